From an optimization exercise on the open Yosys and OpenROAD flow, aimed at small area and a short achievable clock period; shortcuts taken in it are not production practice. Only simulation tests tie the RTL to the original design; equivalence was not proved. Runs are listed by start time; runs that overlapped did not see each other's results, and the first one shown may already differ from the original design. Not every run is shown, and edits may drop behaviour that the tests do not exercise. No activity file was given, so power comes from the tool's default toggle rates.

==> flow/design.v <==
module frame_writer #(
  parameter int ROWS = 10,
  parameter int COLS = 20,
  parameter int DW   = 12,
  parameter int AW   = 10
)(
  input  logic          clk,
  input  logic          rst_n,
  input  logic          start,
  input  logic          in_valid,
  output logic          in_ready,
  input  logic [DW-1:0] in_data,
  input  logic [AW-1:0] rd_x,
  input  logic [AW-1:0] rd_y,
  output logic [DW-1:0] rd_data,
  output logic [AW-1:0] wr_x,
  output logic [AW-1:0] wr_y,
  output logic          busy,
  output logic          done
);
  localparam int XW = ROWS > 1 ? $clog2(ROWS) : 1;
  localparam int YW = COLS > 1 ? $clog2(COLS) : 1;
  localparam logic [AW-1:0] LAST_X = AW'(ROWS - 1);
  localparam logic [AW-1:0] LAST_Y = AW'(COLS - 1);
  typedef enum logic [1:0] {IDLE, FILL, DONE} state_t;
  state_t state, state_n;
  logic [AW-1:0] x_n, y_n;
  logic [DW-1:0] mem [ROWS][COLS];
  logic accept, last_col, last_row;
  assign busy     = state == FILL;
  assign in_ready = busy;
  assign done     = state == DONE;
  assign accept   = in_valid && busy;
  assign last_col = wr_y == LAST_Y;
  assign last_row = wr_x == LAST_X;
  always_comb begin
    state_n = state;
    x_n = wr_x;
    y_n = wr_y;
    case (state)
      IDLE: if (start) begin
        state_n = FILL;
        x_n = '0;
        y_n = '0;
      end
      FILL: if (accept) begin
        state_n = last_col && last_row ? DONE : FILL;
        x_n = last_col ? (last_row ? '0 : wr_x + 1'b1) : wr_x;
        y_n = last_col ? '0 : wr_y + 1'b1;
      end
      default: state_n = IDLE;
    endcase
  end
  always_ff @(posedge clk or negedge rst_n)
    if (!rst_n) begin
      state <= IDLE;
      wr_x <= '0;
      wr_y <= '0;
    end else begin
      state <= state_n;
      wr_x <= x_n;
      wr_y <= y_n;
    end
  always_ff @(posedge clk)
    if (accept) mem[wr_x[XW-1:0]][wr_y[YW-1:0]] <= in_data;
  assign rd_data = ({1'b0, rd_x} < (AW+1)'(ROWS) && {1'b0, rd_y} < (AW+1)'(COLS))
                   ? mem[rd_x[XW-1:0]][rd_y[YW-1:0]] : '0;
endmodule
==> flow/run.sh <==
#!/bin/bash
# synth_recipe.tcl (not shown) runs the flow's synth.tcl, then flattens the netlist and writes it again
# the make line also repeats each setting of config.mk as NAME=value (left out here)
make -C /OpenROAD-flow-scripts/flow DESIGN_CONFIG=/design/flow/config.mk WORK_HOME=/design/flow/orfs CLKGATE_MAP_FILE= SYNTH_SCRIPT=/design/flow/synth_recipe.tcl finish
==> flow/config.mk <==
export PLATFORM = sky130hd
export DESIGN_NAME = frame_writer
export DESIGN_NICKNAME = frame_writer
export VERILOG_FILES = /design/flow/design.v
export SDC_FILE = /design/flow/constraint.sdc
export NUM_CORES = 4
export LEC_CHECK = 0
export CAP_MARGIN = 20
export CORE_MARGIN = 2
export CORE_UTILIZATION = 40
export SLEW_MARGIN = 20
==> flow/constraint.sdc <==
create_clock -name core_clock -period 10.0 [get_ports {clk}]
set_input_delay 2.0000 -clock core_clock [delete_from_list [all_inputs] [get_ports {clk}]]
set_output_delay 2.0000 -clock core_clock [all_outputs]
set_load 0.01 [all_outputs]
==> impl_results.md, run 1 <==
- Die Width: 493 µm
- Grt ovf: 0
- Startpoint Class: primary input
- Yosys cell types: 74
- Max cap viols: 0
- Worst Path Required: 8.00 ns
- Hold depth: 2
- Cts repair resizes: 0
- Die H: 493 µm
- Setup TNS: 0 ns
- Period minus WS final: 9.27 ns
- CTS root buf: clkbuf_16
- Seq cells post-synth: 2422
- Most common cell after layout, fill and taps aside: edfxtp_1
- Fill count: 19800
- Dpl hpwl: 161 mm
- Routed wire length per instance: 31.5 µm
- Pwr Total: 22.4 mW
- Async S/R FF share, synth: 0.908%
- Cell area after synthesis: 95500 µm²
- Share of layout cells above drive strength 1: 23.4%
- CTS tree: built
- Sequential fraction of the synthesis area: 76.0%
- Clock Sinks: 2422
- Area Growth Syn to Fin: 13.6%
- Critical R2R Capture: mem[182][7]
- HP Start: state[1]
- Final nets: 4993
- Hold WC Path Type: flop to flop
- Status: complete, no violations
- Port buffer count: 70
- Leakage: 34.7 nW
- Total wire length: 262 mm
- Router iterations before antenna repair: 6
- Critical path capture point type: output pin
- Initial Utilization: 40.2%
- Period utilisation layout: 92.7%
- # IOs: 71
- GRT Max-Usage Layer: met2
- Worst Path Arrival: 7.27 ns
- Synthesized area per cell: 20.8 µm²
- Vias: 48600
- Reg2Reg Setup Slack: 5.20 ns
- Placement Rows: 179
- Setup bufs post-CTS: 0
- GR Util met1: 29.1%
- Setup Skew: 0.0268 ns
- Worst vdd rail ir drop: 0.162 mV
- Core area: 238000 µm²
- Die area: 243000 µm²
- Primary FF master, synth: edfxtp_1
- Worst skew pair latency: 0.90 ns
- Rel. slew slack: 24.2%
- Reg2reg start: wr_x[1]
- First-pass GRT wire length: 369 mm
- CP Class: primary input to output pin
- Pwr dens: 206 nW/µm²
- Max Slew Vio Count: 0
- Finish-stage setup viols: 0
- Layout Utilization: 45.7%
- Worst-path maximum fanout: 32
- Drc violations: 0
- Number of global-route vias before repair: 47700
- Final ANT Viol Nets: 0
- Clock transition at the registers of the reported paths: 0.06 ns
- Initial antenna violation count: 7
- RSZ-0062 raised after global routing: false
- Worst-Margin Slew: 1.14 ns
- Largest net degree at the start of global routing: 134
- Endpoint, Worst Hold: wr_x[9]
- Hold Violations, Final: 0
- Synth Instances: 4583
- Grt met2 use: 34.2%
- Worst R2R Path Depth: 10
- Inserted Clock Buffers: 235
- Achievable Freq: 0.108 GHz
- Max clock buf depth: 3
- Yosys warns: 1
- Leading cell types in the layout, fill and taps excluded: edfxtp_1, mux4_2, mux2i_1
- Placer Congestion: 0.893
- Total track usage: 21.3%
- Post-synth EDFFs: 2400
- Vias/cell: 5.85
- H-tree depth: 4
- Initial detailed-routing violation count: 6248
- Met3 Track Usage GR: 3.59%
- Hold buffers post-CTS: 0
## registers in the layout, summed over array words and instances, names as in the netlist
| register | cells |
|---|---|
| wr_y | 10 |
| wr_x | 10 |
| state | 2 |
| mem | 2400 |
## Yosys cell counts, types with 15 or more instances
cell | number | share of area [%]
mux2i_1 | 347 | 3.6
a21oi_1 | 68 | 0.36
mux4_2 | 469 | 11
nor2_1 | 246 | 0.97
nor3_1 | 38 | 0.20
nand2_1 | 115 | 0.45
clkbuf_1 | 70 | 0.28
nand3_1 | 40 | 0.21
a31oi_1 | 15 | 0.098
o22ai_1 | 16 | 0.10
and3_1 | 15 | 0.098
clkbuf_4 | 19 | 0.15
mux4_1 | 17 | 0.47
buf_8 | 32 | 0.50
a221oi_1 | 120 | 1.1
a221o_1 | 25 | 0.26
buf_6 | 57 | 0.67
dfrtp_1 | 22 | 0.58
buf_2 | 55 | 0.29
ha_1 | 19 | 0.25
a22oi_1 | 40 | 0.31
buf_4 | 18 | 0.14
o221ai_1 | 18 | 0.17
o21ai_0 | 90 | 0.47
edfxtp_1 | 2400 | 75
## final cells by class
type	count	area [µm²]	area share [%]
antenna	2	5.00	0.00461
clock buffer	293	6140	5.66
clock inverter	145	1280	1.18
inverter	14	65.1	0.0600
multi-input combinational	1876	21000	19.4
sequential	2422	72600	66.9
tap	3167	3960	3.65
timing repair buffer	385	3430	3.16
## metal layers
layer  routed length (µm)  vias up  part of all wire [%]
li1                     -    19900                     -
met5                    0        -                     0
met3                19500      440                   7.4
met1               105000    26000                    40
met4                10600        0                   4.1
met2               127000     2215                    49
## report_power, final
| group | switching, mW | internal, mW | leakage, nW |
|---|---|---|---|
| registers | 0.0497 | 11.3 | 21.9 |
| logic | 1.75 | 0.711 | 9.17 |
| clock network | 3.84 | 4.75 | 3.62 |
## cell families after synthesis
| family | count (synthesis) | synth area share [%] |
|---|---|---|
| flops | 2422 | 76.0 |
| fa+ha+maj | 23 | 0.333 |
| xor+xnor | 24 | 0.220 |
| compound gates | 478 | 3.65 |
| mux | 838 | 15.2 |
| buf+inv | 285 | 2.24 |
| simple gates | 513 | 2.32 |
## worst max-delay path by stage
stage	start	endpoint	cells past startpoint
after floorplan	rd_x[0]	rd_data[2]	11
after global placement	rd_x[0]	rd_data[6]	12
after CTS	rd_x[0]	rd_data[0]	13
final	rd_x[0]	rd_data[0]	14
after detailed placement	rd_x[0]	rd_data[0]	14
after global routing	rd_x[0]	rd_data[0]	14
## through the flow
step	cells	hold WS, ns	setup slack (ns)	instance area [µm²]
floorplan	4583	0.516	3.28	95500
global placement	7862	0.551	0.419	101000
detailed placement	7863	0.562	0.820	101000
CTS	8301	0.575	0.819	108000
global route	8303	0.616	0.664	109000
finish	8304	0.574	0.728	109000
## worst max-delay path, stage by stage
cell and delay, ns:
clkdlybuf4s50_1 0.77, ha_4 0.21, inv_1 0.05, fa_4 0.95, inv_8 0.22, buf_4 0.27
mux4_2 0.33, nand2_1 0.06, and3_1 0.20, a311oi_1 0.60, buf_4 0.23, a31oi_1 0.11
o22ai_1 0.56, clkdlybuf4s50_1 0.66
==> run 2, diff against run 1 <==
==> flow/design.v (replaced) <==
module frame_writer #(
  parameter int ROWS = 10,
  parameter int COLS = 20,
  parameter int DW   = 12,
  parameter int AW   = 10
)(
  input  logic          clk,
  input  logic          rst_n,
  input  logic          start,
  input  logic          in_valid,
  output logic          in_ready,
  input  logic [DW-1:0] in_data,
  input  logic [AW-1:0] rd_x,
  input  logic [AW-1:0] rd_y,
  output logic [DW-1:0] rd_data,
  output logic [AW-1:0] wr_x,
  output logic [AW-1:0] wr_y,
  output logic          busy,
  output logic          done
);
  localparam int XW = ROWS > 1 ? $clog2(ROWS) : 1;
  localparam int YW = COLS > 1 ? $clog2(COLS) : 1;
  logic          busy_q, done_q;
  logic [XW-1:0] x_q;
  logic [YW-1:0] y_q;
  logic          accept, last_col, last_row;
  assign busy     = busy_q;
  assign in_ready = busy_q;
  assign done     = done_q;
  assign wr_x     = AW'(x_q);
  assign wr_y     = AW'(y_q);
  assign accept   = in_valid && busy_q;
  assign last_col = y_q == YW'(COLS - 1);
  assign last_row = x_q == XW'(ROWS - 1);
  always_ff @(posedge clk or negedge rst_n)
    if (!rst_n) begin
      busy_q <= 1'b0;
      done_q <= 1'b0;
      x_q    <= '0;
      y_q    <= '0;
    end else begin
      done_q <= accept && last_col && last_row;
      if (busy_q) begin
        if (accept) begin
          if (last_col && last_row) busy_q <= 1'b0;
          y_q <= last_col ? '0 : y_q + 1'b1;
          if (last_col) x_q <= last_row ? '0 : x_q + 1'b1;
        end
      end else if (!done_q && start) begin
        busy_q <= 1'b1;
      end
    end
  logic [ROWS-1:0] wrow;
  logic [COLS-1:0] wcol;
  always_comb begin
    for (int x = 0; x < ROWS; x++) wrow[x] = accept && x_q == XW'(x);
    for (int y = 0; y < COLS; y++) wcol[y] = y_q == YW'(y);
  end
  logic [ROWS*COLS-1:0][DW-1:0] pix;
  for (genvar x = 0; x < ROWS; x++) begin : g_row
    for (genvar y = 0; y < COLS; y++) begin : g_col
      always_ff @(posedge clk)
        if (wrow[x] && wcol[y]) pix[x*COLS+y] <= in_data;
    end
  end
  logic [ROWS-1:0] rrow;
  logic [COLS-1:0] rcol;
  logic [ROWS*COLS-1:0] rsel;
  logic rd_ok;
  always_comb begin
    for (int x = 0; x < ROWS; x++) rrow[x] = rd_x[XW-1:0] == XW'(x);
    for (int y = 0; y < COLS; y++) rcol[y] = rd_y[YW-1:0] == YW'(y);
    for (int i = 0; i < ROWS*COLS; i++) rsel[i] = rrow[i / COLS] && rcol[i % COLS];
  end
  assign rd_ok = {1'b0, rd_x} < (AW+1)'(ROWS) && {1'b0, rd_y} < (AW+1)'(COLS);
  for (genvar b = 0; b < DW; b++) begin : g_bit
    logic [ROWS*COLS-1:0] col;
    for (genvar i = 0; i < ROWS*COLS; i++) begin : g_i
      assign col[i] = pix[i][b];
    end
    fw_andor u_sel (.d(col), .s(rsel), .ok(rd_ok), .y(rd_data[b]));
  end
endmodule
module fw_andor (
  input  logic [199:0] d,
  input  logic [199:0] s,
  input  logic         ok,
  output logic         y
);
  logic [66:0] l0;
  for (genvar g = 0; g < 66; g++) begin : g_leaf
    fw_aoi222 u (.a(d[3*g]), .b(s[3*g]), .c(d[3*g+1]), .d(s[3*g+1]), .e(d[3*g+2]), .f(s[3*g+2]), .y(l0[g]));
  end
  fw_aoi22 u_leaf_last (.a(d[198]), .b(s[198]), .c(d[199]), .d(s[199]), .y(l0[66]));
  logic [16:0] l1;
  fw_nand4 u_l1_0 (.a(l0[0]), .b(l0[1]), .c(l0[2]), .d(l0[3]), .y(l1[0]));
  fw_nand4 u_l1_1 (.a(l0[4]), .b(l0[5]), .c(l0[6]), .d(l0[7]), .y(l1[1]));
  fw_nand4 u_l1_2 (.a(l0[8]), .b(l0[9]), .c(l0[10]), .d(l0[11]), .y(l1[2]));
  fw_nand4 u_l1_3 (.a(l0[12]), .b(l0[13]), .c(l0[14]), .d(l0[15]), .y(l1[3]));
  fw_nand4 u_l1_4 (.a(l0[16]), .b(l0[17]), .c(l0[18]), .d(l0[19]), .y(l1[4]));
  fw_nand4 u_l1_5 (.a(l0[20]), .b(l0[21]), .c(l0[22]), .d(l0[23]), .y(l1[5]));
  fw_nand4 u_l1_6 (.a(l0[24]), .b(l0[25]), .c(l0[26]), .d(l0[27]), .y(l1[6]));
  fw_nand4 u_l1_7 (.a(l0[28]), .b(l0[29]), .c(l0[30]), .d(l0[31]), .y(l1[7]));
  fw_nand4 u_l1_8 (.a(l0[32]), .b(l0[33]), .c(l0[34]), .d(l0[35]), .y(l1[8]));
  fw_nand4 u_l1_9 (.a(l0[36]), .b(l0[37]), .c(l0[38]), .d(l0[39]), .y(l1[9]));
  fw_nand4 u_l1_10 (.a(l0[40]), .b(l0[41]), .c(l0[42]), .d(l0[43]), .y(l1[10]));
  fw_nand4 u_l1_11 (.a(l0[44]), .b(l0[45]), .c(l0[46]), .d(l0[47]), .y(l1[11]));
  fw_nand4 u_l1_12 (.a(l0[48]), .b(l0[49]), .c(l0[50]), .d(l0[51]), .y(l1[12]));
  fw_nand4 u_l1_13 (.a(l0[52]), .b(l0[53]), .c(l0[54]), .d(l0[55]), .y(l1[13]));
  fw_nand4 u_l1_14 (.a(l0[56]), .b(l0[57]), .c(l0[58]), .d(l0[59]), .y(l1[14]));
  fw_nand4 u_l1_15 (.a(l0[60]), .b(l0[61]), .c(l0[62]), .d(l0[63]), .y(l1[15]));
  fw_nand3 u_l1_16 (.a(l0[64]), .b(l0[65]), .c(l0[66]), .y(l1[16]));
  logic [8:0] l2;
  fw_nor2 u_l2_0 (.a(l1[0]), .b(l1[1]), .y(l2[0]));
  fw_nor2 u_l2_1 (.a(l1[2]), .b(l1[3]), .y(l2[1]));
  fw_nor2 u_l2_2 (.a(l1[4]), .b(l1[5]), .y(l2[2]));
  fw_nor2 u_l2_3 (.a(l1[6]), .b(l1[7]), .y(l2[3]));
  fw_nor2 u_l2_4 (.a(l1[8]), .b(l1[9]), .y(l2[4]));
  fw_nor2 u_l2_5 (.a(l1[10]), .b(l1[11]), .y(l2[5]));
  fw_nor2 u_l2_6 (.a(l1[12]), .b(l1[13]), .y(l2[6]));
  fw_nor2 u_l2_7 (.a(l1[14]), .b(l1[15]), .y(l2[7]));
  fw_inv u_l2_8 (.a(l1[16]), .y(l2[8]));
  logic [2:0] l3;
  fw_nand3 u_l3_0 (.a(l2[0]), .b(l2[1]), .c(l2[2]), .y(l3[0]));
  fw_nand3 u_l3_1 (.a(l2[3]), .b(l2[4]), .c(l2[5]), .y(l3[1]));
  fw_nand3 u_l3_2 (.a(l2[6]), .b(l2[7]), .c(l2[8]), .y(l3[2]));
  logic [0:0] l4;
  fw_nor3 u_l4_0 (.a(l3[0]), .b(l3[1]), .c(l3[2]), .y(l4[0]));
  logic ok_n;
  assign ok_n = ~ok;
  fw_nor2 u_out (.a(l4[0]), .b(ok_n), .y(y));
endmodule
module fw_aoi222 (input logic a, b, c, d, e, f, output logic y);
  assign y = ~((a & b) | (c & d) | (e & f));
endmodule
module fw_aoi22 (input logic a, b, c, d, output logic y);
  assign y = ~((a & b) | (c & d));
endmodule
module fw_inv (input logic a, output logic y);
  assign y = ~a;
endmodule
module fw_nand2 (input logic a, b, output logic y);
  assign y = ~(a & b);
endmodule
module fw_nand3 (input logic a, b, c, output logic y);
  assign y = ~(a & b & c);
endmodule
module fw_nand4 (input logic a, b, c, d, output logic y);
  assign y = ~(a & b & c & d);
endmodule
module fw_nor2 (input logic a, b, output logic y);
  assign y = ~(a | b);
endmodule
module fw_nor3 (input logic a, b, c, output logic y);
  assign y = ~(a | b | c);
endmodule
module fw_nor4 (input logic a, b, c, d, output logic y);
  assign y = ~(a | b | c | d);
endmodule
--- a/flow/config.mk
+++ b/flow/config.mk
@@ -8,4 +8,10 @@
 export CAP_MARGIN = 20
 export CORE_MARGIN = 2
-export CORE_UTILIZATION = 40
+export CORE_UTILIZATION = 50
+export CTS_CLUSTER_DIAMETER = 80
+export CTS_CLUSTER_SIZE = 22
+export PLACE_DENSITY = 0.65
+export SETUP_SLACK_MARGIN = 4.5
 export SLEW_MARGIN = 20
+export SYNTH_HIERARCHICAL = 1
+export SYNTH_MINIMUM_KEEP_SIZE = 0
==> impl_results.md, run 2 <==
- Layout Cells excl Fill: 6973 (-16%)
- Setup TNS: 0 ns (unchanged)
- Reg2Reg Setup Slack: 6.24 ns (+1.04 ns)
- Delay-heaviest family, CP: simple AND/OR/NAND/NOR gates
- Sw frac: 21.2% (-4.0 points)
- Final nets: 4761 (-4.6%)
- Fill count: 12400 (-37%)
- RSZ-0062 raised after global routing: true
- Yosys cell types: 45 (-39%)
- Grt ovf: 0 (unchanged)
- Placement Rows: 151 (-16%)
- Routed wire length per instance: 35.6 µm (+13%)
- Router iterations before antenna repair: 14 (+8)
- Port buffer count: 59 (-16%)
- Combinational power share: 4.1% (-6.9 points)
- First-pass GRT wire length: 346 mm (-6.2%)
- Startpoint Class: primary input
- Most common cell after layout, fill and taps aside: edfxtp_1
- N_diodes: 0 (-2)
- Die area: 174000 µm² (-29%)
- Max Slew Vio Count: 0 (unchanged)
- Synthesized area per cell: 20.3 µm² (-2.7%)
- Yosys warns: 7 (+6)
- H-tree depth: 4 (unchanged)
- Cell area after synthesis: 85100 µm² (-11%)
- Hold WC Path Type: flop to flop
- P_int: 13.8 mW (-17%)
- Inst Count DP: 6653 (-15%)
- Crit-path cells: buf_12 -> nor2b_4 -> nand4b_1 -> buf_6 -> buf_8 -> nor2_4 -> buf_6 -> a222oi_1 -> nand4_1 -> nor2_2 -> nand3_4 -> nor3_4 -> nor2_2 -> buf_4 -> buf_6
- Critical path capture point type: output pin
- Clock Sinks: 2411 (-0.45%)
- Primary FF master, synth: edfxtp_1
- Buf+Inv Stages, Crit Path: 6 (unchanged)
- Share of layout cells above drive strength 1: 20.4% (-3.0 points)
- Hold_ws: 0.594 ns (+0.0202 ns)
- Setup Skew: 0.0419 ns (+0.0151 ns)
- Sequential fraction of the synthesis area: 85.0% (+9.0 points)
- Worst skew pair latency: 0.81 ns (-0.09 ns)
- Sequential Power Share: 63.4% (+13 points)
- CP Class: primary input to output pin
- Synth Instances: 4199 (-8.4%)
- Post-synth EDFFs: 2400 (unchanged)
- Area Growth Syn to Fin: 14.6%
- Hold depth: 1 (-1)
- CTS tree: built
- CP peak stage delay: 0.73 ns (-0.22 ns)
- Sw Pwr: 3.72 mW (-34%)
- Max cap viols: 0 (unchanged)
- Seq cells post-synth: 2411 (-0.45%)
- Status: complete, no violations
- CP Depth: 15 (+1)
- Total wire length: 248 mm (-5.2%)
- Inserted Clock Buffers: 130 (-45%)
- Initial detailed-routing violation count: 10600 (+70%)
- Worst-Margin Slew: 1.18 ns (+0.0458 ns)
- Cell with the most instances after synthesis: edfxtp_1
- Clock transition at the registers of the reported paths: 0.09 ns (+0.03 ns)
- Worst vdd rail ir drop: 0.166 mV (+2.6%)
- Placer Congestion: 0.903 (+1.1%)
- Period utilisation layout: 70.2% (-23 points)
- Initial antenna violation count: 1 (-6)
- Synth top area share: 84.7% (+9.2 points)
- Slowest stage cell, crit path: a222oi_1
- Rel. slew slack: 21.1% (-3.1 points)
- Worst Path Required: 8.00 ns (about the same)
- Layout Utilization: 57.6% (+12 points)
- Vias/cell: 7.02 (+20%)
- Total track usage: 28.0% (+6.7 points)
- CP most frequent cell: buf_6
- Worst Path Arrival: 5.02 ns (-2.25 ns)
- Number of global-route vias before repair: 46500 (-2.5%)
- Most instantiated cells after synthesis: edfxtp_1, a222oi_1, nor2_1, nand4_1, nand3_1
- Final ANT Viol Nets: 0 (unchanged)
- Largest net degree at the start of global routing: 139 (+3.7%)
- Period minus WS final: 7.02 ns (-2.25 ns)
- # IOs: 71 (unchanged)
- Vias: 49000 (+0.86%)
- Largest cells by area after synthesis: edfxtp_1, a222oi_1, nor2_1, nand4_1, nand3_1
- Leakage: 29.9 nW (-14%)
- Hold Violations, Final: 0 (unchanged)
- Worst R2R Path Depth: 4 (-6)
- Max reg flops: 2400 (unchanged)
- Initial Utilization: 50.3% (+10 points)
- Achievable Freq: 0.142 GHz (+32%)
- Drc violations: 0 (unchanged)
- Pwr dens: 180 nW/µm² (-13%)
- Leading cell types in the layout, fill and taps excluded: edfxtp_1, a222oi_1, buf_4
- Core area: 169000 µm² (-29%)
- Async S/R FF share, synth: 0.456% (-0.45 points)
- Dpl hpwl: 150 mm (-6.6%)
- CTS root buf: clkbuf_16
- Max clock buf depth: 3 (unchanged)
- Die Width: 417 µm (-15%)
- Clk pwr share: 32.5% (-5.9 points)
- Hold buffers post-CTS: 0 (unchanged)
- Largest area contributor in the netlist: edfxtp_1
- Worst-path maximum fanout: 8 (-75%)
- Die H: 417 µm (-15%)
- Finish-stage setup viols: 0 (unchanged)
## run 2: cell count changes in the layout (fill, tap and decap cells not counted), sizes merged, moves of 28 or more
cell,delta
a221oi,-124
clkdlybuf4s50,-28
nand4,+192
a22oi,-28
mux2i,-346
nor2,+270
mux4,-486
a21oi,-67
a222oi,+790
nand2,-70
buf,+67
clkinv,-106
clkbuf,-133
o21ai,-89
## run 2: worst paths after layout
check	endpoint	startpoint
max	rd_data[1]	rd_y[1]
min	x_q[0]	x_q[0]
max reg2reg	pix[1606]	y_q[2]
min reg2reg	x_q[0]	x_q[0]
max in group asynchronous	y_q[1]	rst_n
min in group asynchronous	done_q	rst_n
## run 2: Yosys stat by module (local to each module, per instance)
| module | area [µm²] | copies in the design | cells inside | flip-flops and latches |
|---|---|---|---|---|
| fw_nor2 | 3.75 | 108 | 1 | 0 |
| fw_aoi22 | 12.5 | 12 | 1 | 0 |
| fw_nor3 | 10.0 | 12 | 1 | 0 |
| fw_nand3 | 5.00 | 48 | 1 | 0 |
| fw_andor | 3.75 | 12 | 1 | 0 |
| fw_aoi222 | 10.0 | 792 | 1 | 0 |
| fw_inv | 3.75 | 12 | 1 | 0 |
| fw_nand4 | 6.26 | 192 | 1 | 0 |
| frame_writer | 75000 | 1 | 3011 | 2411 |
## run 2: worst register-to-register path: stages (launching register included)
cell and delay, ns:
dfrtp_1 0.53, nor2b_1 0.51, nand3_1 0.89, buf_4 0.57, nor2_1 0.86
## run 2: cell type report
class	count	area (µm²)	share of cell area [%]
sequential	2411	72300	74.2
tap	2218	2780	2.85
timing repair buffer	441	4310	4.42
multi-input combinational	1706	14200	14.6
clock buffer	147	3440	3.53
inverter	30	113	0.115
clock inverter	20	315	0.323
## run 2: metal layers
| metal | GRT usage (%) | vias to the layer above | share of wire, % |
|---|---|---|---|
| li1 | - | 19800 | - |
| met4 | 13.3 | 2 | 4.9 |
| met2 | 44.7 | 3461 | 48 |
| met3 | 5.52 | 533 | 11 |
| met1 | 37.3 | 25100 | 35 |
| met5 | 0 | - | 0.0052 |
## run 2: what timing repair did
item                       in CTS  in global routing
setup endpoints to repair      12                 12
pin swaps                     208                103
cloned                          6                  1
gates resized for setup       526                 69
setup buffers                 112                 24
## run 2: power groups by stage
stage	combinational [mW]	sequential [mW]	clock [mW]
2_1_floorplan	0.142	11.4	0
3_3_place_gp	0.609	11.4	0
3_5_place_dp	0.622	11.4	0
4_1_cts	0.680	11.1	5.73
5_1_grt	0.724	11.1	6.06
6_report	0.719	11.1	5.70
## run 2: stage by stage
step           setup slack, ns  power, mW  instance area (µm²)
6_report                  2.98       17.6                97500
5_1_grt                   3.02       17.9                97500
4_1_cts                   3.06       17.5                96700
3_5_place_dp             0.812       12.0                90100
3_3_place_gp             0.858       12.0                90000
2_1_floorplan             4.20       11.5                85200
## run 2: kinds of logic (layout without fill, tap and decap cells)
family / after synthesis / in the layout / synth area share, %
other cells: 1 / 11 / 0.00441
mux: 1 / 1 / 0.0118
simple gates: 871 / 871 / 4.82
buf+inv: 92 / 638 / 0.492
compound gates: 815 / 815 / 9.58
fa+ha+maj: 5 / 5 / 0.0735
flops: 2411 / 2411 / 85.0
xor+xnor: 3 / 3 / 0.0309
==> run 3, diff against run 2 <==
--- a/flow/design.v
+++ b/flow/design.v
@@ -88,46 +88,61 @@
   output logic         y
 );
-  logic [66:0] l0;
-  for (genvar g = 0; g < 66; g++) begin : g_leaf
-    fw_aoi222 u (.a(d[3*g]), .b(s[3*g]), .c(d[3*g+1]), .d(s[3*g+1]), .e(d[3*g+2]), .f(s[3*g+2]), .y(l0[g]));
+  logic [24:0] l0;
+  for (genvar g = 0; g < 25; g++) begin : g_leaf
+    fw_or8 u (.d(d[8*g +: 8]), .s(s[8*g +: 8]), .y(l0[g]));
   end
-  fw_aoi22 u_leaf_last (.a(d[198]), .b(s[198]), .c(d[199]), .d(s[199]), .y(l0[66]));
-  logic [16:0] l1;
-  fw_nand4 u_l1_0 (.a(l0[0]), .b(l0[1]), .c(l0[2]), .d(l0[3]), .y(l1[0]));
-  fw_nand4 u_l1_1 (.a(l0[4]), .b(l0[5]), .c(l0[6]), .d(l0[7]), .y(l1[1]));
-  fw_nand4 u_l1_2 (.a(l0[8]), .b(l0[9]), .c(l0[10]), .d(l0[11]), .y(l1[2]));
-  fw_nand4 u_l1_3 (.a(l0[12]), .b(l0[13]), .c(l0[14]), .d(l0[15]), .y(l1[3]));
-  fw_nand4 u_l1_4 (.a(l0[16]), .b(l0[17]), .c(l0[18]), .d(l0[19]), .y(l1[4]));
-  fw_nand4 u_l1_5 (.a(l0[20]), .b(l0[21]), .c(l0[22]), .d(l0[23]), .y(l1[5]));
-  fw_nand4 u_l1_6 (.a(l0[24]), .b(l0[25]), .c(l0[26]), .d(l0[27]), .y(l1[6]));
-  fw_nand4 u_l1_7 (.a(l0[28]), .b(l0[29]), .c(l0[30]), .d(l0[31]), .y(l1[7]));
-  fw_nand4 u_l1_8 (.a(l0[32]), .b(l0[33]), .c(l0[34]), .d(l0[35]), .y(l1[8]));
-  fw_nand4 u_l1_9 (.a(l0[36]), .b(l0[37]), .c(l0[38]), .d(l0[39]), .y(l1[9]));
-  fw_nand4 u_l1_10 (.a(l0[40]), .b(l0[41]), .c(l0[42]), .d(l0[43]), .y(l1[10]));
-  fw_nand4 u_l1_11 (.a(l0[44]), .b(l0[45]), .c(l0[46]), .d(l0[47]), .y(l1[11]));
-  fw_nand4 u_l1_12 (.a(l0[48]), .b(l0[49]), .c(l0[50]), .d(l0[51]), .y(l1[12]));
-  fw_nand4 u_l1_13 (.a(l0[52]), .b(l0[53]), .c(l0[54]), .d(l0[55]), .y(l1[13]));
-  fw_nand4 u_l1_14 (.a(l0[56]), .b(l0[57]), .c(l0[58]), .d(l0[59]), .y(l1[14]));
-  fw_nand4 u_l1_15 (.a(l0[60]), .b(l0[61]), .c(l0[62]), .d(l0[63]), .y(l1[15]));
-  fw_nand3 u_l1_16 (.a(l0[64]), .b(l0[65]), .c(l0[66]), .y(l1[16]));
-  logic [8:0] l2;
-  fw_nor2 u_l2_0 (.a(l1[0]), .b(l1[1]), .y(l2[0]));
-  fw_nor2 u_l2_1 (.a(l1[2]), .b(l1[3]), .y(l2[1]));
-  fw_nor2 u_l2_2 (.a(l1[4]), .b(l1[5]), .y(l2[2]));
-  fw_nor2 u_l2_3 (.a(l1[6]), .b(l1[7]), .y(l2[3]));
-  fw_nor2 u_l2_4 (.a(l1[8]), .b(l1[9]), .y(l2[4]));
-  fw_nor2 u_l2_5 (.a(l1[10]), .b(l1[11]), .y(l2[5]));
-  fw_nor2 u_l2_6 (.a(l1[12]), .b(l1[13]), .y(l2[6]));
-  fw_nor2 u_l2_7 (.a(l1[14]), .b(l1[15]), .y(l2[7]));
-  fw_inv u_l2_8 (.a(l1[16]), .y(l2[8]));
-  logic [2:0] l3;
-  fw_nand3 u_l3_0 (.a(l2[0]), .b(l2[1]), .c(l2[2]), .y(l3[0]));
-  fw_nand3 u_l3_1 (.a(l2[3]), .b(l2[4]), .c(l2[5]), .y(l3[1]));
-  fw_nand3 u_l3_2 (.a(l2[6]), .b(l2[7]), .c(l2[8]), .y(l3[2]));
-  logic [0:0] l4;
-  fw_nor3 u_l4_0 (.a(l3[0]), .b(l3[1]), .c(l3[2]), .y(l4[0]));
+  logic [8:0] l1;
+  fw_nor3 u_l1_0 (.a(l0[0]), .b(l0[1]), .c(l0[2]), .y(l1[0]));
+  fw_nor3 u_l1_1 (.a(l0[3]), .b(l0[4]), .c(l0[5]), .y(l1[1]));
+  fw_nor3 u_l1_2 (.a(l0[6]), .b(l0[7]), .c(l0[8]), .y(l1[2]));
+  fw_nor3 u_l1_3 (.a(l0[9]), .b(l0[10]), .c(l0[11]), .y(l1[3]));
+  fw_nor3 u_l1_4 (.a(l0[12]), .b(l0[13]), .c(l0[14]), .y(l1[4]));
+  fw_nor3 u_l1_5 (.a(l0[15]), .b(l0[16]), .c(l0[17]), .y(l1[5]));
+  fw_nor3 u_l1_6 (.a(l0[18]), .b(l0[19]), .c(l0[20]), .y(l1[6]));
+  fw_nor2 u_l1_7 (.a(l0[21]), .b(l0[22]), .y(l1[7]));
+  fw_nor2 u_l1_8 (.a(l0[23]), .b(l0[24]), .y(l1[8]));
+  logic [2:0] l2;
+  fw_nand3 u_l2_0 (.a(l1[0]), .b(l1[1]), .c(l1[2]), .y(l2[0]));
+  fw_nand3 u_l2_1 (.a(l1[3]), .b(l1[4]), .c(l1[5]), .y(l2[1]));
+  fw_nand3 u_l2_2 (.a(l1[6]), .b(l1[7]), .c(l1[8]), .y(l2[2]));
+  logic [0:0] l3;
+  fw_nor3 u_l3_0 (.a(l2[0]), .b(l2[1]), .c(l2[2]), .y(l3[0]));
   logic ok_n;
   assign ok_n = ~ok;
-  fw_nor2 u_out (.a(l4[0]), .b(ok_n), .y(y));
+  fw_nor2 u_out (.a(l3[0]), .b(ok_n), .y(y));
+endmodule
+module fw_or9 #(
+  parameter int N = 9
+)(
+  input  logic [N-1:0] p,
+  output logic         y
+);
+  logic [8:0] q;
+  logic [2:0] n;
+  assign q = 9'(p);
+  for (genvar i = 0; i < 3; i++) begin : g_nor
+    assign n[i] = ~|q[3*i +: 3];
+  end
+  assign y = ~&n;
+endmodule
+module fw_or_ok #(
+  parameter int N = 25
+)(
+  input  logic [N-1:0] p,
+  input  logic         ok,
+  output logic         y
+);
+  assign y = ok & (|p);
+endmodule
+module fw_or8 (
+  input  logic [7:0] d,
+  input  logic [7:0] s,
+  output logic       y
+);
+  logic [3:0] n;
+  for (genvar i = 0; i < 4; i++) begin : g_pair
+    assign n[i] = ~((d[2*i] & s[2*i]) | (d[2*i+1] & s[2*i+1]));
+  end
+  assign y = ~&n;
 endmodule
 module fw_aoi222 (input logic a, b, c, d, e, f, output logic y);
@@ -149,4 +164,7 @@
   assign y = ~(a & b & c & d);
 endmodule
+module fw_and2 (input logic a, b, output logic y);
+  assign y = a & b;
+endmodule
 module fw_nor2 (input logic a, b, output logic y);
   assign y = ~(a | b);
==> flow/flow/run.sh (new file) <==
#!/bin/bash
# Standard synthesis, then the standard layout steps with the delay-buffer cells added to the
# platform's don't-use list, so that port buffering and timing repair use plain buffers.
set -euo pipefail
bash standard.sh synth > synth.log 2>&1
DONT_USE="sky130_fd_sc_hd__probe_p_8 sky130_fd_sc_hd__probec_p_8 sky130_fd_sc_hd__lpflow_bleeder_1 sky130_fd_sc_hd__lpflow_clkbufkapwr_1 sky130_fd_sc_hd__lpflow_clkbufkapwr_16 sky130_fd_sc_hd__lpflow_clkbufkapwr_2 sky130_fd_sc_hd__lpflow_clkbufkapwr_4 sky130_fd_sc_hd__lpflow_clkbufkapwr_8 sky130_fd_sc_hd__lpflow_clkinvkapwr_1 sky130_fd_sc_hd__lpflow_clkinvkapwr_16 sky130_fd_sc_hd__lpflow_clkinvkapwr_2 sky130_fd_sc_hd__lpflow_clkinvkapwr_4 sky130_fd_sc_hd__lpflow_clkinvkapwr_8 sky130_fd_sc_hd__lpflow_decapkapwr_12 sky130_fd_sc_hd__lpflow_decapkapwr_3 sky130_fd_sc_hd__lpflow_decapkapwr_4 sky130_fd_sc_hd__lpflow_decapkapwr_6 sky130_fd_sc_hd__lpflow_decapkapwr_8 sky130_fd_sc_hd__lpflow_inputiso0n_1 sky130_fd_sc_hd__lpflow_inputiso0p_1 sky130_fd_sc_hd__lpflow_inputiso1n_1 sky130_fd_sc_hd__lpflow_inputiso1p_1 sky130_fd_sc_hd__lpflow_inputisolatch_1 sky130_fd_sc_hd__lpflow_isobufsrc_1 sky130_fd_sc_hd__lpflow_isobufsrc_16 sky130_fd_sc_hd__lpflow_isobufsrc_2 sky130_fd_sc_hd__lpflow_isobufsrc_4 sky130_fd_sc_hd__lpflow_isobufsrc_8 sky130_fd_sc_hd__lpflow_isobufsrckapwr_16 sky130_fd_sc_hd__lpflow_lsbuf_lh_hl_isowell_tap_1 sky130_fd_sc_hd__lpflow_lsbuf_lh_hl_isowell_tap_2 sky130_fd_sc_hd__lpflow_lsbuf_lh_hl_isowell_tap_4 sky130_fd_sc_hd__lpflow_lsbuf_lh_isowell_4 sky130_fd_sc_hd__lpflow_lsbuf_lh_isowell_tap_1 sky130_fd_sc_hd__lpflow_lsbuf_lh_isowell_tap_2 sky130_fd_sc_hd__lpflow_lsbuf_lh_isowell_tap_4 sky130_fd_sc_hd__fill_1 sky130_fd_sc_hd__fill_2 sky130_fd_sc_hd__fill_4 sky130_fd_sc_hd__fill_8 "
DONT_USE="$DONT_USE sky130_fd_sc_hd__clkdlybuf4s15_1 sky130_fd_sc_hd__clkdlybuf4s15_2 sky130_fd_sc_hd__clkdlybuf4s18_1 sky130_fd_sc_hd__clkdlybuf4s18_2 sky130_fd_sc_hd__clkdlybuf4s25_1 sky130_fd_sc_hd__clkdlybuf4s25_2 sky130_fd_sc_hd__clkdlybuf4s50_1 sky130_fd_sc_hd__clkdlybuf4s50_2"
bash standard.sh "DONT_USE_CELLS=$DONT_USE" finish > layout.log 2>&1
==> flow/standard.sh (new file) <==
#!/bin/bash
# synth_recipe.tcl (not shown) runs the flow's synth.tcl, then flattens the netlist and writes it again
# the make line also repeats each setting of config.mk as NAME=value (left out here)
make -C /OpenROAD-flow-scripts/flow DESIGN_CONFIG=/design/flow/config.mk WORK_HOME=/design/flow/orfs CLKGATE_MAP_FILE= SYNTH_SCRIPT=/design/flow/synth_recipe.tcl "${@:-finish}"
removed: flow/run.sh
==> impl_results.md, run 3 <==
- Worst Path Required: 8.00 ns (about the same)
- Placer Congestion: 0.904 (about the same)
- Multi-input logic area: 18000 µm² (+27%)
- Finish-stage setup viols: 0 (unchanged)
- Largest net degree at the start of global routing: 98 (-29%)
- Port buffer count: 59 (unchanged)
- Max clock buf depth: 3 (unchanged)
- Achievable Freq: 0.151 GHz (+6.1%)
- Core area: 174000 µm² (+2.6%)
- CP Class: primary input to output pin
- Critical path capture point type: output pin
- CTS tree: built
- Leakage: 29.0 nW (-3.0%)
- Period utilisation layout: 66.1% (-4.0 points)
- Most instantiated cells after synthesis: edfxtp_1, a22oi_1, nor2_1, nand4_1, nor3_2
- Yosys cell types: 44 (-2.2%)
- Largest cells by area after synthesis: edfxtp_1, a22oi_1, nand4_1, nor2_1, nor3_2
- Synth Instances: 4691 (+12%)
- Adder-cell share of the synthesized area: 0.0718% (-0.0017 points)
- Share of layout cells above drive strength 1: 18.9% (-1.5 points)
- Slowest stage cell, crit path: nor3_4
- Reg2Reg Setup Slack: 6.17 ns (-0.07 ns)
- Rel. slew slack: 15.8% (-5.4 points)
- CTS root buf: clkbuf_16
- Placement Rows: 153 (+1.3%)
- Reg area: 72300 µm² (unchanged)
- CP peak stage delay: 0.40 ns (-0.33 ns)
- Max Slew Vio Count: 0 (unchanged)
- Router iterations before antenna repair: 8 (-6)
- Clock Sinks: 2411 (unchanged)
- Vias/cell: 6.63 (-5.7%)
- # IOs: 71 (unchanged)
- RSZ-0062 raised after global routing: true
- Compound-Gate Fraction of Synth Area: 10.4% (+0.84 points)
- Setup TNS: 0 ns (unchanged)
- Total track usage: 27.2% (-0.80 points)
- Yosys warns: 7 (unchanged)
- Die area: 178000 µm² (+2.4%)
- Synth top area share: 82.7% (-2.0 points)
- First-pass GRT wire length: 348 mm (+0.55%)
- Mux contribution to synthesized area: 0.0115% (-0.00028 points)
- Status: complete, no violations
- Setup Skew: 0.0455 ns (+0.00361 ns)
- Simple-gate share of the synthesized area: 6.07% (+1.2 points)
- Fill count: 12800 (+3.6%)
- Largest family of logic cells by synthesized area: compound AO/OA/AOI/OAI gates
- Dpl hpwl: 154 mm (+2.9%)
- Largest area contributor in the netlist: edfxtp_1
- Hold_ws: 0.602 ns (+0.00838 ns)
- Inserted Clock Buffers: 132 (+1.5%)
- Die Width: 422 µm (+1.2%)
- Vias: 49600 (+1.2%)
- H-tree depth: 4 (unchanged)
- Primary FF master, synth: edfxtp_1
- Grt ovf: 0 (unchanged)
- Max reg flops: 2400 (unchanged)
- Synthesized area per cell: 18.6 µm² (-8.3%)
- Initial detailed-routing violation count: 7213 (-32%)
- Leading cell types in the layout, fill and taps excluded: edfxtp_1, a22oi_1, nand4_1
- Final ANT Viol Nets: 0 (unchanged)
- Async S/R FF share, synth: 0.456% (unchanged)
- Sequential fraction of the synthesis area: 83.0% (-2.0 points)
- Worst skew pair latency: 0.82 ns (about the same)
- Routed wire length per instance: 32.8 µm (-7.9%)
- Die H: 422 µm (+1.2%)
- Initial Utilization: 50.2% (-0.066 points)
- Cell with the most instances after synthesis: edfxtp_1
- Worst-path maximum fanout: 12 (+4)
- Total wire length: 245 mm (-1.2%)
- Final design area excluding fillers: 99600 µm² (+2.2%)
- Seq cells post-synth: 2411 (unchanged)
- Crit-path cells: buf_6 -> nor3b_4 -> buf_6 -> nand2_8 -> buf_1 -> nor2_4 -> a22oi_1 -> nand4_1 -> nor3_4 -> nand3_4 -> nor3_4 -> nor2_1 -> buf_1
- Cell area after synthesis: 87200 µm² (+2.4%)
- Hold WC Path Type: flop to flop
- Pwr dens: 176 nW/µm² (-2.0%)
- DP Area: 90800 µm² (+0.82%)
- Initial antenna violation count: 6 (+5)
- Period minus WS final: 6.61 ns (-0.404 ns)
- Worst-Margin Slew: 1.25 ns (+0.0719 ns)
- Post-synth EDFFs: 2400 (unchanged)
- Most common cell after layout, fill and taps aside: edfxtp_1
- Worst Path Arrival: 4.61 ns (-0.41 ns)
- Startpoint Class: primary input
- Worst vdd rail ir drop: 0.195 mV (+17%)
- Number of global-route vias before repair: 47400 (+1.9%)
- Final nets: 5156 (+8.3%)
- Hold Violations, Final: 0 (unchanged)
- Max cap viols: 0 (unchanged)
- Post-synthesis xor/xnor area fraction: 0.0301% (-0.00073 points)
- Clock transition at the registers of the reported paths: 0.09 ns (about the same)
- Drc violations: 0 (unchanged)
- Area Growth Syn to Fin: 14.2%
[run 3: changes by cell type after synthesis]
cell | before | now
nand3_1 | 63 | 51
inv_1 | 29 | 17
nand4_1 | 195 | 303
a22oi_1 | 0 | 1200
a222oi_1 | 792 | 0
a22oi_2 | 12 | 0
nor3_2 | 13 | 97
nor2_1 | 505 | 433
[run 3: cell families (layout without fill, tap and decap cells)]
| kind of cell | after synthesis | count (layout) |
|---|---|---|
| adders and majority gates | 5 | 5 |
| muxes | 1 | 1 |
| buffers and inverters | 80 | 522 |
| and+or+nand+nor | 979 | 986 |
| DFF | 2411 | 2411 |
| other | 1 | 18 |
| AOI/OAI and AO/OA | 1211 | 1211 |
| xor gates and xnor gates | 3 | 3 |
[run 3: through the flow]
stage / util, % / setup slack, ns / power [mW] / std cells
floorplan: - / 4.19 / 11.5 / 4701
global placement: 52.2 / 1.36 / 11.9 / 7143
detailed placement: 52.3 / 1.82 / 12.0 / 7148
CTS: 56.9 / 3.46 / 17.6 / 7439
global route: 57.4 / 3.43 / 18.0 / 7482
finish: 57.4 / 3.39 / 17.6 / 7482
[run 3: path summary, 6_finish.rpt]
kind | end | depth (start not counted) | from
setup / recovery | rd_data[2] | 13 | rd_y[0]
hold / removal | busy_q | 2 | done_q
setup reg to reg | pix[902] | 6 | y_q[0]
hold reg to reg | busy_q | 2 | done_q
max in group asynchronous | y_q[4] | 1 | rst_n
min in group asynchronous | busy_q | 1 | rst_n
[run 3: power breakdown]
part,switching [mW],internal [mW],leakage [nW]
clock,3.16,2.57,1.84
combinational,0.586,0.118,5.45
sequential,0.0336,11.1,21.7
[run 3: modules after synthesis (local to each module, per instance)]
module        cells  cell area (µm²)  copies in the design
fw_nand3          1             5.00                    36
fw_or8            5             36.3                   300
frame_writer   3011            75000                     1
fw_nor3           1             10.0                    96
fw_andor          1             3.75                    12
fw_nor2           1             3.75                    36
[run 3: cell type report]
cell class | count | share of cell area, %
repair buffers | 335 | 2.53
diodes | 7 | 0.0176
clock inverters | 22 | 0.300
inverters | 18 | 0.0678
clock buffers | 147 | 3.48
multi-input cells | 2217 | 18.1
well taps | 2325 | 2.92
flip-flops and latches | 2411 | 72.6
[run 3: metal layers]
metal	vias to the layer above	global-route usage [%]	wire, µm
met1	25700	37.6	93500
met2	2807	42.4	115000
li1	20600	-	-
met5	-	0	25
met4	4	12.0	12000
met3	484	5.22	24500
[run 3: critical path: cells and delay by family]
family | cells | cell delay, ns
buffers and inverters | 4 | 0.61
AOI/OAI and AO/OA | 1 | 0.27
and+or+nand+nor | 8 | 1.70
[run 3: repair_timing]
| action | in CTS | in global routing |
|---|---|---|
| resized for setup | 756 | 90 |
| endpoints found under the setup margin | 12 | 12 |
| hold buffers | 0 | 0 |
| gates cloned | 5 | 2 |
| setup buffers | 117 | 28 |
| pin swaps | 182 | 98 |
==> run 4, diff against run 3 <==
--- a/flow/config.mk
+++ b/flow/config.mk
@@ -8,9 +8,9 @@
 export CAP_MARGIN = 20
 export CORE_MARGIN = 2
-export CORE_UTILIZATION = 50
+export CORE_UTILIZATION = 60
 export CTS_CLUSTER_DIAMETER = 80
 export CTS_CLUSTER_SIZE = 22
-export PLACE_DENSITY = 0.65
-export SETUP_SLACK_MARGIN = 4.5
+export PLACE_DENSITY = 0.72
+export SETUP_SLACK_MARGIN = 5
 export SLEW_MARGIN = 20
 export SYNTH_HIERARCHICAL = 1
==> impl_results.md, run 4 <==
- Period utilisation layout: 68.0% (+1.9 points)
- Final design area excluding fillers: 98500 µm² (-1.1%)
- Leading cell types in the layout, fill and taps excluded: edfxtp_1, a22oi_1, nand4_1
- Post-synthesis xor/xnor area fraction: 0.0301% (unchanged)
- Pwr Total: 17.5 mW (-0.15%)
- Clock Sinks: 2411 (unchanged)
- Adder-cell share of the synthesized area: 0.0718% (unchanged)
- CTS tree: built
- First-pass GRT wire length: 346 mm (-0.41%)
- Worst Path Arrival: 4.80 ns (+0.19 ns)
- Die area: 148000 µm² (-17%)
- Synthesized area per cell: 18.6 µm² (unchanged)
- Total track usage: 33.4% (+6.2 points)
- Worst-path maximum fanout: 12 (unchanged)
- Inserted Clock Buffers: 130 (-1.5%)
- Initial antenna violation count: 9 (+3)
- # IOs: 71 (unchanged)
- Status: complete, no violations
- H-tree depth: 4 (unchanged)
- Dpl hpwl: 151 mm (-2.4%)
- Cell area after synthesis: 87200 µm² (unchanged)
- Max clock buf depth: 3 (unchanged)
- Combinational power share: 4.3% (+0.3 points)
- Worst-Margin Slew: 1.25 ns (-0.00779 ns)
- Setup Skew: 0.0291 ns (-0.0164 ns)
- Hold Violations, Final: 0 (unchanged)
- Synth top area share: 82.7% (unchanged)
- Hold buffers post-CTS: 0 (unchanged)
- Core area: 144000 µm² (-17%)
- Compound-Gate Fraction of Synth Area: 10.4% (unchanged)
- Seq cells post-synth: 2411 (unchanged)
- Placement Rows: 139 (-9.2%)
- CP Class: primary input to output pin
- Drc violations: 0 (unchanged)
- Clk pwr share: 32.3% (-0.3 points)
- Port buffer count: 59 (unchanged)
- Largest cells by area after synthesis: edfxtp_1, a22oi_1, nand4_1, nor2_1, nor3_2
- Die Width: 385 µm (-8.6%)
- Router iterations before antenna repair: 6 (-2)
- Max Slew Vio Count: 0 (unchanged)
- Total wire length: 249 mm (+1.4%)
- Primary FF master, synth: edfxtp_1
- Period minus WS final: 6.80 ns (+0.187 ns)
- Worst vdd rail ir drop: 0.187 mV (-4.0%)
- Startpoint Class: primary input
- Critical path capture point type: output pin
- Max cap viols: 0 (unchanged)
- Leakage: 28.7 nW (-0.80%)
- Pwr dens: 178 nW/µm² (+0.94%)
- Post-synth EDFFs: 2400 (unchanged)
- Initial Utilization: 60.5% (+10 points)
- Die H: 385 µm (-8.6%)
- DP Area: 90200 µm² (-0.75%)
- Sequential Power Share: 63.5% (about the same)
- Finish-stage setup viols: 0 (unchanged)
- Initial detailed-routing violation count: 8082 (+12%)
- Hold WC Path Type: flop to flop
- Grt ovf: 0 (unchanged)
- Worst skew pair latency: 0.81 ns (about the same)
- Setup TNS: 0 ns (unchanged)
- Async S/R FF share, synth: 0.456% (unchanged)
- Achievable Freq: 0.147 GHz (-2.7%)
- Mux contribution to synthesized area: 0.0115% (unchanged)
- Yosys warns: 7 (unchanged)
- Synth Instances: 4691 (unchanged)
- Largest area contributor in the netlist: edfxtp_1
- Cell with the most instances after synthesis: edfxtp_1
- Fill count: 8904 (-30%)
- Clock transition at the registers of the reported paths: 0.08 ns (about the same)
- Most common cell after layout, fill and taps aside: edfxtp_1
- Worst Path Required: 8.00 ns (about the same)
- Share of layout cells above drive strength 1: 17.8% (-1.1 points)
- Simple-gate share of the synthesized area: 6.07% (unchanged)
- Largest net degree at the start of global routing: 127 (+30%)
- Most instantiated cells after synthesis: edfxtp_1, a22oi_1, nor2_1, nand4_1, nor3_2
- Vias: 50600 (+2.1%)
- CTS root buf: clkbuf_16
- Number of global-route vias before repair: 47400 (+0.017%)
- Area Growth Syn to Fin: 13.0%
- Placer Congestion: 0.986 (+9.1%)
- Final nets: 5088 (-1.3%)
- Rel. slew slack: 16.9% (+1.1 points)
- Vias/cell: 7.24 (+9.2%)
- RSZ-0062 raised after global routing: true
- Yosys cell types: 44 (unchanged)
- P_int: 13.8 mW (about the same)
- Sw Pwr: 3.76 mW (-0.54%)
- Max reg flops: 2400 (unchanged)
- Sequential fraction of the synthesis area: 83.0% (unchanged)
- Routed wire length per instance: 35.6 µm (+8.5%)
- Sw frac: 21.4% (-0.085 points)
- Largest family of logic cells by synthesized area: compound AO/OA/AOI/OAI gates
- Final ANT Viol Nets: 0 (unchanged)
## run 4: per-layer routing
layer / wire [µm] / track usage, % / vias up
met5: 81 / 0 / -
met4: 11400 / 13.5 / 12
met3: 35000 / 10.7 / 594
met2: 113000 / 49.5 / 3733
met1: 89500 / 46.4 / 25700
li1: - / - / 20500
## run 4: worst max-delay path, cell delays in order
cell	delay (ns)
buf_12	0.11
nor3b_4	0.14
buf_6	0.16
buf_6	0.13
nand3_4	0.09
buf_6	0.11
buf_12	0.16
buf_1	0.16
nor2_4	0.11
a22oi_1	0.36
nand4_1	0.26
nor2_1	0.20
nand3_2	0.19
nor3_4	0.37
nor2_1	0.09
buf_1	0.14
## run 4: per-module statistics from Yosys (local to each module, per instance)
| module | times used | cells |
|---|---|---|
| fw_nor2 | 36 | 1 |
| frame_writer | 1 | 3011 |
| fw_nand3 | 36 | 1 |
| fw_or8 | 300 | 5 |
| fw_andor | 12 | 1 |
| fw_nor3 | 96 | 1 |
## run 4: power groups by stage
| stage | sequential (mW) | clock, mW | combinational, mW |
|---|---|---|---|
| 2_1_floorplan | 11.4 | 0 | 0.144 |
| 3_5_place_dp | 11.4 | 0 | 0.604 |
| 4_1_cts | 11.1 | 5.66 | 0.682 |
| 3_3_place_gp | 11.4 | 0 | 0.591 |
| 5_1_grt | 11.1 | 6.00 | 0.747 |
| 6_report | 11.1 | 5.67 | 0.746 |
## run 4: logic make-up after synthesis
| kind of cell | after synthesis |
|---|---|
| other | 1 |
| multiplexers | 1 |
| XOR/XNOR | 3 |
| adder cells (fa/ha/maj) | 5 |
| buffers and inverters | 80 |
| AND/OR/NAND/NOR | 979 |
| flip-flops | 2411 |
| AO/OA/AOI/OAI | 1211 |
## run 4: what timing repair did
action                                 CTS  global route
setup endpoints to repair               12            12
endpoints found under the hold margin    0             0
setup buffers                           89            32
cloned                                  10             1
resized for setup                      644           152
pin swaps                              125            92
## run 4: path summary, 6_finish.rpt
kind / startpoint / to / slack [ns] / cells after the start
max: rd_y[0] / rd_data[8] / 3.20 / 16
min: done_q / busy_q / 0.62 / 2
max reg2reg: y_q[0] / pix[679] / 6.10 / 6
min reg2reg: done_q / busy_q / 0.62 / 2
max in group asynchronous: rst_n / x_q[0] / 8.49 / 1
min in group asynchronous: rst_n / y_q[1] / 1.15 / 1
## run 4: stage by stage
step | worst slack, ns | utilization (%) | cells | hold slack, ns
5_1_grt | 3.22 | 68.4 | 6986 | 0.639
3_3_place_gp | 1.46 | 62.5 | 6679 | 0.576
3_5_place_dp | 1.70 | 62.6 | 6684 | 0.597
6_report | 3.20 | 68.4 | 6993 | 0.618
4_1_cts | 3.33 | 67.6 | 6951 | 0.613
2_1_floorplan | 4.19 | - | 4701 | 0.589
## run 4: area by class of cell
| class | instances | area [µm²] | area share [%] |
|---|---|---|---|
| inverter | 18 | 67.6 | 0.0686 |
| antenna | 7 | 17.5 | 0.0178 |
| tap | 1903 | 2380 | 2.42 |
| timing repair buffer | 268 | 2240 | 2.27 |
| sequential | 2411 | 72300 | 73.4 |
| multi-input combinational | 2218 | 17700 | 18.0 |
| clock buffer | 147 | 3440 | 3.50 |
| clock inverter | 21 | 297 | 0.301 |
==> run 5, diff against run 4 <==
--- a/flow/design.v
+++ b/flow/design.v
@@ -57,19 +57,19 @@
     for (int y = 0; y < COLS; y++) wcol[y] = y_q == YW'(y);
   end
-  logic [ROWS*COLS-1:0][DW-1:0] pix;
+  logic [ROWS*COLS-1:0][DW-1:0] pix_n;
   for (genvar x = 0; x < ROWS; x++) begin : g_row
     for (genvar y = 0; y < COLS; y++) begin : g_col
       always_ff @(posedge clk)
-        if (wrow[x] && wcol[y]) pix[x*COLS+y] <= in_data;
+        if (wrow[x] && wcol[y]) pix_n[x*COLS+y] <= ~in_data;
     end
   end
   logic [ROWS-1:0] rrow;
   logic [COLS-1:0] rcol;
-  logic [ROWS*COLS-1:0] rsel;
+  logic [ROWS*COLS-1:0] rsel_n;
   logic rd_ok;
   always_comb begin
     for (int x = 0; x < ROWS; x++) rrow[x] = rd_x[XW-1:0] == XW'(x);
     for (int y = 0; y < COLS; y++) rcol[y] = rd_y[YW-1:0] == YW'(y);
-    for (int i = 0; i < ROWS*COLS; i++) rsel[i] = rrow[i / COLS] && rcol[i % COLS];
+    for (int i = 0; i < ROWS*COLS; i++) rsel_n[i] = !(rrow[i / COLS] && rcol[i % COLS]);
   end
   assign rd_ok = {1'b0, rd_x} < (AW+1)'(ROWS) && {1'b0, rd_y} < (AW+1)'(COLS);
@@ -77,38 +77,58 @@
     logic [ROWS*COLS-1:0] col;
     for (genvar i = 0; i < ROWS*COLS; i++) begin : g_i
-      assign col[i] = pix[i][b];
+      assign col[i] = pix_n[i][b];
     end
-    fw_andor u_sel (.d(col), .s(rsel), .ok(rd_ok), .y(rd_data[b]));
+    fw_andor u_sel (.q(col), .sn(rsel_n), .ok(rd_ok), .y(rd_data[b]));
   end
 endmodule
 module fw_andor (
-  input  logic [199:0] d,
-  input  logic [199:0] s,
+  input  logic [199:0] q,
+  input  logic [199:0] sn,
   input  logic         ok,
   output logic         y
 );
-  logic [24:0] l0;
-  for (genvar g = 0; g < 25; g++) begin : g_leaf
-    fw_or8 u (.d(d[8*g +: 8]), .s(s[8*g +: 8]), .y(l0[g]));
+  logic [49:0] l0;
+  for (genvar g = 0; g < 50; g++) begin : g_leaf
+    fw_nor4cell u (.q(q[4*g +: 4]), .sn(sn[4*g +: 4]), .y_n(l0[g]));
   end
-  logic [8:0] l1;
-  fw_nor3 u_l1_0 (.a(l0[0]), .b(l0[1]), .c(l0[2]), .y(l1[0]));
-  fw_nor3 u_l1_1 (.a(l0[3]), .b(l0[4]), .c(l0[5]), .y(l1[1]));
-  fw_nor3 u_l1_2 (.a(l0[6]), .b(l0[7]), .c(l0[8]), .y(l1[2]));
-  fw_nor3 u_l1_3 (.a(l0[9]), .b(l0[10]), .c(l0[11]), .y(l1[3]));
-  fw_nor3 u_l1_4 (.a(l0[12]), .b(l0[13]), .c(l0[14]), .y(l1[4]));
-  fw_nor3 u_l1_5 (.a(l0[15]), .b(l0[16]), .c(l0[17]), .y(l1[5]));
-  fw_nor3 u_l1_6 (.a(l0[18]), .b(l0[19]), .c(l0[20]), .y(l1[6]));
-  fw_nor2 u_l1_7 (.a(l0[21]), .b(l0[22]), .y(l1[7]));
-  fw_nor2 u_l1_8 (.a(l0[23]), .b(l0[24]), .y(l1[8]));
-  logic [2:0] l2;
-  fw_nand3 u_l2_0 (.a(l1[0]), .b(l1[1]), .c(l1[2]), .y(l2[0]));
-  fw_nand3 u_l2_1 (.a(l1[3]), .b(l1[4]), .c(l1[5]), .y(l2[1]));
-  fw_nand3 u_l2_2 (.a(l1[6]), .b(l1[7]), .c(l1[8]), .y(l2[2]));
-  logic [0:0] l3;
-  fw_nor3 u_l3_0 (.a(l2[0]), .b(l2[1]), .c(l2[2]), .y(l3[0]));
+  logic [12:0] l1;
+  fw_nand4 u_l1_0 (.a(l0[0]), .b(l0[1]), .c(l0[2]), .d(l0[3]), .y(l1[0]));
+  fw_nand4 u_l1_1 (.a(l0[4]), .b(l0[5]), .c(l0[6]), .d(l0[7]), .y(l1[1]));
+  fw_nand4 u_l1_2 (.a(l0[8]), .b(l0[9]), .c(l0[10]), .d(l0[11]), .y(l1[2]));
+  fw_nand4 u_l1_3 (.a(l0[12]), .b(l0[13]), .c(l0[14]), .d(l0[15]), .y(l1[3]));
+  fw_nand4 u_l1_4 (.a(l0[16]), .b(l0[17]), .c(l0[18]), .d(l0[19]), .y(l1[4]));
+  fw_nand4 u_l1_5 (.a(l0[20]), .b(l0[21]), .c(l0[22]), .d(l0[23]), .y(l1[5]));
+  fw_nand4 u_l1_6 (.a(l0[24]), .b(l0[25]), .c(l0[26]), .d(l0[27]), .y(l1[6]));
+  fw_nand4 u_l1_7 (.a(l0[28]), .b(l0[29]), .c(l0[30]), .d(l0[31]), .y(l1[7]));
+  fw_nand4 u_l1_8 (.a(l0[32]), .b(l0[33]), .c(l0[34]), .d(l0[35]), .y(l1[8]));
+  fw_nand4 u_l1_9 (.a(l0[36]), .b(l0[37]), .c(l0[38]), .d(l0[39]), .y(l1[9]));
+  fw_nand4 u_l1_10 (.a(l0[40]), .b(l0[41]), .c(l0[42]), .d(l0[43]), .y(l1[10]));
+  fw_nand3 u_l1_11 (.a(l0[44]), .b(l0[45]), .c(l0[46]), .y(l1[11]));
+  fw_nand3 u_l1_12 (.a(l0[47]), .b(l0[48]), .c(l0[49]), .y(l1[12]));
+  logic [4:0] l2;
+  fw_nor3 u_l2_0 (.a(l1[0]), .b(l1[1]), .c(l1[2]), .y(l2[0]));
+  fw_nor3 u_l2_1 (.a(l1[3]), .b(l1[4]), .c(l1[5]), .y(l2[1]));
+  fw_nor3 u_l2_2 (.a(l1[6]), .b(l1[7]), .c(l1[8]), .y(l2[2]));
+  fw_nor2 u_l2_3 (.a(l1[9]), .b(l1[10]), .y(l2[3]));
+  fw_nor2 u_l2_4 (.a(l1[11]), .b(l1[12]), .y(l2[4]));
+  logic [1:0] l3;
+  fw_nand3 u_l3_0 (.a(l2[0]), .b(l2[1]), .c(l2[2]), .y(l3[0]));
+  fw_nand2 u_l3_1 (.a(l2[3]), .b(l2[4]), .y(l3[1]));
+  logic [0:0] l4;
+  fw_nor2 u_l4_0 (.a(l3[0]), .b(l3[1]), .y(l4[0]));
   logic ok_n;
   assign ok_n = ~ok;
-  fw_nor2 u_out (.a(l3[0]), .b(ok_n), .y(y));
+  fw_nor2 u_out (.a(l4[0]), .b(ok_n), .y(y));
+endmodule
+module fw_nor4cell (
+  input  logic [3:0] q,
+  input  logic [3:0] sn,
+  output logic       y_n
+);
+  logic [1:0] t;
+  for (genvar i = 0; i < 2; i++) begin : g_pair
+    assign t[i] = ~((sn[2*i] | q[2*i]) & (sn[2*i+1] | q[2*i+1]));
+  end
+  assign y_n = ~|t;
 endmodule
 module fw_or9 #(
--- a/flow/config.mk
+++ b/flow/config.mk
@@ -8,9 +8,9 @@
 export CAP_MARGIN = 20
 export CORE_MARGIN = 2
-export CORE_UTILIZATION = 60
+export CORE_UTILIZATION = 50
 export CTS_CLUSTER_DIAMETER = 80
 export CTS_CLUSTER_SIZE = 22
-export PLACE_DENSITY = 0.72
-export SETUP_SLACK_MARGIN = 5
+export PLACE_DENSITY = 0.65
+export SETUP_SLACK_MARGIN = 4.5
 export SLEW_MARGIN = 20
 export SYNTH_HIERARCHICAL = 1
==> impl_results.md, run 5 <==
- Status: complete, no violations
- Drc violations: 0 (unchanged)
- Placement Setup Slack: 1.76 ns (+0.0614 ns)
- Leading cell types in the layout, fill and taps excluded: edfxtp_1, o22ai_1, nor2_1
- Startpoint Class: primary input
- Number of global-route vias before repair: 47900 (+1.0%)
- Largest area contributor in the netlist: edfxtp_1
- Initial antenna violation count: 4 (-5)
- Die area: 177000 µm² (+19%)
- Clock transition at the registers of the reported paths: 0.09 ns (about the same)
- Rel. slew slack: 19.8% (+2.9 points)
- Layout Utilization: 57.4% (-11 points)
- CTS tree: built
- Inst Count DP: 7476 (+12%)
- Dpl hpwl: 147 mm (-2.5%)
- Final ANT Viol Nets: 0 (unchanged)
- Finish-stage setup viols: 0 (unchanged)
- Critical path capture point type: output pin
- Die H: 420 µm (+9.1%)
- Multi-input logic area: 17200 µm² (-3.3%)
- Period utilisation layout: 65.5% (-2.5 points)
- Leakage: 30.7 nW (+6.6%)
- Cell with the most instances after synthesis: edfxtp_1
- Largest net degree at the start of global routing: 146 (+15%)
- Worst Path Arrival: 4.55 ns (-0.25 ns)
- Async S/R FF share, synth: 0.456% (unchanged)
- Reg2Reg Setup Slack: 6.00 ns (-0.10 ns)
- Most common cell after layout, fill and taps aside: edfxtp_1
- Routed wire length per instance: 31.7 µm (-11%)
- Synth Instances: 5098 (+8.7%)
- Buf+Inv Stages, Crit Path: 4 (-3)
- Area Growth Syn to Fin: 13.9%
- Max reg flops: 2400 (unchanged)
- Max cap viols: 0 (unchanged)
- Seq cells post-synth: 2411 (unchanged)
- Achievable Freq: 0.153 GHz (+3.8%)
- Pwr Total: 17.8 mW (+1.3%)
- Crit-path cells: buf_12 -> buf_1 -> nor3_2 -> buf_6 -> nand2_4 -> o22ai_1 -> nor2_1 -> nand4_1 -> nor3_4 -> nand3_4 -> nor2_4 -> nor2_1 -> buf_2
- Most instantiated cells after synthesis: edfxtp_1, o22ai_1, nor2_1, nand2_1, nand4_1
- Fill count: 12800 (+44%)
- Layout Cells excl Fill: 7842 (+12%)
- Hold WC Path Type: flop to flop
- Total track usage: 27.8% (-5.5 points)
- Port buffer count: 59 (unchanged)
- H-tree depth: 4 (unchanged)
- Yosys warns: 7 (unchanged)
- DP Area: 90100 µm² (about the same)
- Slowest stage cell, crit path: nor3_4
- Clock Sinks: 2411 (unchanged)
- Placer Congestion: 0.964 (-2.3%)
- Total wire length: 249 mm (about the same)
- Placement Rows: 152 (+9.4%)
- Worst-Margin Slew: 1.20 ns (-0.0441 ns)
- Core area: 172000 µm² (+19%)
- Inserted Clock Buffers: 131 (+0.77%)
- Final nets: 5535 (+8.8%)
- Delay-heaviest family, CP: simple AND/OR/NAND/NOR gates
- CP Class: primary input to output pin
- Worst-path maximum fanout: 20 (+8)
- Period minus WS final: 6.55 ns (-0.251 ns)
- Reg area: 72300 µm² (unchanged)
- Hold buffers post-CTS: 0 (unchanged)
- Initial detailed-routing violation count: 7636 (-5.5%)
- First-pass GRT wire length: 350 mm (+0.95%)
- Vias/cell: 6.53 (-9.7%)
- Die Width: 420 µm (+9.1%)
- Fin worst setup slack: 3.45 ns (+0.251 ns)
- Synthesized area per cell: 17.0 µm² (-8.5%)
- Share of layout cells above drive strength 1: 17.1% (-0.75 points)
- Max clock buf depth: 3 (unchanged)
- Initial Utilization: 50.4% (-10 points)
- Synth top area share: 83.2% (+0.50 points)
- Hold Violations, Final: 0 (unchanged)
- Final design area excluding fillers: 98700 µm² (+0.22%)
- Pwr dens: 180 nW/µm² (+1.1%)
- Router iterations before antenna repair: 6 (unchanged)
- Yosys cell types: 50 (+14%)
- Primary FF master, synth: edfxtp_1
- Sequential fraction of the synthesis area: 83.5% (+0.50 points)
- CTS root buf: clkbuf_16
- Setup TNS: 0 ns (unchanged)
- CP peak stage delay: 0.41 ns (+0.04 ns)
- Worst skew pair latency: 0.82 ns (about the same)
- Setup Skew: 0.0543 ns (+0.0253 ns)
- # IOs: 71 (unchanged)
- Max Slew Vio Count: 0 (unchanged)
- Worst Path Required: 8.00 ns (about the same)
- Vias: 51200 (+1.2%)
- Grt ovf: 0 (unchanged)
- Cell area after synthesis: 86700 µm² (-0.60%)
- Hold_ws: 0.574 ns (-0.0440 ns)
- RSZ-0062 raised after global routing: true
- Largest cells by area after synthesis: edfxtp_1, o22ai_1, nor2_1, nand2_1, nand4_1
- Worst vdd rail ir drop: 0.187 mV (-0.41%)
- CP most frequent cell: nor2_1
- Post-synth EDFFs: 2400 (unchanged)
## run 5: cell count changes in the layout (fill, tap and decap cells not counted), sizes merged, moves of 54 or more
cell / change
buf: +54
nand4: -171
o22ai: +1200
a22oi: -1200
nand2: +195
nor2: +420
## run 5: metal layers
layer	wire length [µm]	global-route usage, %
met1	95200	39.2
met2	116000	42.8
met3	25200	4.80
met4	12500	12.6
met5	10	0
## run 5: kinds of logic after synthesis
| group | Yosys count | synth area share, % |
|---|---|---|
| adders and majority gates | 5 | 0.0722 |
| buffers and inverters | 94 | 0.514 |
| muxes | 2 | 0.0245 |
| other | 1 | 0.00433 |
| and+or+nand+nor | 1372 | 7.14 |
| AOI/OAI and AO/OA | 1209 | 8.74 |
| DFF | 2411 | 83.5 |
| xor gates and xnor gates | 4 | 0.0404 |
## run 5: where the power goes
part           switching [mW]  leakage, nW  internal (mW)
sequential             0.0598         21.7           11.2
combinational           0.725         7.14          0.125
clock                    3.14         1.81           2.51
total                    3.93         30.7           13.8
## run 5: tightest hold or removal path, stage by stage, from the launching register on
cell and delay (ns):
dfrtp_1 0.35, nand2b_1 0.12, mux2i_1 0.06
## run 5: Yosys stat by module, one instance, submodules excluded, a selection
| module | cell area (µm²) | copies in the design | cells | flip-flops and latches |
|---|---|---|---|---|
| fw_nand3 | 5.00 | 36 | 1 | 0 |
| fw_nor4cell | 16.3 | 600 | 3 | 0 |
| fw_nor2 | 3.75 | 48 | 1 | 0 |
| fw_andor | 3.75 | 12 | 1 | 0 |
| fw_nand2 | 3.75 | 12 | 1 | 0 |
| fw_nand4 | 6.26 | 132 | 1 | 0 |
## run 5: layout make-up
class	count	share of cell area, %
tap	2310	2.93
clock inverter	19	0.243
antenna	2	0.00507
inverter	31	0.213
timing repair buffer	308	2.44
multi-input combinational	2611	17.4
sequential	2411	73.3
clock buffer	150	3.52
## run 5: path summary, 6_finish.rpt
kind / from / to / cells after the start
min in group asynchronous: rst_n / y_q[4] / 1
max reg2reg: y_q[2] / pix_n[1263] / 4
max: rd_x[3] / rd_data[9] / 13
min reg2reg: done_q / busy_q / 2
min: done_q / busy_q / 2
max in group asynchronous: rst_n / x_q[0] / 1
## run 5: what timing repair did
action,CTS,global route
pin swaps,179,61
gates cloned,7,4
gates resized for setup,669,105
endpoints found under the setup margin,12,12
setup buffers,114,64
hold endpoints to repair,0,0
==> run 6, diff against run 5 <==
--- a/flow/config.mk
+++ b/flow/config.mk
@@ -8,8 +8,8 @@
 export CAP_MARGIN = 20
 export CORE_MARGIN = 2
-export CORE_UTILIZATION = 50
+export CORE_UTILIZATION = 55
 export CTS_CLUSTER_DIAMETER = 80
 export CTS_CLUSTER_SIZE = 22
-export PLACE_DENSITY = 0.65
+export PLACE_DENSITY = 0.68
 export SETUP_SLACK_MARGIN = 4.5
 export SLEW_MARGIN = 20
==> impl_results.md, run 6 <==
- Status: complete, no violations
- Sequential fraction of the synthesis area: 83.5% (unchanged)
- CP Class: primary input to output pin
- Async S/R FF share, synth: 0.456% (unchanged)
- Number of global-route vias before repair: 47800 (-0.067%)
- Layout Utilization: 62.7% (+5.3 points)
- Drc violations: 0 (unchanged)
- Setup Skew: 0.0657 ns (+0.0114 ns)
- Worst-Margin Slew: 1.22 ns (+0.0162 ns)
- Worst-path maximum fanout: 7 (-65%)
- Worst Path Required: 8.00 ns (about the same)
- Placement Setup Slack: 1.96 ns (+0.201 ns)
- Finish-stage setup viols: 0 (unchanged)
- Critical R2R Capture: pix_n[2001]
- Yosys warns: 7 (unchanged)
- Fin worst setup slack: 3.31 ns (-0.140 ns)
- Synth Instances: 5098 (unchanged)
- Startpoint Class: primary input
- HP Start: done_q
- Grt ovf: 0 (unchanged)
- Worst vdd rail ir drop: 0.158 mV (-15%)
- Achievable Freq: 0.149 GHz (-2.1%)
- Dpl hpwl: 145 mm (-1.3%)
- Most instantiated cells after synthesis: edfxtp_1, o22ai_1, nor2_1, nand2_1, nand4_1
- Multi-input logic area: 16700 µm² (-2.9%)
- Fill count: 10800 (-16%)
- Total wire length: 249 mm (about the same)
- Vias/cell: 6.81 (+4.3%)
- GR Util met1: 43.8% (+4.6 points)
- Hold Violations, Final: 0 (unchanged)
- Layout Cells excl Fill: 7617 (-2.9%)
- Primary FF master, synth: edfxtp_1
- GRT Max-Usage Layer: met2
- Inserted Clock Buffers: 120 (-8.4%)
- Area Growth Syn to Fin: 13.2%
- Placer Congestion: 0.920 (-4.5%)
- Routed wire length per instance: 32.7 µm (+3.0%)
- Rel. slew slack: 18.7% (-1.1 points)
- Setup TNS: 0 ns (unchanged)
- Met3 Track Usage GR: 7.80% (+3.0 points)
- Worst Path Arrival: 4.69 ns (+0.14 ns)
- Total track usage: 30.4% (+2.5 points)
- Pwr Total: 17.5 mW (-1.8%)
- Share of layout cells above drive strength 1: 16.5% (-0.57 points)
- Initial antenna violation count: 9 (+5)
- Final ANT Viol Nets: 0 (unchanged)
- Final nets: 5570 (+0.63%)
- Leakage: 30.5 nW (-0.33%)
- Endpoint, Worst Hold: busy_q
- RSZ-0062 raised after global routing: true
- Hold depth: 2 (unchanged)
- Initial detailed-routing violation count: 8950 (+17%)
- Cell area after synthesis: 86700 µm² (unchanged)
- Pwr dens: 178 nW/µm² (-1.1%)
- Reg area: 72300 µm² (unchanged)
- Most common cell after layout, fill and taps aside: edfxtp_1
- Die Width: 401 µm (-4.6%)
- Critical path capture point type: output pin
- Seq cells post-synth: 2411 (unchanged)
- Router iterations before antenna repair: 6 (unchanged)
- Initial Utilization: 55.4% (+5.0 points)
- Largest area contributor in the netlist: edfxtp_1
- Clock transition at the registers of the reported paths: 0.09 ns (about the same)
- Max Slew Vio Count: 0 (unchanged)
- Reg2reg start: y_q[2]
- Die area: 161000 µm² (-9.0%)
- Largest net degree at the start of global routing: 156 (+6.8%)
- Grt met2 use: 44.7% (+1.9 points)
- Worst skew pair latency: 0.82 ns (about the same)
- Max clock buf depth: 3 (unchanged)
- Period minus WS final: 6.69 ns (+0.140 ns)
- Port buffer count: 59 (unchanged)
- Yosys cell types: 50 (unchanged)
- # IOs: 71 (unchanged)
- Largest cells by area after synthesis: edfxtp_1, o22ai_1, nor2_1, nand2_1, nand4_1
- Core area: 156000 µm² (-9.0%)
- CTS tree: built
- Worst R2R Path Depth: 4 (unchanged)
- Synth top area share: 83.2% (unchanged)
- Max reg flops: 2400 (unchanged)
- CTS root buf: clkbuf_16
- Synthesized area per cell: 17.0 µm² (unchanged)
- H-tree depth: 3 (-1)
- Vias: 51900 (+1.3%)
- Die H: 401 µm (-4.6%)
- Period utilisation layout: 66.9% (+1.4 points)
- Leading cell types in the layout, fill and taps excluded: edfxtp_1, o22ai_1, nor2_1
- First-pass GRT wire length: 349 mm (-0.18%)
- Post-synth EDFFs: 2400 (unchanged)
- Inst Count DP: 7219 (-3.4%)
- Placement Rows: 145 (-4.6%)
- Max cap viols: 0 (unchanged)
- Cell with the most instances after synthesis: edfxtp_1
- Reg2Reg Setup Slack: 6.08 ns (+0.08 ns)
- Hold WC Path Type: flop to flop
- Clock Sinks: 2411 (unchanged)
run 6: repair_timing:
action | CTS | global route
hold buffers | 0 | 0
cloned | 17 | 1
resized for setup | 667 | 89
pin swaps | 213 | 87
endpoints found under the hold margin | 0 | 0
setup buffers | 185 | 32
endpoints found under the setup margin | 12 | 12
run 6: worst max-delay path, cell delays in order:
cell and delay [ns]:
buf_8 0.09, or2_4 0.15, buf_6 0.11, buf_6 0.11
nor3_4 0.04, buf_6 0.15, buf_16 0.18, nand2_8 0.12
o22ai_1 0.09, nor2_1 0.22, nand4_1 0.25, nor3_4 0.51
nand3_2 0.19, nor2_4 0.23, nor2_1 0.08, buf_2 0.14
run 6: logic make-up after synthesis:
family	synth area share, %
AOI/OAI and AO/OA	8.74
adders and majority gates	0.0722
and+or+nand+nor	7.14
muxes	0.0245
other	0.00433
buffers and inverters	0.514
xor gates and xnor gates	0.0404
DFF	83.5
run 6: layout make-up:
type / instances / share of cell area (%)
flip-flops and latches: 2411 / 73.8
multi-input cells: 2620 / 17.0
clock buffers: 132 / 3.15
repair buffers: 345 / 3.02
well taps: 2058 / 2.63
inverters: 31 / 0.214
clock inverters: 12 / 0.199
diodes: 8 / 0.0204
run 6: metrics by stage:
stage          hold WS [ns]  cell area, µm²
6_report              0.598           98100
3_3_place_gp          0.533           89700
2_1_floorplan         0.571           86800
5_1_grt               0.618           98100
3_5_place_dp          0.579           89800
4_1_cts               0.604           97200
run 6: how the worst max path moves through the flow:
| stage | startpoint | end | slack, ns | cells after the start |
|---|---|---|---|---|
| finish | rd_y[4] | rd_data[0] | 3.31 | 16 |
| CTS | rd_y[4] | rd_data[10] | 3.50 | 16 |
| global route | rd_y[4] | rd_data[0] | 3.37 | 16 |
| detailed placement | rd_y[4] | rd_data[8] | 1.96 | 13 |
| global placement | rd_y[0] | rd_data[0] | 1.86 | 12 |
| floorplan | rd_y[4] | rd_data[0] | 4.35 | 11 |
run 6: per-module statistics from Yosys (local to each module, per instance):
| module | flops+latches | cells | area, µm² |
|---|---|---|---|
| frame_writer | 2411 | 3022 | 75300 |
| fw_nor4cell | 0 | 3 | 16.3 |
| fw_nor3 | 0 | 1 | 10.0 |
| fw_nand4 | 0 | 1 | 6.26 |
| fw_nand3 | 0 | 1 | 5.00 |
| fw_andor | 0 | 1 | 3.75 |
| fw_nand2 | 0 | 1 | 3.75 |
| fw_nor2 | 0 | 1 | 3.75 |
run 6: where the power goes:
part	switching [mW]	internal, mW	total, mW
logic	0.739	0.136	0.875
clock network	3.04	2.27	5.31
registers	0.0643	11.2	11.3
run 6: routing by layer:
| layer | up-vias | part of all wire [%] |
|---|---|---|
| li1 | 21500 | - |
| met1 | 26300 | 37 |
| met2 | 3587 | 45 |
| met3 | 505 | 13 |
| met4 | 4 | 4.5 |
| met5 | - | 0.0088 |
==> run 7, diff against run 6 <==
--- a/flow/config.mk
+++ b/flow/config.mk
@@ -8,8 +8,8 @@
 export CAP_MARGIN = 20
 export CORE_MARGIN = 2
-export CORE_UTILIZATION = 55
+export CORE_UTILIZATION = 50
 export CTS_CLUSTER_DIAMETER = 80
 export CTS_CLUSTER_SIZE = 22
-export PLACE_DENSITY = 0.68
+export PLACE_DENSITY = 0.78
 export SETUP_SLACK_MARGIN = 4.5
 export SLEW_MARGIN = 20
==> impl_results.md, run 7 <==
- Finish-stage setup viols: 0 (unchanged)
- Worst-path maximum fanout: 12 (+5)
- Drc violations: 0 (unchanged)
- Delay-heaviest family, CP: simple AND/OR/NAND/NOR gates
- Async S/R FF share, synth: 0.456% (unchanged)
- Status: complete, no violations
- CTS tree: built
- Worst vdd rail ir drop: 0.179 mV (+13%)
- Final ANT Viol Nets: 0 (unchanged)
- Post-synth EDFFs: 2400 (unchanged)
- Worst-Margin Slew: 1.25 ns (+0.0261 ns)
- Fill count: 12200 (+13%)
- Achievable Freq: 0.149 GHz (-0.55%)
- Max clock buf depth: 3 (unchanged)
- CP most frequent cell: nor2_1
- Placement Rows: 152 (+4.8%)
- Rel. slew slack: 16.8% (-2.0 points)
- Vias/cell: 6.74 (-1.1%)
- Clock Sinks: 2411 (unchanged)
- Sequential fraction of the synthesis area: 83.5% (unchanged)
- Clock transition at the registers of the reported paths: 0.09 ns (about the same)
- Slowest stage cell, crit path: nand2_1
- CP peak stage delay: 0.42 ns (-0.09 ns)
- Core area: 172000 µm² (+9.9%)
- Router iterations before antenna repair: 8 (+2)
- Grt ovf: 0 (unchanged)
- Final nets: 5511 (-1.1%)
- Max cap viols: 0 (unchanged)
- Dpl hpwl: 142 mm (-2.0%)
- Most common cell after layout, fill and taps aside: edfxtp_1
- Primary FF master, synth: edfxtp_1
- Total wire length: 246 mm (-1.0%)
- Leading cell types in the layout, fill and taps excluded: edfxtp_1, o22ai_1, nor2_1
- Pwr dens: 178 nW/µm² (+0.21%)
- Die Width: 420 µm (+4.8%)
- Initial Utilization: 50.4% (-5.0 points)
- Crit-path cells: buf_12 -> or2_4 -> buf_6 -> nor3_4 -> buf_4 -> nand2_1 -> o22ai_1 -> nor2_1 -> nand4_1 -> nor2_1 -> nand2_1 -> nor2_2 -> nor2_1 -> buf_1
- Buf+Inv Stages, Crit Path: 4 (-2)
- First-pass GRT wire length: 345 mm (-1.3%)
- # IOs: 71 (unchanged)
- RSZ-0062 raised after global routing: true
- Critical path capture point type: output pin
- H-tree depth: 3 (unchanged)
- Number of global-route vias before repair: 49300 (+3.1%)
- Max reg flops: 2400 (unchanged)
- Port buffer count: 59 (unchanged)
- Worst Path Required: 8.00 ns (about the same)
- Cell with the most instances after synthesis: edfxtp_1
- Startpoint Class: primary input
- Total track usage: 27.2% (-3.2 points)
- Largest area contributor in the netlist: edfxtp_1
- Period minus WS final: 6.73 ns (+0.0368 ns)
- Worst Path Arrival: 4.73 ns (+0.04 ns)
- Worst skew pair latency: 0.82 ns (about the same)
- Inserted Clock Buffers: 121 (+0.83%)
- Die H: 420 µm (+4.8%)
- Seq cells post-synth: 2411 (unchanged)
- Placer Congestion: 0.958 (+4.1%)
- Hold WC Path Type: flop to flop
- Setup TNS: 0 ns (unchanged)
- Synth top area share: 83.2% (unchanged)
- Hold Violations, Final: 0 (unchanged)
- Largest net degree at the start of global routing: 157 (+0.64%)
- Cell area after synthesis: 86700 µm² (unchanged)
- Synthesized area per cell: 17.0 µm² (unchanged)
- Area Growth Syn to Fin: 12.7%
- Max Slew Vio Count: 0 (unchanged)
- Synth Instances: 5098 (unchanged)
- Share of layout cells above drive strength 1: 14.8% (-1.8 points)
- Yosys cell types: 50 (unchanged)
- Period utilisation layout: 67.3% (+0.37 points)
- Initial detailed-routing violation count: 9119 (+1.9%)
- Leakage: 30.3 nW (-0.89%)
- CTS root buf: clkbuf_16
- CP Class: primary input to output pin
- Routed wire length per instance: 31.6 µm (-3.5%)
- Largest cells by area after synthesis: edfxtp_1, o22ai_1, nor2_1, nand2_1, nand4_1
- Setup Skew: 0.0892 ns (+0.0235 ns)
- Initial antenna violation count: 3 (-6)
- Die area: 177000 µm² (+9.9%)
- Yosys warns: 7 (unchanged)
- Most instantiated cells after synthesis: edfxtp_1, o22ai_1, nor2_1, nand2_1, nand4_1
- Vias: 52600 (+1.4%)
- Pwr Total: 17.4 mW (-0.19%)
==> run 7: final cells by class <==
type,instances,area [µm²],area share (%)
diodes,3,7.51,0.00769
clock buffers,139,3140,3.21
clock inverters,12,203,0.208
inverters,31,210,0.215
multi-input cells,2618,16600,17.0
flip-flops and latches,2411,72300,74.1
well taps,2310,2890,2.96
repair buffers,287,2290,2.35
==> run 7: what timing repair did <==
action / in CTS / in global routing
setup buffers: 143 / 36
gates cloned: 14 / 4
pin swaps: 160 / 81
setup endpoints to repair: 12 / 12
resized for setup: 569 / 99
hold buffers: 0 / 0
==> run 7: worst register-to-register path, delay by kind of cell (launching register included) <==
| kind | cells | cell delay [ns] |
|---|---|---|
| buf+inv | 1 | 0.59 |
| flops | 1 | 0.59 |
| simple gates | 3 | 2.18 |
==> run 7: through the flow <==
step	instances	setup WS, ns	hold slack, ns	utilization (%)	cell area [µm²]
after floorplan	5108	4.35	0.571	-	86800
after global placement	7454	1.60	0.522	52.3	89900
after detailed placement	7454	1.70	0.557	52.3	90000
after CTS	7762	3.58	0.584	56.3	96800
after global routing	7810	3.34	0.633	56.8	97700
final	7811	3.27	0.580	56.8	97700
==> run 7: kinds of logic (layout without fill, tap and decap cells) <==
kind of cell	Yosys count	count (layout)	share of synthesized area [%]
simple gates	1372	1387	7.14
fa+ha+maj	5	5	0.0722
buf+inv	94	469	0.514
other cells	1	14	0.00433
xor+xnor	4	4	0.0404
flops	2411	2411	83.5
compound gates	1209	1209	8.74
mux	2	2	0.0245
==> run 7: path summary, 6_finish.rpt <==
path	endpoint	slack, ns	start	cells after the start
hold / removal	busy_q	0.58	done_q	2
setup reg to reg	pix_n[798]	6.21	y_q[2]	4
setup / recovery	rd_data[4]	3.27	rd_y[4]	14
max in group asynchronous	x_q[2]	8.26	rst_n	1
min in group asynchronous	x_q[1]	1.24	rst_n	1
hold reg to reg	busy_q	0.58	done_q	2
==> run 7: modules after synthesis, one instance, submodules excluded <==
module        cell area, µm²  times used  cells  flip-flops and latches
fw_nor4cell             16.3         600      3                       0
fw_nor2                 3.75          48      1                       0
fw_nor3                 10.0          36      1                       0
fw_nand4                6.26         132      1                       0
frame_writer           75300           1   3022                    2411
fw_andor                3.75          12      1                       0
fw_nand2                3.75          12      1                       0
fw_nand3                5.00          36      1                       0
==> run 7: routing by layer <==
metal	global-route usage, %	wire, µm	vias up
li1	-	-	21400
met1	35.7	82800	26200
met2	41.2	112000	4274
met3	6.69	34000	772
met4	16.6	18200	0
met5	0	0	-
==> run 7: where the power goes <==
part           total [mW]  internal, mW  switching (mW)
sequential           11.3          11.2          0.0590
clock                5.29          2.26            3.03
combinational       0.870         0.125           0.745
total                17.4          13.6            3.83

## what the ideal ports hide
No port has a modelled driver above. Below, the same layouts with a new extraction and two added sets of constraints. Step 1: set_driving_cell puts a clkbuf_16 on clk and a buf_2 on each other input, an assumption about the parent block. Step 2 adds t to the input delays and takes it off the output delays; t is the mean of the earliest and latest rising clock arrival at the registers after step 1. Input paths then give back, and output paths get back, about the clock's delay inside the block. a / b / c = ideal ports / drivers / drivers and shift; a / b = the first two.
run	t, ns	slack for setup (ns)	pins driven straight from the clock port
run 1	0.960	0.728 / 0.701 / 0.701	1
run 2	0.881	2.982 / 2.912 / 2.912	1
run 3	0.887	3.386 / 3.318 / 3.318	1
run 4	0.891	3.199 / 3.144 / 3.144	1
run 5	0.871	3.450 / 3.369 / 3.369	1
run 6	0.865	3.310 / 3.250 / 3.250	1
run 7	0.870	3.273 / 3.219 / 3.219	1
After both steps every run listed still meets setup and hold. The setup slack of run 5, which loses most, moves by -0.081 ns with the drivers and by -0.081 ns with both steps.
